Background: an optimization exercise with open tools, aiming at small area, a short achievable clock period and few clock cycles. Do not read the settings as production practice. The RTL was checked by simulation tests, not by an equivalence proof against the original design. Runs are listed by start time; runs that overlapped did not see each other's results, and the first one shown may already differ from the original design. The series may have gaps, and a smaller design here may also do less where the tests do not look. No activity file was given, so power comes from the tool's default toggle rates.

--- flow/design.v ---
`default_nettype none
package datapath_pkg;
  localparam logic [3:0] c_OP_NOP  = 4'h0;
  localparam logic [3:0] c_OP_ADD  = 4'h1;
  localparam logic [3:0] c_OP_SUB  = 4'h2;
  localparam logic [3:0] c_OP_AND  = 4'h3;
  localparam logic [3:0] c_OP_OR   = 4'h4;
  localparam logic [3:0] c_OP_XOR  = 4'h5;
  localparam logic [3:0] c_OP_SLT  = 4'h6;
  localparam logic [3:0] c_OP_ADDI = 4'h7;
  localparam logic [3:0] c_OP_BEQ  = 4'h8;
  localparam logic [3:0] c_OP_JMP  = 4'h9;
  localparam logic [3:0] c_OP_HALT = 4'hF;
  localparam int c_OP_LSB  = 28;
  localparam int c_RD_LSB  = 24;
  localparam int c_RS_LSB  = 20;
  localparam int c_RT_LSB  = 16;
  localparam int c_IMM_LSB = 0;
  localparam int c_FLD_W   = 4;
  localparam int c_IMM_W   = 16;
  localparam int c_NREGS = 16;
  typedef enum logic [2:0] {
    ST_IDLE   = 3'd0,
    ST_FETCH  = 3'd1,
    ST_DECODE = 3'd2,
    ST_EXEC   = 3'd3,
    ST_WB     = 3'd4,
    ST_HALT   = 3'd5
  } state_t;
  function automatic logic is_alu_op(input logic [3:0] op);
    is_alu_op = (op >= c_OP_ADD) && (op <= c_OP_ADDI);
  endfunction
endpackage
`default_nettype wire
`default_nettype none
module dp_alu
#(
  parameter int WIDTH = 32
) (
  input  logic [3:0]       i_op,
  input  logic [WIDTH-1:0] i_a,
  input  logic [WIDTH-1:0] i_b,
  output logic [WIDTH-1:0] o_y,
  output logic             o_eq
);
  logic w_lt;
  assign w_lt = $signed(i_a) < $signed(i_b);
  assign o_eq = (i_a == i_b);
  always_comb begin
    o_y = '0;
    case (i_op)
      datapath_pkg::c_OP_ADD,
      datapath_pkg::c_OP_ADDI: o_y = i_a + i_b;
      datapath_pkg::c_OP_SUB:  o_y = i_a - i_b;
      datapath_pkg::c_OP_AND:  o_y = i_a & i_b;
      datapath_pkg::c_OP_OR:   o_y = i_a | i_b;
      datapath_pkg::c_OP_XOR:  o_y = i_a ^ i_b;
      datapath_pkg::c_OP_SLT:  o_y = {{(WIDTH-1){1'b0}}, w_lt};
      default:   o_y = '0;
    endcase
  end
endmodule
`default_nettype wire
`default_nettype none
module datapath_mc
#(
  parameter int WIDTH      = 32,
  parameter int IMEM_DEPTH = 64,
  localparam int PC_W      = $clog2(IMEM_DEPTH)
) (
  input  logic             clk,
  input  logic             reset,
  input  logic             imem_we,
  input  logic [PC_W-1:0]  imem_addr,
  input  logic [31:0]      imem_wdata,
  input  logic             start,
  output logic [WIDTH-1:0] result,
  output logic             result_valid,
  output logic             halted,
  output logic [PC_W-1:0]  pc
);
  datapath_pkg::state_t r_state;
  datapath_pkg::state_t w_next;
  logic [31:0]      r_imem [IMEM_DEPTH];
  logic [WIDTH-1:0] r_regs [datapath_pkg::c_NREGS];
  logic [31:0]      r_ir;
  logic [WIDTH-1:0] r_a;
  logic [WIDTH-1:0] r_b;
  logic [WIDTH-1:0] r_alu;
  logic [PC_W-1:0]  r_pc;
  logic [WIDTH-1:0] r_result;
  logic             r_result_valid;
  logic w_accept;
  logic w_launch;
  logic w_ld_ir;
  logic w_ld_ab;
  logic w_exec;
  logic w_wb;
  logic [3:0]              w_op;
  logic [3:0]              w_rd;
  logic [3:0]              w_rs;
  logic [3:0]              w_rt;
  logic signed [datapath_pkg::c_IMM_W-1:0] w_imm16;
  logic [WIDTH-1:0]        w_imm;
  logic [PC_W-1:0]         w_imm_pc;
  logic [WIDTH-1:0] w_alu_b;
  logic [WIDTH-1:0] w_alu_y;
  logic             w_alu_eq;
  logic [PC_W-1:0]  w_pc_inc;
  logic [PC_W-1:0]  w_pc_exec;
  assign w_op     = r_ir[datapath_pkg::c_OP_LSB +: datapath_pkg::c_FLD_W];
  assign w_rd     = r_ir[datapath_pkg::c_RD_LSB +: datapath_pkg::c_FLD_W];
  assign w_rs     = r_ir[datapath_pkg::c_RS_LSB +: datapath_pkg::c_FLD_W];
  assign w_rt     = r_ir[datapath_pkg::c_RT_LSB +: datapath_pkg::c_FLD_W];
  assign w_imm16  = r_ir[datapath_pkg::c_IMM_LSB +: datapath_pkg::c_IMM_W];
  assign w_imm    = WIDTH'(w_imm16);
  assign w_imm_pc = r_ir[datapath_pkg::c_IMM_LSB +: PC_W];
  assign w_alu_b  = (w_op == datapath_pkg::c_OP_ADDI) ? w_imm : r_b;
  assign w_pc_inc = r_pc + PC_W'(1);
  assign result       = r_result;
  assign result_valid = r_result_valid;
  assign pc           = r_pc;
  dp_alu #(
    .WIDTH (WIDTH)
  ) u_alu (
    .i_op (w_op),
    .i_a  (r_a),
    .i_b  (w_alu_b),
    .o_y  (w_alu_y),
    .o_eq (w_alu_eq)
  );
  always_ff @(posedge clk) begin
    if (reset) r_state <= datapath_pkg::ST_IDLE;
    else       r_state <= w_next;
  end
  always_comb begin
    w_next = r_state;
    case (r_state)
      datapath_pkg::ST_IDLE:   if (start) w_next = datapath_pkg::ST_FETCH;
      datapath_pkg::ST_FETCH:  w_next = datapath_pkg::ST_DECODE;
      datapath_pkg::ST_DECODE: w_next = datapath_pkg::ST_EXEC;
      datapath_pkg::ST_EXEC: begin
        if (datapath_pkg::is_alu_op(w_op))        w_next = datapath_pkg::ST_WB;
        else if (w_op == datapath_pkg::c_OP_HALT) w_next = datapath_pkg::ST_HALT;
        else                        w_next = datapath_pkg::ST_FETCH;
      end
      datapath_pkg::ST_WB:     w_next = datapath_pkg::ST_FETCH;
      datapath_pkg::ST_HALT:   if (start) w_next = datapath_pkg::ST_FETCH;
      default:   w_next = datapath_pkg::ST_IDLE;
    endcase
  end
  always_comb begin
    w_accept = (r_state == datapath_pkg::ST_IDLE) || (r_state == datapath_pkg::ST_HALT);
    w_launch = w_accept && start;
    w_ld_ir  = (r_state == datapath_pkg::ST_FETCH);
    w_ld_ab  = (r_state == datapath_pkg::ST_DECODE);
    w_exec   = (r_state == datapath_pkg::ST_EXEC);
    w_wb     = (r_state == datapath_pkg::ST_WB);
    halted   = (r_state == datapath_pkg::ST_HALT);
  end
  always_comb begin
    w_pc_exec = r_pc;
    case (w_op)
      datapath_pkg::c_OP_NOP:  w_pc_exec = w_pc_inc;
      datapath_pkg::c_OP_BEQ:  w_pc_exec = w_alu_eq ? (w_pc_inc + w_imm_pc) : w_pc_inc;
      datapath_pkg::c_OP_JMP:  w_pc_exec = w_imm_pc;
      datapath_pkg::c_OP_HALT: w_pc_exec = r_pc;
      default:   w_pc_exec = datapath_pkg::is_alu_op(w_op) ? r_pc : w_pc_inc;
    endcase
  end
  always_ff @(posedge clk) begin
    if (!reset && imem_we && w_accept) r_imem[imem_addr] <= imem_wdata;
  end
  always_ff @(posedge clk) begin
    if (reset) begin
      for (int i = 0; i < datapath_pkg::c_NREGS; i++) r_regs[i] <= '0;
    end else if (w_wb && (w_rd != 4'd0)) begin
      r_regs[w_rd] <= r_alu;
    end
  end
  always_ff @(posedge clk) begin
    if (reset) begin
      r_pc           <= '0;
      r_ir           <= '0;
      r_a            <= '0;
      r_b            <= '0;
      r_alu          <= '0;
      r_result       <= '0;
      r_result_valid <= 1'b0;
    end else begin
      r_result_valid <= 1'b0;
      if (w_launch) r_pc <= '0;
      if (w_ld_ir)  r_ir <= r_imem[r_pc];
      if (w_ld_ab) begin
        r_a <= r_regs[w_rs];
        r_b <= r_regs[w_rt];
      end
      if (w_exec) begin
        r_alu <= w_alu_y;
        r_pc  <= w_pc_exec;
      end
      if (w_wb) begin
        r_result       <= (w_rd == 4'd0) ? '0 : r_alu;
        r_result_valid <= 1'b1;
        r_pc           <= w_pc_inc;
      end
    end
  end
endmodule
`default_nettype wire
--- flow/run.sh ---
#!/bin/bash
# synth_recipe.tcl (not shown) runs the flow's synth.tcl, then flattens the netlist and writes it again
# the make line also repeats each setting of config.mk as NAME=value (left out here)
make -C /OpenROAD-flow-scripts/flow DESIGN_CONFIG=/design/flow/config.mk WORK_HOME=/design/flow/orfs CLKGATE_MAP_FILE= SYNTH_SCRIPT=/design/flow/synth_recipe.tcl finish
--- flow/config.mk ---
export PLATFORM = sky130hd
export DESIGN_NAME = datapath_mc
export DESIGN_NICKNAME = datapath_mc
export VERILOG_FILES = /design/flow/design.v
export SDC_FILE = /design/flow/constraint.sdc
export NUM_CORES = 4
export LEC_CHECK = 0
export CAP_MARGIN = 20
export CORE_MARGIN = 2
export CORE_UTILIZATION = 40
export SLEW_MARGIN = 20
--- flow/constraint.sdc ---
create_clock -name core_clock -period 8.0 [get_ports {clk}]
set_input_delay 1.6000 -clock core_clock [delete_from_list [all_inputs] [get_ports {clk}]]
set_output_delay 1.6000 -clock core_clock [all_outputs]
set_load 0.01 [all_outputs]
==> out/results.ini, run 1 <==
[cells_and_area]
post-route-util = 0.454
design_area_mm2 = 0.131
drive_gt1_frac = 0.270
fin_cells = 10200
layout.nets = 6299
final_cell_mix = 2560 x edfxtp_1, 992 x mux4_2, 487 x and2_1
syn2layout_area_growth_pct = 13.2
final_common_cell = edfxtp_1

[cts]
cts_hold_buf = 0
cts_resized = 0
insertion_delay_ns = 0.92
tritoncts.num_buffers = 292
cts_tree = done
cts-root-buf = clkbuf_16
clkSlewWorstSetupHoldPaths_ns = 0.06
htree_levels = 5
cts.sinks = 2730
postCtsSetupBuffers = 0
clock_tree.buffer_depth = 4

[synthesis]
synth.cell_area_mm2 = 0.115
synthSimpleGateAreaFrac = 0.0501
muxShareOfSynthArea = 0.196
synthAdderAreaFrac = 0.0118
synthArstFlopShare = 0
synth_warnings = 2
ys_ff_latch = 2730
synth_compound_area_frac = 0.0283
synth_edf_count = 2560
syn_inst = 6010
ys.flop_type = edfxtp_1
synth_comb_area_leader = multiplexers
avgSynthCellArea_um2 = 19.2
yosysUniqueCellTypes = 82
synth-seq-area-share = 0.696
synth_xor_area_frac = 0.000683

[floorplanning]
io-pin-count = 82
die_area_mm2 = 0.293
floorplan.initialDensity = 0.401
die_w_um = 541
die_h_um = 541
core_mm2 = 0.288
num_rows = 197

[timing]
fin_skew_ns = 0.0760
whs_ns = 0.452
slew_headroom = 0.224
rsz0062_at_grt = no
final-hold-violation-count = 0
slew_viol_final = 0
setup_viol = 0
min_period_over_period = 0.708
timing.final.ws_setup_ns = 2.34
period_needed_ns = 5.66
fmax_ghz = 0.177
setup-tns-final_ns = 0
worst_slew_pin_slew_ns = 1.16

[grt]
grt_start_max_net_pins = 129
grt_pass1_vias = 60300
grt_pass1_wl_mm = 445
gr-total-overflow = 0
grt_use_total = 0.209
antenna_found_initial = 19

[placement]
dpl_worst_slack_ns = 2.31
io_buffers = 81
placedCellCount = 9630
gp_congestion = 0.876
placed_area_mm2 = 0.121
hpwl_mm = 187

[worst_setup_path]
worstPathArrival_ns = 6.40
rr_worst_depth = 13
crit_path_max_fanout = 20
crit_type = reg2reg
start_kind = flop
required_ns = 8.74
worst_setup_path_end_kind = flop
startpoint = r_ir[28]
r2r_setup_slack_ns = 2.34
r2r_start = r_ir[28]

[drt]
wl_per_cell_um = 30.3
routed_wl_mm = 308
drt_pre_antenna_iters = 6
viasPerCell = 5.88
route.detailed.drc = 0
vias = 59800
drt_iter0_drc = 7555
ant_nets = 0

[run]
cap_violations = 0

[power]
powerDensity_mw_per_mm2 = 253
power.leakage_nw = 40.5
peakVddDrop_uv = 261
finalPower_mw = 33.1

[worst_hold_path]
min_from = r_b[10]
hold_class = reg2reg
hold_depth = 2

[status]
run_status = complete, no violations

flip-flops by register name (all words and copies together), names as in the netlist:
| register | cells |
|---|---|
| r_regs | 512 |
| r_b | 32 |
| r_result | 32 |
| r_pc | 6 |
| r_state | 3 |
| r_a | 32 |
| r_result_valid | 1 |
| r_imem | 2048 |
| r_alu | 32 |
| r_ir | 32 |
worst max-delay path, stage by stage, from the launching register on:
cell and delay, ns:
dfxtp_1 0.69, nor2b_1 0.37, nand3_1 0.86, nand2_1 0.43, inv_1 0.11, ha_1 0.45
nor4_4 0.52, nand4_1 0.50, nor4_4 0.64, o21bai_1 0.11, a21oi_1 0.39, o32ai_1 0.13
a22oi_1 0.21, nor2_1 0.06
path summary, 6_finish.rpt:
kind | to
hold reg to reg | r_b[10]
setup / recovery | r_pc[2]
hold / removal | r_b[10]
setup reg to reg | r_pc[2]
cell families (layout without fill, tap and decap cells):
family          Yosys count  count (layout)
compound gates          505             505
other cells               1              38
flops                  2730            2730
xor+xnor                  9               9
fa+ha+maj               107             107
mux                    1015            1015
buf+inv                 522             864
simple gates           1121            1121
metal layers:
metal	vias up	wire length, um	GRT usage
met2	2390	148000	0.335
met3	440	22100	0.0321
met4	12	8170	0.0546
met1	32300	130000	0.297
li1	24700	-	-
met5	-	80	0
power by group:
part | leakage, nW | internal [mW] | switching [mW]
sequential | 25.1 | 15.8 | 0.280
combinational | 11.0 | 1.67 | 2.25
clock | 4.43 | 7.38 | 5.71
total | 40.5 | 24.8 | 8.24
cells in the mapped netlist, drive strengths merged, types with 5 or more instances:
cell type,number,area [um^2]
a211o,5,43.8
a211oi,24,193
a21o,14,105
a21oi,203,1020
a221o,6,60.1
a221oi,13,114
a22o,34,298
a22oi,6,45.0
a31oi,6,52.6
and2,488,3050
and3,7,43.8
buf,132,594
clkbuf,281,1060
dfxtp,170,3400
edfxtp,2560,76900
ha,103,1290
inv,109,409
mux2,15,169
mux2i,8,80.1
mux4,992,22300
nand2,299,1120
nand2b,15,93.8
nand3,21,105
nand3b,6,45.0
nor2,189,709
nor2b,15,93.8
nor3,37,190
nor3b,6,50.1
nor4,9,86.3
o2111ai,5,43.8
o211ai,10,80.1
o21ai,85,429
o21bai,19,143
o221ai,10,87.6
o22ai,9,56.3
o31a,5,43.8
o31ai,8,60.1
o32ai,5,43.8
or2,17,106
xnor2,6,52.6
area by class of cell:
cell class / count / area (um^2)
Antenna cell: 6 / 15.0
Clock buffer: 363 / 7650
Clock inverter: 163 / 1550
Fill cell: 24000 / 157000
Inverter: 109 / 409
Multi-Input combinational cell: 2789 / 33800
Sequential cell: 2730 / 80300
Tap cell: 3781 / 4730
Timing Repair Buffer: 229 / 2200
Testbench counts, summed over its fixed seeds: cycles 41,434.
==> run 2, diff against run 1 <==
==> flow/design.v (replaced) <==
`default_nettype none
package datapath_pkg;
  localparam logic [3:0] c_OP_NOP  = 4'h0;
  localparam logic [3:0] c_OP_ADD  = 4'h1;
  localparam logic [3:0] c_OP_SUB  = 4'h2;
  localparam logic [3:0] c_OP_AND  = 4'h3;
  localparam logic [3:0] c_OP_OR   = 4'h4;
  localparam logic [3:0] c_OP_XOR  = 4'h5;
  localparam logic [3:0] c_OP_SLT  = 4'h6;
  localparam logic [3:0] c_OP_ADDI = 4'h7;
  localparam logic [3:0] c_OP_BEQ  = 4'h8;
  localparam logic [3:0] c_OP_JMP  = 4'h9;
  localparam logic [3:0] c_OP_HALT = 4'hF;
  localparam int c_OP_LSB  = 28;
  localparam int c_RD_LSB  = 24;
  localparam int c_RS_LSB  = 20;
  localparam int c_RT_LSB  = 16;
  localparam int c_IMM_LSB = 0;
  localparam int c_FLD_W   = 4;
  localparam int c_IMM_W   = 16;
  localparam int c_NREGS = 16;
  typedef enum logic [2:0] {
    ST_IDLE   = 3'd0,
    ST_FETCH  = 3'd1,
    ST_DECODE = 3'd2,
    ST_EXEC   = 3'd3,
    ST_WB     = 3'd4,
    ST_HALT   = 3'd5
  } state_t;
  function automatic logic is_alu_op(input logic [3:0] op);
    is_alu_op = (op >= c_OP_ADD) && (op <= c_OP_ADDI);
  endfunction
endpackage
`default_nettype wire
`default_nettype none
module dp_alu
#(
  parameter int WIDTH = 32
) (
  input  logic [3:0]       i_op,
  input  logic [WIDTH-1:0] i_a,
  input  logic [WIDTH-1:0] i_b,
  output logic [WIDTH-1:0] o_y,
  output logic             o_eq
);
  logic w_lt;
  assign w_lt = $signed(i_a) < $signed(i_b);
  assign o_eq = (i_a == i_b);
  always_comb begin
    o_y = '0;
    case (i_op)
      datapath_pkg::c_OP_ADD,
      datapath_pkg::c_OP_ADDI: o_y = i_a + i_b;
      datapath_pkg::c_OP_SUB:  o_y = i_a - i_b;
      datapath_pkg::c_OP_AND:  o_y = i_a & i_b;
      datapath_pkg::c_OP_OR:   o_y = i_a | i_b;
      datapath_pkg::c_OP_XOR:  o_y = i_a ^ i_b;
      datapath_pkg::c_OP_SLT:  o_y = {{(WIDTH-1){1'b0}}, w_lt};
      default:   o_y = '0;
    endcase
  end
endmodule
`default_nettype wire
`default_nettype none
module datapath_mc
#(
  parameter int WIDTH      = 32,
  parameter int IMEM_DEPTH = 64,
  localparam int PC_W      = $clog2(IMEM_DEPTH)
) (
  input  logic             clk,
  input  logic             reset,
  input  logic             imem_we,
  input  logic [PC_W-1:0]  imem_addr,
  input  logic [31:0]      imem_wdata,
  input  logic             start,
  output logic [WIDTH-1:0] result,
  output logic             result_valid,
  output logic             halted,
  output logic [PC_W-1:0]  pc
);
  function automatic logic [23:0] enc(input logic [31:0] w);
    logic [3:0] op, rd, rs, rt;
    op = w[31:28]; rd = w[27:24]; rs = w[23:20]; rt = w[19:16];
    enc = '0;
    if (op >= 4'h1 && op <= 4'h7) begin
      if (rd == 4'd0)        enc = {4'd0, 4'd0, 4'h3, 4'd0, 4'd0, 4'd0};
      else if (op == 4'h7)   enc = {rd, rs, w[15:0]};
      else                   enc = {4'd0, rs, op, rt, rd, 4'd0};
    end else if (op == 4'h8) enc = {4'd0, rs, 4'h8, rt, 2'b00, w[5:0]};
    else if (op == 4'h9)     enc = {4'd0, 4'd0, 4'h9, 4'd0, 2'b00, w[5:0]};
    else if (op == 4'hF)     enc = {4'd0, 4'd0, 4'hF, 12'd0};
    else                     enc = '0;
  endfunction
  logic            r_run;       
  logic            r_halted;
  logic [PC_W-1:0] r_hpc;       
  logic w_start;                
  logic w_wr_acc;               
  assign w_start  = start   && !r_run && !reset;
  assign w_wr_acc = imem_we && !r_run && !reset;
  logic            r_wq;
  logic [PC_W-1:0] r_aq;
  logic [31:0]     r_dq;
  logic [23:0]     w_dq_e;
  logic [23:0]     r_imem [IMEM_DEPTH];
  logic [23:0]     w_imem_rd [IMEM_DEPTH];
  always_ff @(posedge clk) begin
    r_wq <= w_wr_acc;
    r_aq <= imem_addr;
    r_dq <= imem_wdata;
  end
  assign w_dq_e = enc(r_dq);
  always_ff @(posedge clk) begin
    if (r_wq) r_imem[r_aq] <= w_dq_e;
  end
  always_comb begin
    for (int i = 0; i < IMEM_DEPTH; i++) w_imem_rd[i] = r_imem[i];
    if (r_wq && r_aq == '0) w_imem_rd[0] = w_dq_e;
  end
  logic [PC_W-1:0]  r_f;
  logic             r_id_v;
  logic [23:0]      r_ir;
  logic [PC_W-1:0]  r_id_pc;
  logic             r_ex_v;
  logic [WIDTH-1:0] r_ex_a;
  logic [WIDTH-1:0] r_ex_b;
  logic             r_ex_cin;
  logic             r_ex_add, r_ex_and, r_ex_or, r_ex_xor, r_ex_slt;
  logic             r_ex_alu;    
  logic             r_ex_wr;     
  logic [3:0]       r_ex_rd;
  logic             r_ex_beq;
  logic             r_ex_halt;
  logic [PC_W-1:0]  r_ex_tgt;
  logic [PC_W-1:0]  r_ex_pc;
  logic             r_wb_v;      
  logic             r_wb_wr;
  logic [3:0]       r_wb_rd;
  logic [WIDTH-1:0] r_res;
  logic             r_jc_v;
  logic [PC_W-1:0]  r_jc_key;    
  logic [PC_W-1:0]  r_jc_tgt;
  logic [WIDTH-1:0] r_regs [1:15];
  logic [WIDTH-1:0] w_rf [16];
  always_comb begin
    w_rf[0] = '0;
    for (int i = 1; i < 16; i++) w_rf[i] = r_regs[i];
  end
  logic [WIDTH-1:0] w_sum;
  logic             w_lt;
  logic [WIDTH-1:0] w_alu_y;
  logic             w_eq;
  logic             w_redirect;
  assign w_sum = r_ex_a + r_ex_b + WIDTH'(r_ex_cin);
  assign w_lt  = (r_ex_a[WIDTH-1] == r_ex_b[WIDTH-1]) ? r_ex_a[WIDTH-1] : w_sum[WIDTH-1];
  assign w_alu_y = ({WIDTH{r_ex_add}} & w_sum)
                 | ({WIDTH{r_ex_and}} & (r_ex_a & r_ex_b))
                 | ({WIDTH{r_ex_or}}  & (r_ex_a | r_ex_b))
                 | ({WIDTH{r_ex_xor}} & (r_ex_a ^ r_ex_b))
                 | {{(WIDTH-1){1'b0}}, r_ex_slt & w_lt};
  assign w_eq  = (r_ex_a == r_ex_b);
  assign w_redirect = r_ex_v && r_ex_beq && w_eq;
  logic w_halt;
  assign w_halt = r_ex_v && r_ex_halt;
  logic             d_addi;
  logic [3:0]       d_op, d_rs, d_rt, d_rd;
  logic             d_alu, d_wr, d_beq, d_jmp, d_halt, d_inv;
  logic [WIDTH-1:0] d_imm;
  logic [PC_W-1:0]  d_imm6;
  logic [WIDTH-1:0] d_a, d_b, d_rfa, d_rfb;
  logic             d_fa_ex, d_fa_wb, d_fb_ex, d_fb_wb;
  logic             w_id_jmp;
  assign d_addi = (r_ir[23:20] != 4'd0);
  assign d_rs   = r_ir[19:16];
  assign d_rt   = r_ir[11:8];
  assign d_op   = r_ir[15:12];
  assign d_rd   = d_addi ? r_ir[23:20] : r_ir[7:4];
  assign d_imm  = {{(WIDTH-16){r_ir[15]}}, r_ir[15:0]};
  assign d_imm6 = r_ir[5:0];
  assign d_alu  = d_addi || (d_op >= 4'h1 && d_op <= 4'h6);
  assign d_wr   = d_alu && (d_rd != 4'd0);
  assign d_beq  = !d_addi && (d_op == 4'h8);
  assign d_jmp  = !d_addi && (d_op == 4'h9);
  assign d_halt = !d_addi && (d_op == 4'hF);
  assign d_inv  = !d_addi && (d_op == 4'h2 || d_op == 4'h6);
  assign d_rfa  = w_rf[d_rs];
  assign d_rfb  = w_rf[d_rt];
  assign d_fa_ex = r_ex_v && r_ex_wr && (r_ex_rd == d_rs);
  assign d_fb_ex = r_ex_v && r_ex_wr && (r_ex_rd == d_rt) && !d_addi;
  assign d_fa_wb = r_wb_wr && (r_wb_rd == d_rs);
  assign d_fb_wb = r_wb_wr && (r_wb_rd == d_rt);
  assign d_a = d_fa_ex ? w_alu_y : (d_fa_wb ? r_res : d_rfa);
  assign d_b = d_fb_ex ? (w_alu_y ^ {WIDTH{d_inv}})
                       : ((d_addi ? d_imm : (d_fb_wb ? r_res : d_rfb)) ^ {WIDTH{d_inv}});
  assign w_id_jmp = r_id_v && d_jmp && !w_redirect;
  logic [PC_W-1:0] w_f_inc;
  logic [PC_W-1:0] w_f_next;
  assign w_f_inc  = r_f + PC_W'(1);
  assign w_f_next = w_redirect ? r_ex_tgt
                  : w_id_jmp   ? d_imm6
                  : (r_jc_v && r_jc_key == r_f) ? r_jc_tgt
                  : w_f_inc;
  always_ff @(posedge clk) begin
    if (reset) begin
      r_run    <= 1'b0;
      r_halted <= 1'b0;
      r_id_v   <= 1'b0;
      r_ex_v   <= 1'b0;
      r_wb_v   <= 1'b0;
      r_wb_wr  <= 1'b0;
      r_jc_v   <= 1'b0;
    end else begin
      if (w_wr_acc) r_jc_v <= 1'b0;
      if (w_start) begin
        r_run    <= 1'b1;
        r_halted <= 1'b0;
      end else if (r_run) begin
        r_wb_v  <= r_ex_v && r_ex_alu;
        r_wb_wr <= r_ex_v && r_ex_wr;
        if (w_halt) begin
          r_run    <= 1'b0;
          r_halted <= 1'b1;
          r_id_v   <= 1'b0;
          r_ex_v   <= 1'b0;
        end else begin
          r_id_v <= !w_redirect && !w_id_jmp;
          r_ex_v <= r_id_v && !w_redirect;
        end
        if (w_id_jmp) begin
          r_jc_v   <= 1'b1;
          r_jc_key <= r_id_pc - PC_W'(1);
          r_jc_tgt <= d_imm6;
        end
      end else begin
        r_wb_v  <= 1'b0;
        r_wb_wr <= 1'b0;
      end
    end
  end
  always_ff @(posedge clk) begin
    r_f      <= w_start ? '0 : w_f_next;
    r_ir     <= w_imem_rd[r_f];
    r_id_pc  <= r_f;
    r_ex_a   <= d_a;
    r_ex_b   <= d_b;
    r_ex_cin <= d_inv;
    r_ex_add <= d_addi || d_op == 4'h1 || d_op == 4'h2;
    r_ex_and <= !d_addi && d_op == 4'h3;
    r_ex_or  <= !d_addi && d_op == 4'h4;
    r_ex_xor <= !d_addi && d_op == 4'h5;
    r_ex_slt <= !d_addi && d_op == 4'h6;
    r_ex_alu <= d_alu;
    r_ex_wr  <= d_wr;
    r_ex_rd  <= d_rd;
    r_ex_beq <= d_beq;
    r_ex_halt <= d_halt;
    r_ex_tgt <= r_id_pc + PC_W'(1) + d_imm6;
    r_ex_pc  <= r_id_pc;
    r_wb_rd  <= r_ex_rd;
    r_res    <= w_alu_y;
    if (r_ex_v && r_ex_halt) r_hpc <= r_ex_pc;
  end
  logic [WIDTH-1:0] w_rf_wd;
  assign w_rf_wd = reset ? '0 : r_res;
  always_ff @(posedge clk) begin
    for (int i = 1; i < 16; i++)
      if (reset || (r_wb_wr && r_wb_rd == 4'(i))) r_regs[i] <= w_rf_wd;
  end
  assign result       = r_res;
  assign result_valid = r_wb_v;
  assign halted       = r_halted;
  assign pc           = r_hpc;
endmodule
`default_nettype wire
==> run 2 against run 1 <==
Area after synthesis fell by 25%. Core utilization grew 0.92 points. Critical path depth decreased by 4. Sequential cell count down 488. Combinational power up 130%. Fmax up 15%. Final cell count shrank 14%. Via count rose by 2.8%. Still clean on timing, DRC and antenna. First-iteration DRC count up 75%. Final area fell by 23%. Synthesized cell count decreased by 8.1%.
==> out/results.ini, run 2 <==
[cts]
htree_levels = 4  ; was 5
cts_resized = 0  ; unchanged
tritoncts.num_buffers = 217  ; was 292
cts-root-buf = clkbuf_16  ; unchanged
insertion_delay_ns = 0.90  ; was 0.92 ns
cts.sinks = 2242  ; was 2730
cts_hold_buf = 0  ; unchanged
clock_tree.buffer_depth = 3  ; was 4
postCtsSetupBuffers = 0  ; unchanged
cts_tree = done  ; unchanged
clkSlewWorstSetupHoldPaths_ns = 0.06  ; about the same

[cells_and_area]
regMostFlops = r_imem  ; unchanged
largest_reg_flops = 1536  ; was 2048
final_cell_mix = 2034 x edfxtp_1, 609 x a22oi_1, 286 x a221oi_1  ; was 2560 x edfxtp_1, 992 x mux4_2, 487 x and2_1
design_area_mm2 = 0.100  ; was 0.131 mm^2
layout.nets = 5831  ; was 6299
drive_gt1_frac = 0.135  ; was 0.270
final_common_cell = edfxtp_1  ; unchanged
top_regs = r_imem (1536), r_regs (480)  ; was r_imem (2048), r_regs (512)
syn2layout_area_growth_pct = 15.4  ; was 13.2%
num-fill-cells = 18400  ; was 24000

[synthesis]
synthTopCellsByArea = edfxtp_1 70%, a22oi_1 5.2%, dfxtp_1 4.8%  ; was edfxtp_1 67%, mux4_2 19%, dfxtp_1 2.9%
ys.flop_type = edfxtp_1  ; unchanged
synth_edf_count = 2034  ; was 2560
syn_inst = 5521  ; was 6010
synth_warnings = 4  ; was 2
avgSynthCellArea_um2 = 15.8  ; was 19.2 um^2
synth.cell_area_mm2 = 0.0871  ; was 0.115 mm^2
synthArstFlopShare = 0  ; unchanged
synth-seq-area-share = 0.749  ; was 0.696
yosysUniqueCellTypes = 91  ; was 82
ys_ff_latch = 2242  ; was 2730
synth_top_area_share = 0.701  ; was 0.666
synth_top_cell_by_area = edfxtp_1  ; unchanged
yosys.cell_count.top_type = edfxtp_1  ; unchanged
yosys-top-cells-count = 2034 x edfxtp_1, 609 x a22oi_1, 286 x a221oi_1  ; was 2560 x edfxtp_1, 992 x mux4_2, 488 x and2_1

[power]
peakVddDrop_uv = 212  ; was 261 uV
powerDensity_mw_per_mm2 = 343  ; was 253 mW/mm^2
power.leakage_nw = 31.9  ; was 40.5 nW

[worst_hold_path]
hold_class = reg2reg  ; unchanged
hold_depth = 0  ; was 2
min_from = r_id_pc[0]  ; was r_b[10]
hold_end = r_ex_pc[0]  ; was r_b[10]

[floorplanning]
die_w_um = 471  ; was 541 um
floorplan.initialDensity = 0.402  ; was 0.401
io-pin-count = 82  ; unchanged
die_h_um = 471  ; was 541 um
num_rows = 171  ; was 197
die_area_mm2 = 0.221  ; was 0.293 mm^2
core_mm2 = 0.217  ; was 0.288 mm^2

[timing]
min_period_over_period = 0.615  ; was 0.708
rsz0062_at_grt = no  ; unchanged
worst_slew_pin_slew_ns = 1.22  ; was 1.16 ns
timing.final.ws_setup_ns = 3.08  ; was 2.34 ns
slew_headroom = 0.180  ; was 0.224
slew_viol_final = 0  ; unchanged
fin_skew_ns = 0.0590  ; was 0.0760 ns
fmax_ghz = 0.203  ; was 0.177 GHz
setup_viol = 0  ; unchanged
final-hold-violation-count = 0  ; unchanged
period_needed_ns = 4.92  ; was 5.66 ns
setup-tns-final_ns = 0  ; unchanged

[drt]
route.detailed.drc = 0  ; unchanged
drt_iter0_drc = 13200  ; was 7555
drt_pre_antenna_iters = 11  ; was 6
routed_wl_mm = 358  ; was 308 mm
ant_nets = 0  ; unchanged
vias = 61500  ; was 59800
wl_per_cell_um = 40.8  ; was 30.3 um
viasPerCell = 7.01  ; was 5.88

[worst_setup_path]
start_kind = flop  ; unchanged
crit_type = reg2reg  ; unchanged
cpPeakStageDelay_ns = 0.91  ; was 0.86 ns
r2r_start = r_f[3]  ; was r_ir[28]
crit_chain = nand2b_2 > nor2_4 > buf_4 > a2111oi_0 > o2111ai_1 > nor4_4 > buf_4 > nor4_1 > a21oi_1  ; was nor2b_1 > nand3_1 > nand2_1 > inv_1 > ha_1 > nor4_4 > nand4_1 > nor4_4 > o21bai_1 > a21oi_1 > o32ai_1 > a22oi_1 > nor2_1
r2r_setup_slack_ns = 3.08  ; was 2.34 ns
required_ns = 8.69  ; was 8.74 ns
crit_path_max_fanout = 42  ; was 20
worstPathArrival_ns = 5.61  ; was 6.40 ns
slowest_stage = nand2b_2  ; was nand3_1
r2r_end = r_ir[8]  ; was r_pc[2]
crit_top_cell = buf_4  ; was nor4_4
rr_worst_depth = 9  ; was 13
worst_setup_path_end_kind = flop  ; unchanged

[grt]
grt_pass1_vias = 56300  ; was 60300
grt_use_total = 0.314  ; was 0.209
antenna_found_initial = 22  ; was 19
gr-total-overflow = 0  ; unchanged
grt_pass1_wl_mm = 479  ; was 445 mm
grt_start_max_net_pins = 66  ; was 129

[placement]
hpwl_mm = 198  ; was 187 mm
placed_area_mm2 = 0.0932  ; was 0.121 mm^2
dpl_worst_slack_ns = 3.37  ; was 2.31 ns
io_buffers = 81  ; unchanged
gp_congestion = 0.928  ; was 0.876

[status]
run_status = complete, no violations  ; unchanged

[run]
cap_violations = 0  ; unchanged

## run 2: cell count changes in the layout (fill, tap and decap cells not counted), sizes merged, moves of 53 or more
cell / previous run / this run
mux4: 992 / 0
a22oi: 6 / 609
edfxtp: 2560 / 2034
and2: 488 / 17
a221oi: 13 / 287
a22o: 34 / 255
nand4: 4 / 168
nand2: 299 / 139
nand3: 21 / 134
a222oi: 1 / 84
clkbuf: 363 / 288
a21oi: 203 / 135
buf: 181 / 245
nor2: 189 / 242
## run 2: final cells by class
| type | instances | area, um^2 | share of cell area |
|---|---|---|---|
| timing repair buffer | 325 | 2700 | 0.0268 |
| tap | 2854 | 3570 | 0.0355 |
| clock buffer | 288 | 5880 | 0.0585 |
| inverter | 101 | 379 | 0.00377 |
| clock inverter | 122 | 1350 | 0.0134 |
| antenna | 12 | 30.0 | 0.000299 |
| multi-input combinational | 2825 | 21300 | 0.212 |
| sequential | 2242 | 65200 | 0.649 |
## run 2: per-stage QoR
stage | instances | hold slack, ns | utilization | power, mW
after floorplan | 5521 | 0.326 | - | 19.4
after global placement | 8342 | 0.377 | 0.430 | 23.7
after detailed placement | 8344 | 0.376 | 0.430 | 23.7
after CTS | 8754 | 0.388 | 0.463 | 34.0
after global routing | 8757 | 0.393 | 0.463 | 35.2
final | 8769 | 0.388 | 0.464 | 34.5
## run 2: per-layer routing
layer / routed length, um / global-route usage / vias up
li1: - / - / 23300
met1: 121000 / 0.397 / 30700
met2: 155000 / 0.465 / 6088
met3: 53600 / 0.100 / 1382
met4: 28700 / 0.204 / 25
met5: 294 / 0.00324 / -
## run 2: report_power, final
group,switching [mW],internal [mW],total (mW)
Sequential,1.03,13.9,15.0
Combinational,6.29,2.73,9.02
Clock,4.57,5.90,10.5
Total,11.9,22.6,34.5
## run 2: worst max path at each step
stage                          to  depth (start not counted)  startpoint  slack, ns
detailed placement        r_ir[8]                          9      r_f[3]       3.37
floorplan           r_imem[0][15]                          3    r_dq[29]       4.02
global placement    r_regs[1][17]                          4       reset       3.37
CTS                       r_ir[8]                          9      r_f[3]       3.38
finish                    r_ir[8]                          9      r_f[3]       3.08
global route              r_ir[8]                          9      r_f[3]       3.02
## run 2: kinds of logic (layout without fill, tap and decap cells)
kind of cell               count (synthesis)  after routing  synth area share
other                                      0             12                 0
AOI/OAI and AO/OA                       1645           1645             0.146
buffers and inverters                    454            836            0.0219
xor gates and xnor gates                  79             79           0.00794
muxes                                     34             34           0.00399
and+or+nand+nor                          990            990            0.0602
DFF                                     2242           2242             0.749
adders and majority gates                 77             77            0.0113
## run 2: critical path, delay by kind of cell, from the launching register on
kind / cells / cell delay (ns)
AND/OR/NAND/NOR: 4 / 1.37
flip-flops: 1 / 0.78
AO/OA/AOI/OAI: 3 / 1.49
buffers and inverters: 2 / 0.96
Testbench counts for the RTL of run 2, summed over its fixed seeds: cycles 13,324.
==> run 3, diff against run 2 <==
--- a/flow/design.v
+++ b/flow/design.v
@@ -99,23 +99,13 @@
   logic w_wr_acc;               
   assign w_start  = start   && !r_run && !reset;
+  logic w_early;
+  logic r_at0;                  
+  assign w_early  = w_start && r_at0 && !(imem_we && imem_addr == '0);
   assign w_wr_acc = imem_we && !r_run && !reset;
-  logic            r_wq;
-  logic [PC_W-1:0] r_aq;
-  logic [31:0]     r_dq;
-  logic [23:0]     w_dq_e;
   logic [23:0]     r_imem [IMEM_DEPTH];
-  logic [23:0]     w_imem_rd [IMEM_DEPTH];
-  always_ff @(posedge clk) begin
-    r_wq <= w_wr_acc;
-    r_aq <= imem_addr;
-    r_dq <= imem_wdata;
-  end
-  assign w_dq_e = enc(r_dq);
-  always_ff @(posedge clk) begin
-    if (r_wq) r_imem[r_aq] <= w_dq_e;
-  end
-  always_comb begin
-    for (int i = 0; i < IMEM_DEPTH; i++) w_imem_rd[i] = r_imem[i];
-    if (r_wq && r_aq == '0) w_imem_rd[0] = w_dq_e;
+  logic            r_rst_q;     
+  always_ff @(posedge clk) begin
+    if (w_wr_acc) r_imem[imem_addr] <= enc(imem_wdata);
+    r_rst_q <= reset;
   end
   logic [PC_W-1:0]  r_f;
@@ -123,4 +113,6 @@
   logic [23:0]      r_ir;
   logic [PC_W-1:0]  r_id_pc;
+  logic             r_id_fuse;   
+  logic [PC_W-1:0]  r_id_ftgt;
   logic             r_ex_v;
   logic [WIDTH-1:0] r_ex_a;
@@ -135,11 +127,18 @@
   logic [PC_W-1:0]  r_ex_tgt;
   logic [PC_W-1:0]  r_ex_pc;
+  logic             r_ex_fuse;
+  logic [PC_W-1:0]  r_ex_ftgt;
   logic             r_wb_v;      
-  logic             r_wb_wr;
+  logic             r_wb_wr;     
+  logic [15:1]      r_wb_we;
   logic [3:0]       r_wb_rd;
   logic [WIDTH-1:0] r_res;
-  logic             r_jc_v;
-  logic [PC_W-1:0]  r_jc_key;    
-  logic [PC_W-1:0]  r_jc_tgt;
+  logic             r_wb_ft;     
+  logic             r_wb_bt;     
+  logic [PC_W-1:0]  r_wb_ftgt;   
+  logic             r_fk_v;
+  logic [PC_W-1:0]  r_fk_key;
+  logic [PC_W-1:0]  r_fk_next;   
+  logic [PC_W-1:0]  r_fk_tgt;    
   logic [WIDTH-1:0] r_regs [1:15];
   logic [WIDTH-1:0] w_rf [16];
@@ -152,5 +151,4 @@
   logic [WIDTH-1:0] w_alu_y;
   logic             w_eq;
-  logic             w_redirect;
   assign w_sum = r_ex_a + r_ex_b + WIDTH'(r_ex_cin);
   assign w_lt  = (r_ex_a[WIDTH-1] == r_ex_b[WIDTH-1]) ? r_ex_a[WIDTH-1] : w_sum[WIDTH-1];
@@ -161,7 +159,15 @@
                  | {{(WIDTH-1){1'b0}}, r_ex_slt & w_lt};
   assign w_eq  = (r_ex_a == r_ex_b);
-  assign w_redirect = r_ex_v && r_ex_beq && w_eq;
+  logic             w_ftaken;
+  logic [WIDTH-1:0] w_zc;
+  logic             w_sum_zero;
+  assign w_zc       = {r_ex_a[WIDTH-2:0] | r_ex_b[WIDTH-2:0], r_ex_cin};
+  assign w_sum_zero = ((r_ex_a ^ r_ex_b) == w_zc);
+  assign w_ftaken   = r_wb_bt || r_wb_ft;
   logic w_halt;
-  assign w_halt = r_ex_v && r_ex_halt;
+  logic w_halt_ex, w_halt_id;
+  assign w_halt_ex = r_ex_v && r_ex_halt && !w_ftaken;
+  assign w_halt_id = r_id_v && d_halt && !(r_ex_v && (r_ex_beq || r_ex_fuse)) && !w_ftaken;
+  assign w_halt    = w_halt_ex || w_halt_id;
   logic             d_addi;
   logic [3:0]       d_op, d_rs, d_rt, d_rd;
@@ -189,16 +195,26 @@
   assign d_fa_ex = r_ex_v && r_ex_wr && (r_ex_rd == d_rs);
   assign d_fb_ex = r_ex_v && r_ex_wr && (r_ex_rd == d_rt) && !d_addi;
-  assign d_fa_wb = r_wb_wr && (r_wb_rd == d_rs);
-  assign d_fb_wb = r_wb_wr && (r_wb_rd == d_rt);
+  assign d_fa_wb = r_wb_v && r_wb_wr && (r_wb_rd == d_rs);
+  assign d_fb_wb = r_wb_v && r_wb_wr && (r_wb_rd == d_rt);
   assign d_a = d_fa_ex ? w_alu_y : (d_fa_wb ? r_res : d_rfa);
   assign d_b = d_fb_ex ? (w_alu_y ^ {WIDTH{d_inv}})
                        : ((d_addi ? d_imm : (d_fb_wb ? r_res : d_rfb)) ^ {WIDTH{d_inv}});
-  assign w_id_jmp = r_id_v && d_jmp && !w_redirect;
-  logic [PC_W-1:0] w_f_inc;
-  logic [PC_W-1:0] w_f_next;
+  assign w_id_jmp = r_id_v && d_jmp && !w_ftaken;
+  logic w_fk_train;
+  assign w_fk_train = r_id_v && d_beq && r_ex_v && r_ex_wr && r_ex_add
+                   && (r_ex_pc + PC_W'(1) == r_id_pc)
+                   && (((d_rs == r_ex_rd) && (d_rt == 4'd0))
+                    || ((d_rs == 4'd0) && (d_rt == r_ex_rd)));
+  logic [PC_W-1:0]       w_f_inc;
+  logic [PC_W-1:0]       w_f_next;
+  logic                  w_fk_hit;
   assign w_f_inc  = r_f + PC_W'(1);
-  assign w_f_next = w_redirect ? r_ex_tgt
+  assign w_fk_hit = r_fk_v && (r_fk_key == r_f);
+  logic [PC_W-1:0]       w_f_jump;
+  assign w_f_jump = w_ftaken   ? r_wb_ftgt
                   : w_id_jmp   ? d_imm6
-                  : (r_jc_v && r_jc_key == r_f) ? r_jc_tgt
+                  : r_fk_next;
+  assign w_f_next = !r_run ? PC_W'(w_early)
+                  : (w_ftaken || w_id_jmp || w_fk_hit) ? w_f_jump
                   : w_f_inc;
   always_ff @(posedge clk) begin
@@ -209,14 +225,18 @@
       r_ex_v   <= 1'b0;
       r_wb_v   <= 1'b0;
-      r_wb_wr  <= 1'b0;
-      r_jc_v   <= 1'b0;
+      r_fk_v   <= 1'b0;
+      r_wb_ft  <= 1'b0;
+      r_wb_bt  <= 1'b0;
     end else begin
-      if (w_wr_acc) r_jc_v <= 1'b0;
+      if (w_wr_acc) r_fk_v <= 1'b0;
+      else if (r_run && w_fk_train) r_fk_v <= 1'b1;
+      r_wb_v  <= r_run && r_ex_v && r_ex_alu && !w_ftaken;
+      r_wb_ft <= r_run && r_ex_v && r_ex_fuse && w_sum_zero && !w_ftaken;
+      r_wb_bt <= r_run && r_ex_v && r_ex_beq && w_eq && !w_ftaken;
       if (w_start) begin
         r_run    <= 1'b1;
         r_halted <= 1'b0;
+        r_id_v   <= w_early;
       end else if (r_run) begin
-        r_wb_v  <= r_ex_v && r_ex_alu;
-        r_wb_wr <= r_ex_v && r_ex_wr;
         if (w_halt) begin
           r_run    <= 1'b0;
@@ -225,22 +245,24 @@
           r_ex_v   <= 1'b0;
         end else begin
-          r_id_v <= !w_redirect && !w_id_jmp;
-          r_ex_v <= r_id_v && !w_redirect;
+          r_id_v <= !w_ftaken && !w_id_jmp;
+          r_ex_v <= r_id_v && !w_ftaken;
         end
-        if (w_id_jmp) begin
-          r_jc_v   <= 1'b1;
-          r_jc_key <= r_id_pc - PC_W'(1);
-          r_jc_tgt <= d_imm6;
-        end
-      end else begin
-        r_wb_v  <= 1'b0;
-        r_wb_wr <= 1'b0;
       end
     end
   end
   always_ff @(posedge clk) begin
-    r_f      <= w_start ? '0 : w_f_next;
-    r_ir     <= w_imem_rd[r_f];
+    for (int i = 1; i < 16; i++)
+      r_wb_we[i] <= reset || (r_run && r_ex_v && r_ex_wr && !w_ftaken && r_ex_rd == 4'(i));
+  end
+  always_ff @(posedge clk) begin
+    r_f      <= w_f_next;
+    r_at0    <= !r_run && !w_early;
+    r_ir     <= r_imem[r_f];
     r_id_pc  <= r_f;
+    r_id_fuse <= r_run && w_fk_hit;
+    r_id_ftgt <= r_fk_tgt;
+    r_ex_fuse <= r_id_fuse;
+    r_ex_ftgt <= r_id_ftgt;
+    r_wb_ftgt <= r_ex_beq ? r_ex_tgt : r_ex_ftgt;
     r_ex_a   <= d_a;
     r_ex_b   <= d_b;
@@ -259,12 +281,21 @@
     r_ex_pc  <= r_id_pc;
     r_wb_rd  <= r_ex_rd;
+    r_wb_wr  <= r_ex_v && r_ex_wr;
+    if (w_fk_train) begin
+      r_fk_key  <= r_ex_pc;
+      r_fk_tgt  <= r_id_pc + PC_W'(1) + d_imm6;
+      r_fk_next <= r_id_pc + PC_W'(1);
+    end else if (w_id_jmp && r_fk_next == r_id_pc) begin
+      r_fk_next <= d_imm6;
+    end
     r_res    <= w_alu_y;
-    if (r_ex_v && r_ex_halt) r_hpc <= r_ex_pc;
+    if (w_halt_ex)      r_hpc <= r_ex_pc;
+    else if (w_halt_id) r_hpc <= r_id_pc;
   end
   logic [WIDTH-1:0] w_rf_wd;
-  assign w_rf_wd = reset ? '0 : r_res;
+  assign w_rf_wd = r_rst_q ? '0 : r_res;
   always_ff @(posedge clk) begin
     for (int i = 1; i < 16; i++)
-      if (reset || (r_wb_wr && r_wb_rd == 4'(i))) r_regs[i] <= w_rf_wd;
+      if (r_wb_we[i]) r_regs[i] <= w_rf_wd;
   end
   assign result       = r_res;
--- a/flow/config.mk
+++ b/flow/config.mk
@@ -8,4 +8,6 @@
 export CAP_MARGIN = 20
 export CORE_MARGIN = 2
-export CORE_UTILIZATION = 40
+export CORE_UTILIZATION = 60
+export CTS_BUF_LIST = sky130_fd_sc_hd__clkbuf_8
+export SETUP_SLACK_MARGIN = 5
 export SLEW_MARGIN = 20
==> run 3 against run 2 <==
Register-to-register slack better by 1.8 ns. Critical path depth fell by 8. Count of clock-buffer cells in the layout is 94 higher. Synthesized cell count shrank 9.4%. Sequential cell count increased by 6. Critical path type is now reg2out. Largest power group unchanged. Highest routed layer unchanged.
==> out/results.ini, run 3 <==
[timing]
fin_skew_ns = 0.0605  ; was 0.0590 ns
rsz0062_at_grt = yes  ; was no
setup-tns-final_ns = 0  ; unchanged
fmax_ghz = 0.306  ; was 0.203 GHz
slew_headroom = 0.175  ; was 0.180
worst_slew_pin_slew_ns = 1.23  ; was 1.22 ns
final-hold-violation-count = 0  ; unchanged
min_period_over_period = 0.408  ; was 0.615
setup_viol = 0  ; unchanged
timing.final.ws_setup_ns = 4.74  ; was 3.08 ns
slew_viol_final = 0  ; unchanged
whs_ns = 0.326  ; was 0.388 ns
period_needed_ns = 3.26  ; was 4.92 ns

[drt]
m1WireLength_mm = 105  ; was 121 mm
wl_per_cell_um = 38.1  ; was 40.8 um
route.detailed.drc = 0  ; unchanged
ant_nets = 0  ; unchanged
routed_wl_mm = 302  ; was 358 mm
vias = 56000  ; was 61500
route.met3.wl_mm = 34.3  ; was 53.6 mm
topRoutingLayerUsed = met5  ; unchanged
viasPerCell = 7.07  ; was 7.01
drt_pre_antenna_iters = 9  ; was 11
wl_met2_mm = 140  ; was 155 mm
drt_iter0_drc = 8995  ; was 13200

[cts]
cts-root-buf = clkbuf_8  ; was clkbuf_16
clkSlewWorstSetupHoldPaths_ns = 0.06  ; about the same
clock_tree.buffer_depth = 4  ; was 3
tritoncts.num_buffers = 369  ; was 217
cts_hold_buf = 0  ; unchanged
htree_levels = 5  ; was 4
cts.sinks = 2248  ; was 2242
cts_tree = done  ; unchanged
insertion_delay_ns = 1.02  ; was 0.90 ns

[grt]
grt_pass1_wl_mm = 413  ; was 479 mm
gr-total-overflow = 0  ; unchanged
antenna_found_initial = 21  ; was 22
grt_start_max_net_pins = 74  ; was 66
grt_use_total = 0.385  ; was 0.314
grt_pass1_vias = 53900  ; was 56300

[floorplanning]
die_h_um = 393  ; was 471 um
die_area_mm2 = 0.155  ; was 0.221 mm^2
io-pin-count = 82  ; unchanged
core_mm2 = 0.150  ; was 0.217 mm^2
num_rows = 142  ; was 171
floorplan.initialDensity = 0.606  ; was 0.402
die_w_um = 393  ; was 471 um

[worst_setup_path]
worst_setup_path_end_kind = output port  ; was flop
cpPeakStageDelay_ns = 0.46  ; was 0.91 ns
crit_path_max_fanout = 6  ; was 42
r2r_setup_slack_ns = 4.90  ; was 3.08 ns
start_kind = flop  ; unchanged
slowest_stage = dfxtp_4  ; was nand2b_2
worstPathArrival_ns = 1.66  ; was 5.61 ns
startpoint = r_res[6]  ; was r_f[3]
required_ns = 6.40  ; was 8.69 ns
crit_cells = 1  ; was 9
crit_buf_inv = 1  ; was 2
r2r_start = r_ex_b[0]  ; was r_f[3]
crit_type = reg2out  ; was reg2reg
cp_top_family = flip-flops  ; was compound AO/OA/AOI/OAI gates
rr_worst_depth = 12  ; was 9
setup.worst_path.end = result[6]  ; was r_ir[8]
crit_chain = dlymetal6s2s_1  ; was nand2b_2 > nor2_4 > buf_4 > a2111oi_0 > o2111ai_1 > nor4_4 > buf_4 > nor4_1 > a21oi_1
r2r_end = r_ex_a[26]  ; was r_ir[8]

[cells_and_area]
largest_reg_flops = 1536  ; unchanged
final_common_cell = edfxtp_1  ; unchanged
regMostFlops = r_imem  ; unchanged
drive_gt1_frac = 0.316  ; was 0.135
layout.nets = 5748  ; was 5831
final_cell_mix = 2040 x edfxtp_1, 504 x mux4_2, 383 x clkbuf_8  ; was 2034 x edfxtp_1, 609 x a22oi_1, 286 x a221oi_1
syn2layout_area_growth_pct = 18.1  ; was 15.4%
top_regs = r_imem (1536), r_regs (480)  ; unchanged

[power]
finalPower_mw = 28.7  ; was 34.5 mW
peakVddDrop_uv = 188  ; was 212 uV
power.leakage_nw = 34.8  ; was 31.9 nW
powerDensity_mw_per_mm2 = 267  ; was 343 mW/mm^2

[synthesis]
synthArstFlopShare = 0  ; unchanged
synth.cell_area_mm2 = 0.0910  ; was 0.0871 mm^2
syn_inst = 5003  ; was 5521
synthTopCellsByArea = edfxtp_1 67%, mux4_2 12%, dfxtp_1 4.6%  ; was edfxtp_1 70%, a22oi_1 5.2%, dfxtp_1 4.8%
synth_edf_count = 2040  ; was 2034
yosysUniqueCellTypes = 93  ; was 91
synth-seq-area-share = 0.719  ; was 0.749
synth_top_area_share = 0.673  ; was 0.701
yosys-top-cells-count = 2040 x edfxtp_1, 504 x mux4_2, 296 x a22oi_1  ; was 2034 x edfxtp_1, 609 x a22oi_1, 286 x a221oi_1
synth_warnings = 3  ; was 4
ys_ff_latch = 2248  ; was 2242
yosys.cell_count.top_type = edfxtp_1  ; unchanged
synth_top_cell_by_area = edfxtp_1  ; unchanged
avgSynthCellArea_um2 = 18.2  ; was 15.8 um^2
ys.flop_type = edfxtp_1  ; unchanged

[placement]
io_buffers = 81  ; unchanged
hpwl_mm = 155  ; was 198 mm
gp_congestion = 0.950  ; was 0.928
dpl_worst_slack_ns = 3.04  ; was 3.37 ns

[status]
run_status = complete, no violations  ; unchanged

[run]
cap_violations = 0  ; unchanged

[worst_hold_path]
hold_class = reg2reg  ; unchanged

[run 3: cell families (layout without fill, tap and decap cells)]
family	Yosys count	in the layout	share of synthesized area
flip-flops	2248	2248	0.719
AO/OA/AOI/OAI	866	886	0.0689
AND/OR/NAND/NOR	718	797	0.0403
multiplexers	530	530	0.128
buffers and inverters	433	1222	0.0205
XOR/XNOR	133	133	0.0128
adder cells (fa/ha/maj)	75	75	0.0106
other	0	15	0
[run 3: what timing repair did]
action,4_1_cts,5_1_grt
setup endpoints to repair,2851,2448
pin swaps,135,52
gates resized for setup,525,123
cloned,102,10
setup buffers,236,53
[run 3: final cells by class]
class                           count  area, um^2
Antenna cell                       15        37.5
Timing Repair Buffer              490        5590
Tap cell                         2016        2520
Sequential cell                  2248       65600
Inverter                          101         387
Clock inverter                    249        1280
Clock buffer                      382        5260
Multi-Input combinational cell   2421       26700
Fill cell                        9400       42700
[run 3: how the worst min path moves through the flow]
| stage | start | endpoint | slack (ns) | cells past startpoint |
|---|---|---|---|---|
| floorplan | r_id_ftgt[0] | r_ex_ftgt[0] | 0.31 | 0 |
| global placement | r_id_ftgt[3] | r_ex_ftgt[3] | 0.31 | 0 |
| detailed placement | r_id_ftgt[3] | r_ex_ftgt[3] | 0.31 | 0 |
| CTS | r_id_ftgt[4] | r_ex_ftgt[4] | 0.33 | 0 |
| global route | r_id_ftgt[4] | r_ex_ftgt[4] | 0.33 | 0 |
| finish | r_id_ftgt[4] | r_ex_ftgt[4] | 0.33 | 0 |
[run 3: worst register-to-register path: cells and delay by family, from the launching register on]
family          cells  cell delay, ns
buf+inv             1            0.17
xor+xnor            1            0.10
fa+ha+maj           2            0.79
compound gates      5            0.96
mux                 1            0.31
flops               1            0.35
simple gates        2            0.27
[run 3: where the power goes]
group	internal [mW]	switching, mW
registers	13.8	0.574
clock network	4.69	4.47
logic	1.95	3.23
total	20.4	8.27
[run 3: per-layer routing]
metal / vias up / global-route usage
li1: 22100 / -
met1: 28400 / 0.511
met2: 4486 / 0.589
met3: 982 / 0.0805
met4: 14 / 0.240
met5: - / 0
[run 3: metrics by stage]
stage	utilization	instance area (um^2)	cells
floorplan	-	91800	5003
global placement	0.631	94700	6872
detailed placement	0.631	94700	6875
CTS	0.707	106000	7844
global route	0.715	107000	7911
finish	0.716	107000	7922
Testbench counts for the RTL of run 3, summed over its fixed seeds: cycles 12,060.
==> run 4, diff against run 3 <==
--- a/flow/design.v
+++ b/flow/design.v
@@ -101,13 +101,29 @@
   logic w_early;
   logic r_at0;                  
-  assign w_early  = w_start && r_at0 && !(imem_we && imem_addr == '0);
+  assign w_early  = w_start && r_at0 && !(imem_we && imem_addr[PC_W-1:1] == '0);
   assign w_wr_acc = imem_we && !r_run && !reset;
+  logic            r_wq;
+  logic            r_wq0;       
+  logic [PC_W-1:0] r_aq;
+  logic [23:0]     r_dq_e;      
   logic [23:0]     r_imem [IMEM_DEPTH];
+  logic [23:0]     w_imem_rd [IMEM_DEPTH];
   logic            r_rst_q;     
   always_ff @(posedge clk) begin
-    if (w_wr_acc) r_imem[imem_addr] <= enc(imem_wdata);
+    r_wq    <= w_wr_acc;
+    r_wq0   <= w_wr_acc && imem_addr == '0;
+    r_aq    <= imem_addr;
+    r_dq_e  <= enc(imem_wdata);
     r_rst_q <= reset;
   end
-  logic [PC_W-1:0]  r_f;
+  always_ff @(posedge clk) begin
+    if (r_wq) r_imem[r_aq] <= r_dq_e;
+  end
+  always_comb begin
+    for (int i = 0; i < IMEM_DEPTH; i++) w_imem_rd[i] = r_imem[i];
+    if (r_wq0) w_imem_rd[0] = r_dq_e;
+  end
+  logic [PC_W-1:0]       r_f;
+  logic [IMEM_DEPTH-1:0] r_foh;
   logic             r_id_v;
   logic [23:0]      r_ir;
@@ -134,4 +150,5 @@
   logic [3:0]       r_wb_rd;
   logic [WIDTH-1:0] r_res;
+  logic [WIDTH-1:0] r_res_o;     
   logic             r_wb_ft;     
   logic             r_wb_bt;     
@@ -208,5 +225,7 @@
   logic [PC_W-1:0]       w_f_inc;
   logic [PC_W-1:0]       w_f_next;
+  logic [IMEM_DEPTH-1:0] w_foh_next;
   logic                  w_fk_hit;
+  logic [23:0]           w_fetch;
   assign w_f_inc  = r_f + PC_W'(1);
   assign w_fk_hit = r_fk_v && (r_fk_key == r_f);
@@ -218,4 +237,19 @@
                   : (w_ftaken || w_id_jmp || w_fk_hit) ? w_f_jump
                   : w_f_inc;
+  always_comb begin
+    if (!r_run) begin
+      w_foh_next = {{(IMEM_DEPTH-2){1'b0}}, w_early, !w_early};
+    end else if (w_ftaken || w_id_jmp || w_fk_hit) begin
+      w_foh_next = '0;
+      w_foh_next[w_f_jump] = 1'b1;
+    end else begin
+      w_foh_next = {r_foh[IMEM_DEPTH-2:0], r_foh[IMEM_DEPTH-1]};
+    end
+  end
+  always_comb begin
+    w_fetch = '0;
+    for (int i = 0; i < IMEM_DEPTH; i++)
+      w_fetch = w_fetch | ({24{r_foh[i]}} & w_imem_rd[i]);
+  end
   always_ff @(posedge clk) begin
     if (reset) begin
@@ -231,5 +265,5 @@
       if (w_wr_acc) r_fk_v <= 1'b0;
       else if (r_run && w_fk_train) r_fk_v <= 1'b1;
-      r_wb_v  <= r_run && r_ex_v && r_ex_alu && !w_ftaken;
+      r_wb_v   <= r_run && r_ex_v && r_ex_alu && !w_ftaken;
       r_wb_ft <= r_run && r_ex_v && r_ex_fuse && w_sum_zero && !w_ftaken;
       r_wb_bt <= r_run && r_ex_v && r_ex_beq && w_eq && !w_ftaken;
@@ -258,5 +292,6 @@
     r_f      <= w_f_next;
     r_at0    <= !r_run && !w_early;
-    r_ir     <= r_imem[r_f];
+    r_foh    <= w_foh_next;
+    r_ir     <= w_fetch;
     r_id_pc  <= r_f;
     r_id_fuse <= r_run && w_fk_hit;
@@ -290,4 +325,5 @@
     end
     r_res    <= w_alu_y;
+    r_res_o  <= reset ? '0 : w_alu_y;
     if (w_halt_ex)      r_hpc <= r_ex_pc;
     else if (w_halt_id) r_hpc <= r_id_pc;
@@ -299,5 +335,5 @@
       if (r_wb_we[i]) r_regs[i] <= w_rf_wd;
   end
-  assign result       = r_res;
+  assign result       = r_res_o;
   assign result_valid = r_wb_v;
   assign halted       = r_halted;
==> flow/flow/run.sh (new file) <==
#!/bin/bash
# Layout flow: the standard ORFS flow (standard.sh, unchanged synthesis
# and steps), except that buffer_ports puts a plain sky130_fd_sc_hd__buf_4 on
# every input and output port instead of the delay cell it picks by default.
# The full make output goes to standard.log in this folder; ORFS's per-step
# logs stay under orfs/logs/.
export BUFFER_PORTS_ARGS="-buffer_cell sky130_fd_sc_hd__buf_4"
bash standard.sh > standard.log 2>&1
status=$?
tail -n 20 standard.log
exit $status
==> flow/standard.sh (new file) <==
#!/bin/bash
# synth_recipe.tcl (not shown) runs the flow's synth.tcl, then flattens the netlist and writes it again
# the make line also repeats each setting of config.mk as NAME=value (left out here)
make -C /OpenROAD-flow-scripts/flow DESIGN_CONFIG=/design/flow/config.mk WORK_HOME=/design/flow/orfs CLKGATE_MAP_FILE= SYNTH_SCRIPT=/design/flow/synth_recipe.tcl "${@:-finish}"
--- a/flow/config.mk
+++ b/flow/config.mk
@@ -9,5 +9,7 @@
 export CORE_MARGIN = 2
 export CORE_UTILIZATION = 60
-export CTS_BUF_LIST = sky130_fd_sc_hd__clkbuf_8
+export CTS_BUF_LIST = sky130_fd_sc_hd__clkbuf_8 sky130_fd_sc_hd__clkbuf_16
+export CTS_CLUSTER_DIAMETER = 60
+export CTS_CLUSTER_SIZE = 15
 export SETUP_SLACK_MARGIN = 5
 export SLEW_MARGIN = 20
removed: flow/run.sh
==> run 4 against run 3 <==
Highest routed layer unchanged. Largest power group unchanged. Still clean on timing, DRC and antenna. Routed wire length increased by 21%. Non-clock buffer count decreased by 94. Sequential power increased by 3%. Register-to-register slack improved by 0.05 ns. Total power decreased by 5.8%. Clock power decreased by 4.0%.
==> out/results.ini, run 4 <==
[synthesis]
synth_warnings = 4  ; was 3
synthArstFlopShare = 0  ; unchanged
yosys-top-cells-count = 2040 x edfxtp_1, 831 x a22oi_1, 387 x clkbuf_1  ; was 2040 x edfxtp_1, 504 x mux4_2, 296 x a22oi_1
avgSynthCellArea_um2 = 15.4  ; was 18.2 um^2
synth.cell_area_mm2 = 0.0911  ; was 0.0910 mm^2
synthTopCellsByArea = edfxtp_1 67%, dfxtp_1 7.4%, a22oi_1 6.8%  ; was edfxtp_1 67%, mux4_2 12%, dfxtp_1 4.6%
synth_top_cell_by_area = edfxtp_1  ; unchanged
ys_ff_latch = 2376  ; was 2248
synth-seq-area-share = 0.746  ; was 0.719
ys.flop_type = edfxtp_1  ; unchanged
yosys.cell_count.top_type = edfxtp_1  ; unchanged
yosysUniqueCellTypes = 82  ; was 93
syn_inst = 5924  ; was 5003
synth_top_area_share = 0.673  ; about the same
synth_edf_count = 2040  ; unchanged

[timing]
period_needed_ns = 3.05  ; was 3.26 ns
slew_headroom = 0.246  ; was 0.175
setup-tns-final_ns = 0  ; unchanged
final-hold-violation-count = 0  ; unchanged
slew_viol_final = 0  ; unchanged
fin_skew_ns = 0.0373  ; was 0.0605 ns
rsz0062_at_grt = yes  ; unchanged
worst_slew_pin_slew_ns = 1.13  ; was 1.23 ns
timing.final.ws_setup_ns = 4.95  ; was 4.74 ns
min_period_over_period = 0.381  ; was 0.408
fmax_ghz = 0.328  ; was 0.306 GHz
setup_viol = 0  ; unchanged

[grt]
gr-total-overflow = 0  ; unchanged
antenna_found_initial = 15  ; was 21
use_met1 = 0.567  ; was 0.511
grt_pass1_vias = 58700  ; was 53900
top_usage_layer = met2  ; unchanged
grt_pass1_wl_mm = 487  ; was 413 mm
gr-usage-met2 = 0.691  ; was 0.589
globalRouteMet3Util = 0.136  ; was 0.0805
grt_start_max_net_pins = 66  ; was 74
grt_use_total = 0.462  ; was 0.385

[cells_and_area]
top_regs = r_imem (1536), r_regs (480), r_foh (64)  ; was r_imem (1536), r_regs (480)
drive_gt1_frac = 0.165  ; was 0.316
regMostFlops = r_imem  ; unchanged
layout.nets = 6190  ; was 5748
syn2layout_area_growth_pct = 12.3  ; was 18.1%
design_area_mm2 = 0.102  ; was 0.107 mm^2
final_cell_mix = 2040 x edfxtp_1, 831 x a22oi_1, 380 x buf_4  ; was 2040 x edfxtp_1, 504 x mux4_2, 383 x clkbuf_8
final_common_cell = edfxtp_1  ; unchanged
largest_reg_flops = 1536  ; unchanged

[drt]
wl_per_cell_um = 44.3  ; was 38.1 um
viasPerCell = 7.72  ; was 7.07
vias = 63500  ; was 56000
route.detailed.drc = 0  ; unchanged
drt_pre_antenna_iters = 10  ; was 9
drt_iter0_drc = 12900  ; was 8995
routed_wl_mm = 364  ; was 302 mm
ant_nets = 0  ; unchanged

[placement]
hpwl_mm = 203  ; was 155 mm
placed_area_mm2 = 0.0952  ; was 0.0947 mm^2
io_buffers = 81  ; unchanged
dpl_worst_slack_ns = 4.00  ; was 3.04 ns
gp_congestion = 0.950  ; about the same

[floorplanning]
die_w_um = 394  ; was 393 um
num_rows = 142  ; unchanged
core_mm2 = 0.150  ; about the same
die_area_mm2 = 0.155  ; about the same
floorplan.initialDensity = 0.606  ; about the same
die_h_um = 394  ; was 393 um
io-pin-count = 82  ; unchanged

[cts]
clock_tree.buffer_depth = 3  ; was 4
cts.sinks = 2376  ; was 2248
htree_levels = 4  ; was 5
tritoncts.num_buffers = 185  ; was 369
clkSlewWorstSetupHoldPaths_ns = 0.07  ; was 0.06 ns
cts_tree = done  ; unchanged
insertion_delay_ns = 0.84  ; was 1.02 ns
cts-root-buf = clkbuf_16  ; was clkbuf_8

[worst_hold_path]
hold_depth = 0  ; unchanged
hold_end = r_ex_ftgt[1]  ; was r_ex_ftgt[4]
min_from = r_id_ftgt[1]  ; was r_id_ftgt[4]
hold_class = reg2reg  ; unchanged

[power]
pwr-share-seq = 0.550  ; was 0.500
power.leakage_nw = 35.1  ; was 34.8 nW
swShare = 0.265  ; was 0.288
powerDensity_mw_per_mm2 = 264  ; was 267 mW/mm^2
power_frac_comb = 0.125  ; was 0.181
p_sw_mw = 7.15  ; was 8.27 mW
p_int_mw = 19.9  ; was 20.4 mW
clock_power_share = 0.325  ; was 0.319
peakVddDrop_uv = 242  ; was 188 uV

[worst_setup_path]
rr_worst_depth = 3  ; was 12
worstPathArrival_ns = 3.50  ; was 1.66 ns
crit_type = reg2reg  ; was reg2out
start_kind = flop  ; unchanged
r2r_start = r_aq[4]  ; was r_ex_b[0]
r2r_end = r_imem[30][8]  ; was r_ex_a[26]
startpoint = r_aq[4]  ; was r_res[6]
required_ns = 8.45  ; was 6.40 ns
crit_path_max_fanout = 18  ; was 6
r2r_setup_slack_ns = 4.95  ; was 4.90 ns
worst_setup_path_end_kind = flop  ; was output port

[status]
run_status = complete, no violations  ; unchanged

[run]
cap_violations = 0  ; unchanged

==> run 4: cell types whose count changed in the layout (fill, tap and decap cells not counted), moves of 84 or more <==
cell,before,now
a22oi_1,296,831
buf_4,261,380
buf_12,93,2
mux4_2,504,0
clkbuf_8,383,7
clkbuf_16,4,189
dfxtp_2,28,112
a22o_1,40,166
a221oi_1,41,157
nand4_1,52,222
==> run 4: worst max path at each step <==
stage / slack (ns) / to
2_1_floorplan: 4.96 / r_id_v
3_3_place_gp: 4.13 / r_foh[54]
3_5_place_dp: 4.00 / r_foh[53]
4_1_cts: 4.96 / r_ex_b[28]
5_1_grt: 4.93 / r_ex_b[12]
6_report: 4.95 / r_imem[30][8]
==> run 4: area by class of cell <==
class	count	area, um^2
Antenna cell	12	30.0
Clock buffer	195	4800
Tap cell	2016	2520
Timing Repair Buffer	396	3070
Inverter	109	409
Fill cell	10300	48100
Sequential cell	2376	68100
Multi-Input combinational cell	3004	22500
Clock inverter	116	743
==> run 4: worst max-delay path: stages (launching register included) <==
cell and delay, ns:
dfxtp_1 0.54, nand3b_1 0.69, nor2_4 0.69, buf_4 0.71
==> run 4: logic make-up after synthesis <==
family | synth area share
flops | 0.746
mux | 0.00747
buf+inv | 0.0229
xor+xnor | 0.0126
compound gates | 0.138
simple gates | 0.0617
fa+ha+maj | 0.0107
==> run 4: power groups by stage <==
| stage | registers, mW | clock network [mW] | logic [mW] |
|---|---|---|---|
| 2_1_floorplan | 14.9 | 0 | 1.64 |
| 3_3_place_gp | 15.1 | 0 | 2.84 |
| 3_5_place_dp | 15.1 | 0 | 2.86 |
| 4_1_cts | 14.8 | 8.77 | 3.04 |
| 5_1_grt | 14.9 | 9.23 | 3.52 |
| 6_report | 14.9 | 8.79 | 3.37 |
==> run 4: repair_timing <==
action | 4_1_cts | 5_1_grt
pin swaps | 28 | 41
setup buffers | 23 | 41
endpoints found under the setup margin | 327 | 159
cloned | 0 | 2
hold buffers | 0 | 0
resized for setup | 124 | 92
==> run 4: metal layers <==
metal | part of all wire | up-vias
met2 | 0.44 | 6414
li1 | - | 24200
met3 | 0.15 | 1720
met5 | 0.00041 | -
met1 | 0.32 | 31100
met4 | 0.10 | 12
==> run 4: metrics by stage <==
stage / power, mW / hold slack [ns] / cells / util
after floorplan: 16.6 / 0.310 / 5924 / -
after global placement: 17.9 / 0.310 / 7835 / 0.634
after detailed placement: 18.0 / 0.312 / 7835 / 0.634
after CTS: 26.6 / 0.328 / 8169 / 0.675
after global routing: 27.6 / 0.340 / 8213 / 0.680
final: 27.0 / 0.329 / 8224 / 0.680
Testbench counts for the RTL of run 4, summed over its fixed seeds: cycles 12,060.
==> run 5, diff against run 4 <==
--- a/flow/config.mk
+++ b/flow/config.mk
@@ -9,7 +9,7 @@
 export CORE_MARGIN = 2
 export CORE_UTILIZATION = 60
-export CTS_BUF_LIST = sky130_fd_sc_hd__clkbuf_8 sky130_fd_sc_hd__clkbuf_16
-export CTS_CLUSTER_DIAMETER = 60
-export CTS_CLUSTER_SIZE = 15
+export CTS_BUF_LIST = sky130_fd_sc_hd__clkbuf_16
+export CTS_CLUSTER_DIAMETER = 80
+export CTS_CLUSTER_SIZE = 20
 export SETUP_SLACK_MARGIN = 5
 export SLEW_MARGIN = 20
==> run 5 against run 4 <==
Critical path depth unchanged. Combinational power about the same. Final cell count decreased by 1.2%. Sequential cell count unchanged. Global-route usage decreased by 0.26 points. Fmax decreased by 1.6%. Sequential share of layout area increased by 1.0 points. Via count decreased by 0.91%.
==> out/results.ini, run 5 <==
[worst_setup_path]
required_ns = 8.44  ; was 8.45 ns
worstPathArrival_ns = 3.54  ; was 3.50 ns
rr_worst_depth = 3  ; unchanged
r2r_start = r_aq[5]  ; was r_aq[4]
worst_setup_path_end_kind = flop  ; unchanged
crit_chain = nand4_1 > nor2_4 > buf_4  ; was nand3b_1 > nor2_4 > buf_4
setup.worst_path.end = r_imem[61][10]  ; was r_imem[30][8]
startpoint = r_aq[5]  ; was r_aq[4]
cpPeakStageDelay_ns = 0.87  ; was 0.71 ns
crit_type = reg2reg  ; unchanged
slowest_stage = nor2_4  ; was buf_4
r2r_setup_slack_ns = 4.90  ; was 4.95 ns
crit_path_max_fanout = 15  ; was 18
start_kind = flop  ; unchanged
r2r_end = r_imem[61][10]  ; was r_imem[30][8]

[power]
power.leakage_nw = 34.3  ; was 35.1 nW
finalPower_mw = 25.6  ; was 27.0 mW
peakVddDrop_uv = 218  ; was 242 uV
powerDensity_mw_per_mm2 = 254  ; was 264 mW/mm^2

[synthesis]
ys.flop_type = edfxtp_1  ; unchanged
synth_top_area_share = 0.673  ; unchanged
ys_ff_latch = 2376  ; unchanged
yosys.cell_count.top_type = edfxtp_1  ; unchanged
synthTopCellsByArea = edfxtp_1 67%, dfxtp_1 7.4%, a22oi_1 6.8%  ; unchanged
yosys-top-cells-count = 2040 x edfxtp_1, 831 x a22oi_1, 387 x clkbuf_1  ; unchanged
synth_top_cell_by_area = edfxtp_1  ; unchanged
syn_inst = 5924  ; unchanged
synthArstFlopShare = 0  ; unchanged
avgSynthCellArea_um2 = 15.4  ; unchanged
synth-seq-area-share = 0.746  ; unchanged
synth_warnings = 4  ; unchanged
synth_edf_count = 2040  ; unchanged
yosysUniqueCellTypes = 82  ; unchanged
synth.cell_area_mm2 = 0.0911  ; unchanged

[cts]
cts_tree = done  ; unchanged
cts.sinks = 2376  ; unchanged
clock_tree.buffer_depth = 3  ; unchanged
htree_levels = 4  ; unchanged
clkSlewWorstSetupHoldPaths_ns = 0.08  ; was 0.07 ns
tritoncts.num_buffers = 140  ; was 185
insertion_delay_ns = 0.81  ; was 0.84 ns
cts_hold_buf = 0  ; unchanged
cts-root-buf = clkbuf_16  ; unchanged

[timing]
setup_viol = 0  ; unchanged
slew_headroom = 0.254  ; was 0.246
slew_viol_final = 0  ; unchanged
setup-tns-final_ns = 0  ; unchanged
rsz0062_at_grt = yes  ; unchanged
period_needed_ns = 3.10  ; was 3.05 ns
fmax_ghz = 0.323  ; was 0.328 GHz
min_period_over_period = 0.387  ; was 0.381
fin_skew_ns = 0.0364  ; was 0.0373 ns
final-hold-violation-count = 0  ; unchanged
worst_slew_pin_slew_ns = 1.12  ; was 1.13 ns

[floorplanning]
floorplan.initialDensity = 0.606  ; unchanged
die_h_um = 394  ; unchanged
die_area_mm2 = 0.155  ; unchanged
io-pin-count = 82  ; unchanged
num_rows = 142  ; unchanged
die_w_um = 394  ; unchanged
core_mm2 = 0.150  ; unchanged

[grt]
grt_pass1_vias = 58000  ; was 58700
gr-total-overflow = 0  ; unchanged
grt_pass1_wl_mm = 485  ; was 487 mm
grt_use_total = 0.460  ; was 0.462
grt_start_max_net_pins = 66  ; unchanged
antenna_found_initial = 13  ; was 15

[cells_and_area]
top_regs = r_imem (1536), r_regs (480), r_foh (64)  ; unchanged
drive_gt1_frac = 0.156  ; was 0.165
regArea_mm2 = 0.0681  ; unchanged
final_cell_mix = 2040 x edfxtp_1, 831 x a22oi_1, 376 x buf_4  ; was 2040 x edfxtp_1, 831 x a22oi_1, 380 x buf_4
regMostFlops = r_imem  ; unchanged
num-fill-cells = 10400  ; was 10300
fin_cells = 8124  ; was 8224
design_area_mm2 = 0.101  ; was 0.102 mm^2
final_common_cell = edfxtp_1  ; unchanged
multi_input_area_mm2 = 0.0225  ; about the same
layout.nets = 6140  ; was 6190
largest_reg_flops = 1536  ; unchanged
syn2layout_area_growth_pct = 10.6  ; was 12.3%

[drt]
vias = 62900  ; was 63500
route.detailed.drc = 0  ; unchanged
drt_iter0_drc = 13000  ; was 12900
viasPerCell = 7.75  ; was 7.72
wl_per_cell_um = 44.6  ; was 44.3 um
drt_pre_antenna_iters = 10  ; unchanged
routed_wl_mm = 363  ; was 364 mm
ant_nets = 0  ; unchanged

[worst_hold_path]
hold_depth = 0  ; unchanged
hold_class = reg2reg  ; unchanged

[placement]
io_buffers = 81  ; unchanged
hpwl_mm = 203  ; unchanged
gp_congestion = 0.950  ; unchanged
placed_area_mm2 = 0.0952  ; unchanged
placedCellCount = 7835  ; unchanged

[status]
run_status = complete, no violations  ; unchanged

[run]
cap_violations = 0  ; unchanged

==> run 5: how the worst min path moves through the flow <==
stage	startpoint	endpoint	slack, ns
2_1_floorplan	r_id_ftgt[0]	r_ex_ftgt[0]	0.31
3_3_place_gp	r_id_ftgt[3]	r_ex_ftgt[3]	0.31
3_5_place_dp	r_id_ftgt[1]	r_ex_ftgt[1]	0.31
4_1_cts	r_id_fuse	r_ex_fuse	0.33
5_1_grt	r_id_fuse	r_ex_fuse	0.34
6_report	r_id_fuse	r_ex_fuse	0.33
==> run 5: where the power goes <==
group,total (mW),internal [mW],switching (mW)
logic,3.37,1.17,2.20
clock network,7.35,3.34,4.02
registers,14.9,14.3,0.588
==> run 5: critical path: cells and delay by family (launching register included) <==
| kind | cells | cell delay (ns) |
|---|---|---|
| buffers and inverters | 1 | 0.55 |
| and+or+nand+nor | 2 | 1.58 |
| DFF | 1 | 0.55 |
==> run 5: area by class of cell <==
class,instances,area share
tap,2016,0.0251
sequential,2376,0.677
clock inverter,77,0.00418
clock buffer,145,0.0360
timing repair buffer,391,0.0302
antenna,6,0.000149
inverter,109,0.00406
multi-input combinational,3004,0.224
==> run 5: timing repair <==
item	4_1_cts	5_1_grt
resized for setup	116	96
pin swaps	31	40
setup endpoints to repair	335	155
setup buffers	27	32
gates cloned	0	2
==> run 5: stage by stage <==
step / worst slack [ns] / hold slack [ns] / utilization
final: 4.90 / 0.330 / 0.670
after CTS: 4.81 / 0.331 / 0.665
after global routing: 4.93 / 0.343 / 0.670
after floorplan: 4.96 / 0.310 / -
after global placement: 4.13 / 0.310 / 0.634
after detailed placement: 4.00 / 0.312 / 0.634
==> run 5: logic make-up (layout without fill, tap and decap cells) <==
| family | count (synthesis) | after routing | share of synthesized area |
|---|---|---|---|
| DFF | 2376 | 2376 | 0.746 |
| other | 0 | 6 | 0 |
| muxes | 61 | 61 | 0.00747 |
| AOI/OAI and AO/OA | 1664 | 1664 | 0.138 |
| buffers and inverters | 545 | 722 | 0.0229 |
| adders and majority gates | 76 | 76 | 0.0107 |
| xor gates and xnor gates | 131 | 131 | 0.0126 |
| and+or+nand+nor | 1071 | 1072 | 0.0617 |
==> run 5: routing by layer <==
metal  GRT usage  vias to the layer above  share of wire
met1       0.565                    31000           0.32
met5     0.00400                        -        0.00042
met4       0.347                       12          0.099
met3       0.132                     1654           0.14
met2       0.694                     6208           0.44
li1            -                    24100              -
==> run 6, diff against run 5 <==
--- a/flow/design.v
+++ b/flow/design.v
@@ -103,7 +103,7 @@
   assign w_early  = w_start && r_at0 && !(imem_we && imem_addr[PC_W-1:1] == '0);
   assign w_wr_acc = imem_we && !r_run && !reset;
-  logic            r_wq;
   logic            r_wq0;       
-  logic [PC_W-1:0] r_aq;
+  logic [7:0]      r_aq_hi;     
+  logic [7:0]      r_aq_lo;     
   logic [23:0]     r_dq_e;      
   logic [23:0]     r_imem [IMEM_DEPTH];
@@ -111,12 +111,13 @@
   logic            r_rst_q;     
   always_ff @(posedge clk) begin
-    r_wq    <= w_wr_acc;
     r_wq0   <= w_wr_acc && imem_addr == '0;
-    r_aq    <= imem_addr;
+    r_aq_hi <= w_wr_acc ? (8'd1 << imem_addr[5:3]) : 8'd0;
+    r_aq_lo <= 8'd1 << imem_addr[2:0];
     r_dq_e  <= enc(imem_wdata);
     r_rst_q <= reset;
   end
   always_ff @(posedge clk) begin
-    if (r_wq) r_imem[r_aq] <= r_dq_e;
+    for (int i = 0; i < IMEM_DEPTH; i++)
+      if (r_aq_hi[i / 8] && r_aq_lo[i % 8]) r_imem[i] <= r_dq_e;
   end
   always_comb begin
--- a/flow/config.mk
+++ b/flow/config.mk
@@ -9,7 +9,7 @@
 export CORE_MARGIN = 2
 export CORE_UTILIZATION = 60
-export CTS_BUF_LIST = sky130_fd_sc_hd__clkbuf_16
-export CTS_CLUSTER_DIAMETER = 80
-export CTS_CLUSTER_SIZE = 20
+export CTS_BUF_LIST = sky130_fd_sc_hd__clkbuf_8 sky130_fd_sc_hd__clkbuf_16
+export CTS_CLUSTER_DIAMETER = 60
+export CTS_CLUSTER_SIZE = 15
 export SETUP_SLACK_MARGIN = 5
 export SLEW_MARGIN = 20
==> run 6 against run 5 <==
Now fails the layout checks on capacitance limit, slew limit. Final cell count is 1.6% higher. Clock power grew 21%. Sequential cell count is 9 higher. Routed wire length up 2.7%. Via count grew 1.5%. Final area is 2.3% higher. Critical path type unchanged. Highest routed layer unchanged. Clock skew rose by 0.0041 ns.
==> out/results.ini, run 6 <==
[status]
run_status = finished with violations  ; was complete, no violations
violations = capacitance limit, slew limit

[timing]
fmax_ghz = 0.307  ; was 0.323 GHz
slew_headroom = -0.00914  ; was 0.254
min_period_over_period = 0.407  ; was 0.387
slew_viol_final = 7  ; was 0
final-hold-violation-count = 0  ; unchanged
fin_skew_ns = 0.0405  ; was 0.0364 ns
setup_viol = 0  ; unchanged
rsz0062_at_grt = yes  ; unchanged
setup-tns-final_ns = 0  ; unchanged
period_needed_ns = 3.25  ; was 3.10 ns
worst_slew_pin_slew_ns = 1.50  ; was 1.12 ns

[power]
power.leakage_nw = 33.8  ; was 34.3 nW
powerDensity_mw_per_mm2 = 272  ; was 254 mW/mm^2
finalPower_mw = 28.0  ; was 25.6 mW
peakVddDrop_uv = 235  ; was 218 uV

[cells_and_area]
final_common_cell = edfxtp_1  ; unchanged
num-fill-cells = 10200  ; was 10400
syn2layout_area_growth_pct = 13.2  ; was 10.6%
drive_gt1_frac = 0.182  ; was 0.156
regMostFlops = r_imem  ; unchanged
post-route-util = 0.686  ; was 0.670
largest_reg_flops = 1536  ; unchanged
layout.nets = 6198  ; was 6140
final_cell_mix = 2040 x edfxtp_1, 829 x a22oi_1, 357 x buf_4  ; was 2040 x edfxtp_1, 831 x a22oi_1, 376 x buf_4
top_regs = r_imem (1536), r_regs (480), r_foh (64)  ; unchanged
design_area_mm2 = 0.103  ; was 0.101 mm^2

[synthesis]
ys_ff_latch = 2385  ; was 2376
yosys-top-cells-count = 2040 x edfxtp_1, 829 x a22oi_1, 392 x clkbuf_1  ; was 2040 x edfxtp_1, 831 x a22oi_1, 387 x clkbuf_1
yosysUniqueCellTypes = 73  ; was 82
ys.flop_type = edfxtp_1  ; unchanged
synth_top_area_share = 0.674  ; was 0.673
synth_edf_count = 2040  ; unchanged
synth_top_cell_by_area = edfxtp_1  ; unchanged
synthArstFlopShare = 0  ; unchanged
synthTopCellsByArea = edfxtp_1 67%, dfxtp_1 7.6%, a22oi_1 6.8%  ; was edfxtp_1 67%, dfxtp_1 7.4%, a22oi_1 6.8%
syn_inst = 5900  ; was 5924
synth.cell_area_mm2 = 0.0910  ; was 0.0911 mm^2
yosys.cell_count.top_type = edfxtp_1  ; unchanged
synth-seq-area-share = 0.749  ; was 0.746
synth_warnings = 5  ; was 4
avgSynthCellArea_um2 = 15.4  ; about the same

[cts]
htree_levels = 4  ; unchanged
cts_tree = done  ; unchanged
cts.sinks = 2385  ; was 2376
clock_tree.buffer_depth = 3  ; unchanged
tritoncts.num_buffers = 187  ; was 140
cts-root-buf = clkbuf_16  ; unchanged
insertion_delay_ns = 0.85  ; was 0.81 ns
clkSlewWorstSetupHoldPaths_ns = 0.07  ; was 0.08 ns

[worst_setup_path]
crit_path_max_fanout = 8  ; was 15
worst_setup_path_end_kind = flop  ; unchanged
crit_chain = or4_4 > buf_12 > nor4_4 > buf_6 > buf_12 > buf_6 > mux2i_4 > o21ai_4 > or3_4 > nand2_4 > buf_12 > nor3_4 > a22o_1  ; was nand4_1 > nor2_4 > buf_4
rr_worst_depth = 13  ; was 3
cpPeakStageDelay_ns = 0.55  ; was 0.87 ns
worstPathArrival_ns = 4.02  ; was 3.54 ns
crit_top_cell = buf_12
crit_type = reg2reg  ; unchanged
r2r_start = r_ir[21]  ; was r_aq[5]
start_kind = flop  ; unchanged
r2r_setup_slack_ns = 4.75  ; was 4.90 ns
r2r_end = r_foh[34]  ; was r_imem[61][10]
cp_top_family = simple AND/OR/NAND/NOR gates  ; unchanged
slowest_stage = or4_4  ; was nor2_4
required_ns = 8.76  ; was 8.44 ns
crit_buf_inv = 5  ; was 1

[floorplanning]
die_w_um = 393  ; was 394 um
core_mm2 = 0.150  ; about the same
num_rows = 142  ; unchanged
io-pin-count = 82  ; unchanged
die_area_mm2 = 0.155  ; about the same
die_h_um = 393  ; was 394 um
floorplan.initialDensity = 0.606  ; about the same

[drt]
wl_per_cell_um = 45.1  ; was 44.6 um
routed_wl_mm = 372  ; was 363 mm
viasPerCell = 7.74  ; was 7.75
drt_iter0_drc = 13100  ; was 13000
route.detailed.drc = 0  ; unchanged
drt_pre_antenna_iters = 9  ; was 10
vias = 63900  ; was 62900
ant_nets = 0  ; unchanged

[grt]
antenna_found_initial = 17  ; was 13
grt_pass1_wl_mm = 493  ; was 485 mm
grt_pass1_vias = 58800  ; was 58000
grt_start_max_net_pins = 66  ; unchanged
grt_use_total = 0.469  ; was 0.460
gr-total-overflow = 0  ; unchanged

[placement]
placed_area_mm2 = 0.0946  ; was 0.0952 mm^2
gp_congestion = 0.944  ; was 0.950
io_buffers = 81  ; unchanged
hpwl_mm = 193  ; was 203 mm

[worst_hold_path]
hold_end = r_ex_ftgt[1]  ; was r_ex_fuse
hold_depth = 0  ; unchanged
min_from = r_id_ftgt[1]  ; was r_id_fuse
hold_class = reg2reg  ; unchanged

[run]
cap_violations = 1  ; was 0

[run 6: cell types whose count changed after synthesis, sizes merged, moves of 8 or more]
| cell | change |
|---|---|
| and2 | +49 |
| nor2 | -26 |
| buf | -24 |
| nor2b | -17 |
| o21ai | +16 |
| xor2 | +15 |
| a21oi | +13 |
| xnor2 | -13 |
| dfxtp | +9 |
| a31oi | -8 |
| nand2 | -8 |
| nand3 | +8 |
| o211ai | -8 |
[run 6: layout make-up]
type | instances | area [um^2] | area share
Sequential cell | 2385 | 68400 | 0.664
Clock buffer | 195 | 4830 | 0.0470
Timing Repair Buffer | 406 | 3340 | 0.0324
Antenna cell | 11 | 27.5 | 0.000267
Clock inverter | 141 | 840 | 0.00815
Inverter | 119 | 455 | 0.00442
Multi-Input combinational cell | 2981 | 22600 | 0.219
Tap cell | 2016 | 2520 | 0.0245
[run 6: cell families after synthesis]
family                     count (synthesis)  share of synthesized area
DFF                                     2385                      0.749
xor gates and xnor gates                 133                     0.0128
AOI/OAI and AO/OA                       1660                      0.137
adders and majority gates                 76                     0.0107
muxes                                     55                    0.00663
and+or+nand+nor                         1055                     0.0612
buffers and inverters                    536                     0.0221
[run 6: report_power, final]
| part | total (mW) | leakage (nW) | switching (mW) | internal (mW) |
|---|---|---|---|---|
| logic | 3.98 | 9.39 | 2.59 | 1.39 |
| clock network | 8.91 | 3.13 | 4.43 | 4.48 |
| registers | 15.1 | 21.3 | 0.646 | 14.5 |
| total | 28.0 | 33.8 | 7.66 | 20.4 |
[run 6: worst reg2reg max path, delay by kind of cell, from the launching register on]
kind,cells,cell delay [ns]
compound gates,2,0.63
buf+inv,5,0.70
flops,1,0.33
mux,1,0.07
simple gates,5,1.47
[run 6: per-layer routing]
layer  vias to the layer above  wire (um)  global-route usage
li1                      24200          -                   -
met1                     31400     116000               0.574
met2                      6537     165000               0.705
met3                      1769      55700               0.139
met4                        10      35400               0.358
met5                         -         62                   0
[run 6: stage by stage]
stage          setup slack [ns]  std cells  hold WS [ns]
3_5_place_dp               3.55       7794         0.313
4_1_cts                    4.85       8183         0.328
5_1_grt                    4.67       8248         0.333
2_1_floorplan              4.89       5900         0.310
6_report                   4.75       8254         0.326
3_3_place_gp               3.49       7793         0.312
[run 6: how the worst max path moves through the flow]
stage | startpoint | end | depth (start not counted)
floorplan | r_ir[22] | r_foh[6] | 10
global placement | r_ir[10] | r_ex_b[23] | 10
detailed placement | r_ir[10] | r_ex_b[11] | 10
CTS | r_ir[23] | r_foh[6] | 13
global route | r_ir[21] | r_foh[2] | 13
finish | r_ir[21] | r_foh[34] | 13
[run 6: timing repair]
item,4_1_cts,5_1_grt
hold buffers,0,0
hold endpoints to repair,0,0
setup endpoints to repair,177,139
gates cloned,3,0
setup buffers,50,59
pin swaps,60,81
gates resized for setup,222,200
Testbench counts for the RTL of run 6, summed over its fixed seeds: cycles 12,060.

==> afterwards: timing with drivers on the ports <==
The flow's constraints put no driver on any port. The routed layouts listed below were extracted and timed again, unchanged, in two steps. Step 1 (the two cells are an assumption about what drives the block):
set clk [get_ports {clk}]
set_driving_cell -lib_cell sky130_fd_sc_hd__clkbuf_16 $clk
set_driving_cell -lib_cell sky130_fd_sc_hd__buf_2 [delete_from_list [all_inputs] $clk]
Step 2 times the ports against the registers' clock, not the clock port: input delays grow and output delays shrink by t, the midpoint of the rising clock arrivals with the driver on. a / b / c = ideal / step 1 / step 2; a / b = the first two.
run | shift t [ns] | setup WS [ns] | clock arrival spread, ns | worst data-port slew with drivers (ns) | pins driven straight from the clock port
run 1 | 0.986 | 2.336 / 2.336 / 2.336 | 0.088 / 0.089 | 0.14 | 1
run 2 | 0.962 | 3.083 / 3.083 / 3.083 | 0.062 / 0.063 | 0.07 | 1
run 3 | 1.075 | 4.737 / 4.654 / 3.679 | 0.066 / 0.065 | 0.17 | 1
run 4 | 0.911 | 4.952 / 4.920 / 4.534 | 0.043 / 0.044 | 0.04 | 1
run 5 | 0.877 | 4.902 / 4.902 / 4.538 | 0.042 / 0.043 | 0.04 | 1
run 6 | 0.922 | 4.747 / 4.747 / 4.372 | 0.047 / 0.046 | 0.09 | 1
For run 3, which loses most, drivers alone change the setup slack by -0.083 ns; drivers and shift together by -1.058 ns.
